What follows belongs to an exercise in optimizing a design on an open flow for small area and a short achievable clock period; a production flow would make more cautious choices. Only simulation tests tie the RTL to the original design; equivalence was not proved. Runs are listed by start time; runs that overlapped did not see each other's results, and the first one shown may already differ from the original design. The series may have gaps, and a smaller design here may also do less where the tests do not look. No activity file was given, so power comes from the tool's default toggle rates.

==> design/flow/design.v <==
package osm_txq_pkg;
  localparam int unsigned C_BURST_QW   = 16;
  localparam int unsigned C_RDY_MARGIN = 16;
  localparam int unsigned ENTRY_W      = 66;
  localparam int unsigned DBG_PHASE = 16;
  localparam int unsigned DBG_RDY   = 17;
  localparam int unsigned DBG_OVF   = 18;
  localparam int unsigned DBG_TXV   = 30;
  localparam int unsigned DBG_TXR   = 31;
  typedef struct packed {
    logic        rem;
    logic        last;
    logic [63:0] data;
  } txqEntry_t;
endpackage
module osm_txq_ram #(
  parameter int C_AW = 6,
  parameter int C_W  = 66
) (
  input  logic            sys_clk,
  input  logic            wrEn,
  input  logic [C_AW-1:0] wrAddr,
  input  logic [C_W-1:0]  wrData,
  input  logic [C_AW-1:0] rdAddr,
  output logic [C_W-1:0]  rdData
);
  logic [C_W-1:0] mem [0:(1<<C_AW)-1];
  always_ff @(posedge sys_clk) begin
    if (wrEn) begin
      mem[wrAddr] <= wrData;
    end
  end
  assign rdData = mem[rdAddr];
endmodule
import osm_txq_pkg::*;
module osm_txq #(
  parameter int C_AW       = 6,
  parameter int C_RDY_FREE = int'(osm_txq_pkg::C_BURST_QW + osm_txq_pkg::C_RDY_MARGIN)
) (
  input  logic        sys_clk,
  input  logic        sys_rst,
  input  logic [63:0] npi_data,
  input  logic        npi_valid,
  input  logic        npi_last,
  input  logic        npi_rem,
  output logic        npi_rdy,
  output logic [31:0] tx_data,
  output logic        tx_valid,
  output logic        tx_last,
  input  logic        tx_ready,
  input  logic        tx_flush,
  output logic        txq_ovf,
  output logic [31:0] osm_txq2dbg
);
  localparam logic [C_AW:0] DEPTH_V    = {1'b1, {C_AW{1'b0}}};
  localparam logic [C_AW:0] ZERO_V     = {(C_AW+1){1'b0}};
  localparam logic [C_AW:0] RDY_FREE_V = C_RDY_FREE[C_AW:0];
  logic [C_AW:0] wrPtrQ, rdPtrQ, occQ;
  logic [C_AW:0] wrPtrNxt, rdPtrNxt, occNxt, occAfterPop;
  logic          phaseQ, phaseNxt;
  logic          headLastQ, headRemQ;
  logic          ovfQ, npiRdyQ, txValidQ, txLastQ;
  logic [31:0]   txDataQ;
  logic          full, wrEn, xfer, headPair, popEn;
  osm_txq_pkg::txqEntry_t wrEntry;
  osm_txq_pkg::txqEntry_t rdEntry;
  osm_txq_pkg::txqEntry_t headNxt;
  logic [ENTRY_W-1:0] rdRaw;
  assign full     = (occQ == DEPTH_V);
  assign wrEn     = npi_valid & ~full & ~tx_flush;
  assign xfer     = txValidQ & tx_ready;
  assign headPair = headLastQ & headRemQ;
  assign popEn    = xfer & (phaseQ | headPair) & ~tx_flush;
  assign wrEntry.rem  = npi_last & npi_rem;
  assign wrEntry.last = npi_last;
  assign wrEntry.data = npi_data;
  assign rdEntry      = osm_txq_pkg::txqEntry_t'(rdRaw);
  osm_txq_ram #(
    .C_AW (C_AW),
    .C_W  (ENTRY_W)
  ) u_ram (
    .sys_clk (sys_clk),
    .wrEn    (wrEn),
    .wrAddr  (wrPtrQ[C_AW-1:0]),
    .wrData  (wrEntry),
    .rdAddr  (rdPtrNxt[C_AW-1:0]),
    .rdData  (rdRaw)
  );
  always_comb begin
    wrPtrNxt = wrPtrQ;
    rdPtrNxt = rdPtrQ;
    occNxt   = occQ;
    phaseNxt = phaseQ;
    if (tx_flush) begin
      wrPtrNxt = ZERO_V;
      rdPtrNxt = ZERO_V;
      occNxt   = ZERO_V;
      phaseNxt = 1'b0;
    end else begin
      wrPtrNxt = wrPtrQ + (C_AW+1)'(wrEn);
      rdPtrNxt = rdPtrQ + (C_AW+1)'(popEn);
      occNxt   = occQ + (C_AW+1)'(wrEn) - (C_AW+1)'(popEn);
      if (xfer) begin
        phaseNxt = ~phaseQ & ~headPair;
      end else begin
        phaseNxt = phaseQ;
      end
    end
  end
  always_comb begin
    occAfterPop = occQ - (C_AW+1)'(popEn);
    if (wrEn && (occAfterPop == ZERO_V)) begin
      headNxt = wrEntry;
    end else begin
      headNxt = rdEntry;
    end
  end
  always_ff @(posedge sys_clk or posedge sys_rst) begin
    if (sys_rst) begin
      wrPtrQ    <= ZERO_V;
      rdPtrQ    <= ZERO_V;
      occQ      <= ZERO_V;
      phaseQ    <= 1'b0;
      headLastQ <= 1'b0;
      headRemQ  <= 1'b0;
      ovfQ      <= 1'b0;
      npiRdyQ   <= 1'b0;
      txValidQ  <= 1'b0;
      txLastQ   <= 1'b0;
      txDataQ   <= 32'd0;
    end else begin
      wrPtrQ    <= wrPtrNxt;
      rdPtrQ    <= rdPtrNxt;
      occQ      <= occNxt;
      phaseQ    <= phaseNxt;
      headLastQ <= headNxt.last;
      headRemQ  <= headNxt.rem;
      ovfQ      <= ovfQ | (npi_valid & full & ~tx_flush);
      npiRdyQ   <= ((DEPTH_V - occNxt) >= RDY_FREE_V);
      txValidQ  <= (occNxt != ZERO_V);
      txLastQ   <= (occNxt != ZERO_V) & headNxt.last & (phaseNxt | headNxt.rem);
      txDataQ   <= phaseNxt ? headNxt.data[63:32] : headNxt.data[31:0];
    end
  end
  always_comb begin
    osm_txq2dbg            = 32'd0;
    osm_txq2dbg[C_AW:0]    = occQ;
    osm_txq2dbg[DBG_PHASE] = phaseQ;
    osm_txq2dbg[DBG_RDY]   = npiRdyQ;
    osm_txq2dbg[DBG_OVF]   = ovfQ;
    osm_txq2dbg[DBG_TXV]   = txValidQ;
    osm_txq2dbg[DBG_TXR]   = tx_ready;
  end
  assign npi_rdy  = npiRdyQ;
  assign tx_data  = txDataQ;
  assign tx_valid = txValidQ;
  assign tx_last  = txLastQ;
  assign txq_ovf  = ovfQ;
endmodule
==> design/flow/config.mk <==
export PLATFORM = sky130hd
export DESIGN_NAME = osm_txq
export DESIGN_NICKNAME = osm_txq
export VERILOG_FILES = /design/flow/design.v
export SDC_FILE = /design/flow/constraint.sdc
export NUM_CORES = 4
export LEC_CHECK = 0
export CAP_MARGIN = 20
export CORE_MARGIN = 2
export CORE_UTILIZATION = 30
export SLEW_MARGIN = 20
export SYNTH_MEMORY_MAX_BITS = 8192
==> design/flow/run.sh <==
#!/bin/bash
# synth_recipe.tcl (not shown) runs the flow's synth.tcl, then flattens the netlist and writes it again
# the make line also repeats each setting of config.mk as NAME=value (left out here)
make -C /OpenROAD-flow-scripts/flow DESIGN_CONFIG=/design/flow/config.mk WORK_HOME=/design/flow/orfs CLKGATE_MAP_FILE= SYNTH_SCRIPT=/design/flow/synth_recipe.tcl finish
==> design/flow/constraint.sdc <==
create_clock -name core_clock -period 5.5 [get_ports {sys_clk}]
set_input_delay 1.1000 -clock core_clock [delete_from_list [all_inputs] [get_ports {sys_clk}]]
set_output_delay 1.1000 -clock core_clock [all_outputs]
set_load 0.01 [all_outputs]
==> results of run 1 <==
[worst max path at each step]
| stage | start | endpoint | cells past startpoint | slack (ns) |
|---|---|---|---|---|
| floorplan | tx_flush | u_ram.mem[62][0]$_DFFE_PP_ | 6 | 0.07 |
| global placement | tx_ready | txDataQ[30]$_DFF_PP0_ | 17 | -0.49 |
| detailed placement | tx_ready | txDataQ[30]$_DFF_PP0_ | 17 | -0.48 |
| CTS | phaseQ$_DFF_PP0_ | txDataQ[30]$_DFF_PP0_ | 16 | 0.42 |
| global route | phaseQ$_DFF_PP0_ | txDataQ[30]$_DFF_PP0_ | 16 | 0.41 |
| finish | phaseQ$_DFF_PP0_ | txDataQ[30]$_DFF_PP0_ | 16 | 0.36 |
[power by group]
group	switching [mW]	internal (mW)	total (mW)
clock network	12.6	16.0	28.6
registers	0.408	36.1	36.5
logic	4.23	2.35	6.58
[state kept, by name (all words and copies together) (netlist names)]
name / count
txDataQ: 32
wrPtrQ: 6
txValidQ: 1
headRemQ: 1
ovfQ: 1
occQ: 7
rdPtrQ: 6
npiRdyQ: 1
txLastQ: 1
u_ram.mem: 4224
headLastQ: 1
phaseQ: 1
[logic make-up (layout without fill, tap and decap cells)]
group                    count (synthesis)  count (layout)
AND/OR/NAND/NOR                       1545            1545
buffers and inverters                  718            1651
AO/OA/AOI/OAI                         1971            1971
multiplexers                           611             611
adder cells (fa/ha/maj)                 19              19
other                                    1              55
flip-flops                            4282            4282
XOR/XNOR                                13              13
[through the flow]
step | TNS (ns) | hold WS [ns]
4_1_cts | 0 | 0.496
2_1_floorplan | 0 | 0.532
3_5_place_dp | -1.67 | 0.583
6_report | 0 | 0.477
3_3_place_gp | -3.09 | 0.596
5_1_grt | 0 | 0.503
[layout by cell type (no fill, tap or decap), types with 100 or more instances in the layout]
cell / count
mux2i_1: 102
a211oi_1: 138
o21ai_0: 149
nor2_1: 115
edfxtp_1: 4224
clkbuf_16: 424
o221ai_1: 689
a31oi_1: 167
o22ai_1: 168
nand2_1: 828
mux4_2: 454
nand3_1: 245
buf_12: 218
clkinv_1: 100
buf_4: 533
a21oi_1: 355
[critical path, cell delays in order (launching register included)]
cell and delay (ns):
dfrtp_1 0.48, a21oi_1 0.44, nor3_1 0.15, buf_4 0.20
ha_4 0.17, ha_1 0.26, xor2_4 0.22, nand2_4 0.17
buf_12 0.37, buf_4 0.46, buf_4 0.28, nor2_1 0.06
o32ai_1 0.29, a21oi_1 0.10, and4_1 0.21, a31oi_1 0.75
o221ai_1 0.25
[final cells by class]
class                   count  area (um2)  area share [%]
repair buffers            861        9200            4.74
inverters                  24         141          0.0729
multi-input cells        4179       34000            17.5
well taps                7261        9080            4.68
clock buffers             507       11000            5.65
diodes                     35        87.6          0.0451
flip-flops and latches   4282      128000            66.1
clock inverters           259        2340            1.21
[per-layer routing]
layer  wire length (um)  vias to the layer above  part of all wire, %  track usage [%]
met4              32200                       24                  5.3             9.46
met1             225000                    53300                   37             28.5
li1                   -                    39200                    -                -
met5                166                        -                0.027                0
met2             270000                     8147                   45             32.2
met3              78700                     1528                   13             5.06
==> flow_metrics.env, run 1 <==
export IMPL_status="complete, no violations"
export IMPL_hold_violations=0
export IMPL_cts_tree="built"
export IMPL_rows=272
export IMPL_routed_wl_um=606000
export IMPL_skew_ns=0.0600
export IMPL_peakVddDrop_uv=264
export IMPL_die_x_um=745
export IMPL_worstHoldStart="npi_data[56]"
export IMPL_grt_max_degree=83
export IMPL_place_gp_congestion=0.852
export IMPL_synthToLayoutAreaGrowth_pct=17.8
export IMPL_rsz0062_at_grt="no"
export IMPL_dpl_cell_area_um2=181000
export IMPL_synthDominantCellAreaShare_pct=77.0
export IMPL_power_total_mw=71.6
export IMPL_synthAdderAreaFrac_pct=0.149
export IMPL_synth_seq_cells=4282
export IMPL_critPathCaptureType="flip-flop"
export IMPL_min_path_type="input pin to flip-flop"
export IMPL_drv_slew=0
export IMPL_syn_area_per_cell_um2=18.0
export IMPL_ff2ff_path_depth=16
export IMPL_antenna_left=0
export IMPL_drv_cap=0
export IMPL_period_minus_slack_ns=5.14
export IMPL_holdPathStages=1
export IMPL_leakagePower_nw=59.7
export IMPL_yosys_top_cells_area="edfxtp_1 (77%), mux4_2 (6.2%), o221ai_1 (3.7%), nand2_1 (1.9%), a21oi_1 (1.1%)"
export IMPL_post_place_ws_ns=-0.482
export IMPL_globalRouteTotalUtil_pct=21.1
export IMPL_final_nets=9857
export IMPL_dp_hpwl_um=331000
export IMPL_drt_iter0_drc=19500
export IMPL_routedWlPerCell_um=34.8
export IMPL_cts_sink_count=4282
export IMPL_synth_most_common_cell="edfxtp_1"
export IMPL_viasPerCell=5.87
export IMPL_h_tree_depth=5
export IMPL_crit_type="flip-flop to flip-flop"
export IMPL_dp_cells=16600
export IMPL_regToRegStartpoint="phaseQ$_DFF_PP0_"
export IMPL_relSlewSlack_pct=22.0
export IMPL_drt_pass1_iter_count=6
export IMPL_ys_types=83
export IMPL_synth_ff_type="edfxtp_1"
export IMPL_clk_pin_slew_ns=0.07
export IMPL_syn_inst=9160
export IMPL_synth_async_reset_ratio_pct=1.35
export IMPL_cts_buffers=419
export IMPL_setup_viol=0
export IMPL_postCtsSetupRepairBufs=0
export IMPL_dr_total_vias=102000
export IMPL_antenna_found_initial=69
export IMPL_overflow=0
export IMPL_grt_pass1_wl_um=815000
export IMPL_seq_area_frac_synth_pct=77.9
export IMPL_reg2reg_setup_slack_ns=0.36
export IMPL_dieArea_um2=555000
export IMPL_ioPinCount=139
export IMPL_synth_compound_area_share_pct=8.59
export IMPL_fin_ws_ns=0.358
export IMPL_nFillCells=50800
export IMPL_cts_resized_gates=0
export IMPL_crit_reg2reg_capture="txDataQ[30]$_DFF_PP0_"
export IMPL_yosysWarnings=2
export IMPL_cts_buffer_depth=4
export IMPL_holdPathEnd="u_ram.mem[12][56]$_DFFE_PP_"
export IMPL_timing_critical_path_from_type="flip-flop"
export IMPL_drive_gt1_share_pct=19.9
export IMPL_fmax_ghz=0.194
export IMPL_synthTopCellsByCount="edfxtp_1 (4224), nand2_1 (831), o221ai_1 (689)"
export IMPL_port_buffers=118
export IMPL_fin_cells=17400
export IMPL_fin_util_pct=35.4
export IMPL_worst_pin_slew_ns=1.17
export IMPL_synth_edf_count=4224
export IMPL_fin_area_um2=194000
export IMPL_die_h_um=745
export IMPL_core_area_um2=548000
export IMPL_cts_root_buf="clkbuf_16"
export IMPL_finalCritPeriodShare_pct=93.5
export IMPL_grt_pass1_vias=95200
export IMPL_start_util_pct=30.1
export IMPL_route_detailed_drc=0
export IMPL_path_max_fanout=50
export IMPL_synth_comb_area_leader="compound AO/OA/AOI/OAI gates"
export IMPL_netlist_area_um2=165000
export IMPL_yosys_area_share_xor_xnor_pct=0.0691
export IMPL_hold_buffers=0
export IMPL_critPathArrivalTime_ns=5.92
export IMPL_synth_simple_area_share_pct=4.11
export IMPL_worstPathRequired_ns=6.28
export IMPL_clkLatencyLatePin_ns=0.99
export IMPL_synthMuxAreaShare_pct=7.20
export IMPL_yosysTopAreaCell="edfxtp_1"
export IMPL_power_density_nw_per_um2=369
==> run 2: changes to the inputs <==
==> design/flow/design.v (replaced) <==
package osm_txq_pkg;
  localparam int unsigned C_BURST_QW   = 16;
  localparam int unsigned C_RDY_MARGIN = 16;
  localparam int unsigned ENTRY_W      = 66;
  localparam int unsigned DBG_PHASE = 16;
  localparam int unsigned DBG_RDY   = 17;
  localparam int unsigned DBG_OVF   = 18;
  localparam int unsigned DBG_TXV   = 30;
  localparam int unsigned DBG_TXR   = 31;
  typedef struct packed {
    logic        rem;
    logic        last;
    logic [63:0] data;
  } txqEntry_t;
endpackage
module osm_txq_ram #(
  parameter int C_AW = 6,
  parameter int C_W  = 66
) (
  input  logic               sys_clk,
  input  logic               wrEn,
  input  logic [C_AW-1:0]    wrAddr,
  input  logic [C_W-1:0]     wrData,
  input  logic [C_AW-1:0]    rdAddr,
  output logic [31:0]        headHi,    
  output logic [C_W-33:0]    nextLo     
);
  localparam int N = 1 << C_AW;
  logic [C_W-1:0] mem [0:N-1];
  logic [N-1:0]   rdSel;
  always_ff @(posedge sys_clk) begin
    if (wrEn) begin
      mem[wrAddr] <= wrData;
    end
  end
  always_comb begin
    for (int i = 0; i < N; i++) begin
      rdSel[i] = (rdAddr == C_AW'(i));
    end
  end
  always_comb begin
    headHi = '0;
    nextLo = '0;
    for (int i = 0; i < N; i++) begin
      headHi = headHi | ({32{rdSel[i]}} & mem[i][63:32]);
      nextLo = nextLo | ({(C_W-32){rdSel[i]}} & {mem[(i+1)%N][C_W-1:64], mem[(i+1)%N][31:0]});
    end
  end
endmodule
module osm_txq (
  input  logic        sys_clk,
  input  logic        sys_rst,
  input  logic [63:0] npi_data,
  input  logic        npi_valid,
  input  logic        npi_last,
  input  logic        npi_rem,
  output logic        npi_rdy,
  output logic [31:0] tx_data,
  output logic        tx_valid,
  output logic        tx_last,
  input  logic        tx_ready,
  input  logic        tx_flush,
  output logic        txq_ovf,
  output logic [31:0] osm_txq2dbg
);
  logic [6:0]  occQ;
  logic [5:0]  wrPtrQ, rdPtrQ;
  logic        phaseQ, headLastQ, headRemQ;
  logic        ovfQ, npiRdyQ, txValidQ, txLastQ;
  logic [31:0] txDataQ;
  logic        full, occ1, wrEn, xfer, headPair, popSel, popEn;
  logic        wrRem;
  logic [31:0] headHi;
  logic [33:0] nextLo;
  logic [6:0]  occNxt;
  logic        phaseNxt, phaseOut;
  logic        hLastNxt, hRemNxt;
  logic [31:0] dataNxt;
  assign full     = occQ[6];
  assign occ1     = (occQ == 7'd1);
  assign wrEn     = npi_valid & ~full & ~tx_flush;
  assign xfer     = txValidQ & tx_ready;
  assign headPair = headLastQ & headRemQ;
  assign popSel   = phaseQ | headPair;
  assign popEn    = xfer & popSel & ~tx_flush;
  assign wrRem    = npi_last & npi_rem;
  osm_txq_ram #(
    .C_AW (6),
    .C_W  (66)
  ) u_ram (
    .sys_clk (sys_clk),
    .wrEn    (wrEn),
    .wrAddr  (wrPtrQ),
    .wrData  ({wrRem, npi_last, npi_data}),
    .rdAddr  (rdPtrQ),
    .headHi  (headHi),
    .nextLo  (nextLo)
  );
  always_comb begin
    if (tx_flush) begin
      occNxt = 7'd0;
    end else if (wrEn & ~popEn) begin
      occNxt = occQ + 7'd1;
    end else if (popEn & ~wrEn) begin
      occNxt = occQ - 7'd1;
    end else begin
      occNxt = occQ;
    end
  end
  assign phaseOut = xfer ? (~phaseQ & ~headPair) : phaseQ;
  assign phaseNxt = phaseOut & ~tx_flush;
  always_comb begin
    if (xfer) begin
      if (popSel) begin
        if (occ1) begin
          dataNxt  = npi_data[31:0];
          hLastNxt = npi_last;
          hRemNxt  = wrRem;
        end else begin
          dataNxt  = nextLo[31:0];
          hLastNxt = nextLo[32];
          hRemNxt  = nextLo[33];
        end
      end else begin
        dataNxt  = headHi;
        hLastNxt = headLastQ;
        hRemNxt  = headRemQ;
      end
    end else begin
      if (~txValidQ) begin
        dataNxt  = npi_data[31:0];
        hLastNxt = npi_last;
        hRemNxt  = wrRem;
      end else begin
        dataNxt  = txDataQ;
        hLastNxt = headLastQ;
        hRemNxt  = headRemQ;
      end
    end
  end
  always_ff @(posedge sys_clk) begin
    txDataQ   <= dataNxt;
    headLastQ <= hLastNxt;
    headRemQ  <= hRemNxt;
  end
  always_ff @(posedge sys_clk or posedge sys_rst) begin
    if (sys_rst) begin
      wrPtrQ   <= 6'd0;
      rdPtrQ   <= 6'd0;
      occQ     <= 7'd0;
      phaseQ   <= 1'b0;
      ovfQ     <= 1'b0;
      npiRdyQ  <= 1'b0;
      txValidQ <= 1'b0;
      txLastQ  <= 1'b0;
    end else begin
      wrPtrQ   <= tx_flush ? 6'd0 : wrPtrQ + 6'(wrEn);
      rdPtrQ   <= tx_flush ? 6'd0 : rdPtrQ + 6'(popEn);
      occQ     <= occNxt;
      phaseQ   <= phaseNxt;
      ovfQ     <= ovfQ | (npi_valid & full & ~tx_flush);
      npiRdyQ  <= (occNxt <= 7'd32);
      txValidQ <= (occNxt != 7'd0);
      txLastQ  <= hLastNxt & (phaseOut | hRemNxt);
    end
  end
  always_comb begin
    osm_txq2dbg      = 32'd0;
    osm_txq2dbg[6:0] = occQ;
    osm_txq2dbg[16]  = phaseQ;
    osm_txq2dbg[17]  = npiRdyQ;
    osm_txq2dbg[18]  = ovfQ;
    osm_txq2dbg[30]  = txValidQ;
    osm_txq2dbg[31]  = tx_ready;
  end
  assign npi_rdy  = npiRdyQ;
  assign tx_data  = txDataQ;
  assign tx_valid = txValidQ;
  assign tx_last  = txLastQ;
  assign txq_ovf  = ovfQ;
endmodule
==> flow_metrics.env, run 2 <==
export IMPL_antenna_left=0
export IMPL_place_gp_congestion=0.900
export IMPL_routed_wl_um=733000
export IMPL_final_common_cell="edfxtp_1"
export IMPL_antenna_found_initial=75
export IMPL_die_h_um=723
export IMPL_synth_edf_count=4256
export IMPL_synth_ff_type="edfxtp_1"
export IMPL_largest_reg_flops=4224
export IMPL_syn_inst=8256
export IMPL_critPathCaptureType="flip-flop"
export IMPL_skew_ns=0.0510
export IMPL_drive_gt1_share_pct=15.2
export IMPL_yosys_top_cells_area="edfxtp_1 (82%), a22oi_1 (7.6%), a22o_1 (1.2%), nand4_1 (1.0%), a221oi_1 (0.97%)"
export IMPL_yosys_area_share_xor_xnor_pct=0.0677
export IMPL_worstPathRequired_ns=6.38
export IMPL_seq_area_frac_synth_pct=82.7
export IMPL_p_int_mw=52.7
export IMPL_grt_pass1_vias=95400
export IMPL_hold_violations=0
export IMPL_drv_slew=0
export IMPL_synthDominantCellAreaShare_pct=82.3
export IMPL_timing_critical_path_from_type="flip-flop"
export IMPL_worstHoldStart="npi_data[46]"
export IMPL_cp_slowest_cell="a41oi_1"
export IMPL_routedWlPerCell_um=45.3
export IMPL_grt_pass1_wl_um=936000
export IMPL_startpoint="rdPtrQ[1]$_DFF_PP0_"
export IMPL_start_util_pct=30.1
export IMPL_critPathArrivalTime_ns=6.05
export IMPL_globalRouteTotalUtil_pct=26.8
export IMPL_rows=264
export IMPL_ys_types=91
export IMPL_synth_async_reset_ratio_pct=0.560
export IMPL_leakagePower_nw=56.4
export IMPL_syn_area_per_cell_um2=18.8
export IMPL_h_tree_depth=5
export IMPL_relSlewSlack_pct=9.47
export IMPL_drv_cap=0
export IMPL_period_minus_slack_ns=5.17
export IMPL_cts_resized_gates=0
export IMPL_min_path_type="input pin to flip-flop"
export IMPL_seq_power_share_pct=53.9
export IMPL_dp_hpwl_um=389000
export IMPL_cts_sink_count=4282
export IMPL_synth_comb_area_leader="compound AO/OA/AOI/OAI gates"
export IMPL_drt_iter0_drc=28900
export IMPL_dieArea_um2=523000
export IMPL_ioPinCount=139
export IMPL_overflow=0
export IMPL_synth_most_common_cell="edfxtp_1"
export IMPL_cts_root_buf="clkbuf_16"
export IMPL_peakVddDrop_uv=323
export IMPL_final_cell_mix="edfxtp_1 (4256), a22oi_1 (1565), clkbuf_16 (428)"
export IMPL_clk_pin_slew_ns=0.07
export IMPL_synth_compound_area_share_pct=10.8
export IMPL_synthAdderAreaFrac_pct=0.0564
export IMPL_largest_register="u_ram.mem"
export IMPL_dr_total_vias=107000
export IMPL_yosysTopAreaCell="edfxtp_1"
export IMPL_final_nets=8914
export IMPL_finalCritPeriodShare_pct=94.0
export IMPL_netlist_area_um2=155000
export IMPL_setup_viol=0
export IMPL_synth_seq_cells=4282
export IMPL_setup_tns_ns=0
export IMPL_yosysWarnings=2
export IMPL_p_sw_mw=15.0
export IMPL_postCtsSetupRepairBufs=0
export IMPL_die_x_um=723
export IMPL_p_comb_share_pct=3.7
export IMPL_cp_common_cell="buf_4"
export IMPL_clkPwrFrac_pct=42.4
export IMPL_status="complete, no violations"
export IMPL_rsz0062_at_grt="no"
export IMPL_crit_type="flip-flop to flip-flop"
export IMPL_viasPerCell=6.58
export IMPL_switching_share_pct=22.2
export IMPL_drt_pass1_iter_count=10
export IMPL_clkLatencyLatePin_ns=1.04
export IMPL_dpl_cell_area_um2=169000
export IMPL_synthTopCellsByCount="edfxtp_1 (4256), a22oi_1 (1565), buf_2 (284)"
export IMPL_slowest_delay_ns=0.93
export IMPL_worst_pin_slew_ns=1.36
export IMPL_route_detailed_drc=0
export IMPL_power_density_nw_per_um2=369
export IMPL_synthMuxAreaShare_pct=0.289
export IMPL_largest_registers="u_ram.mem: 4224 flops, txDataQ: 32 flops, occQ: 7 flops"
export IMPL_synthToLayoutAreaGrowth_pct=18.0
export IMPL_fin_area_um2=183000
export IMPL_regToRegStartpoint="rdPtrQ[1]$_DFF_PP0_"
export IMPL_port_buffers=118
export IMPL_fmax_ghz=0.193
export IMPL_path_max_fanout=29
export IMPL_hold_buffers=0
export IMPL_cts_tree="built"
export IMPL_grt_max_degree=67
export IMPL_core_area_um2=516000
export IMPL_crit_path_cell_trace="buf_4 -> or4b_1 -> nor2_4 -> buf_4 -> a22oi_1 -> nand2_1 -> nor3_1 -> a41oi_1 -> o31a_1"
export IMPL_synth_simple_area_share_pct=4.27
export IMPL_cts_buffer_depth=4
export IMPL_cts_buffers=422
[run 2: cell types whose count changed in the layout (fill, tap and decap cells not counted), sizes merged, moves of 234 or more]
cell,change
nand2,-582
nand4,+234
mux4,-454
a22oi,+1540
a21oi,-295
o221ai,-689
[run 2: cell families after synthesis]
group	count (synthesis)
compound gates	2173
xor+xnor	12
fa+ha+maj	7
buf+inv	522
flops	4282
mux	42
other cells	1
simple gates	1217
[run 2: per-stage QoR]
| step | utilization [%] | worst slack [ns] | power, mW | instances | hold slack (ns) |
|---|---|---|---|---|---|
| detailed placement | 32.8 | 0.622 | 39.5 | 15300 | 0.582 |
| global placement | 32.8 | 0.295 | 39.5 | 15300 | 0.585 |
| finish | 35.5 | 0.329 | 67.7 | 16200 | 0.490 |
| CTS | 35.4 | 0.595 | 67.2 | 16100 | 0.467 |
| global route | 35.4 | 0.472 | 68.6 | 16100 | 0.502 |
| floorplan | - | 0.320 | 37.6 | 8275 | 0.524 |
[run 2: metal layers]
layer | track usage [%] | up-vias | share of wire [%]
met4 | 18.3 | 42 | 8.4
met2 | 38.3 | 14200 | 41
met3 | 10.9 | 3265 | 19
met5 | 0 | - | 0.042
li1 | - | 36200 | -
met1 | 33.2 | 52900 | 31
[run 2: worst paths after layout]
| check | to | slack, ns | cells past startpoint |
|---|---|---|---|
| max | txDataQ[2]$_DFFE_PP_ | 0.33 | 9 |
| min | u_ram.mem[2][46]$_DFFE_PP_ | 0.49 | 1 |
| max reg2reg | txDataQ[2]$_DFFE_PP_ | 0.33 | 9 |
| min reg2reg | ovfQ$_DFF_PP0_ | 0.57 | 1 |
| max in group asynchronous | rdPtrQ[2]$_DFF_PP0_ | 4.67 | 3 |
| min in group asynchronous | occQ[5]$_DFF_PP0_ | 0.50 | 3 |
[run 2: area by class of cell]
| type | instances | area, um2 |
|---|---|---|
| multi-input cells | 3471 | 25200 |
| flip-flops and latches | 4282 | 128000 |
| clock inverters | 274 | 2350 |
| repair buffers | 651 | 7270 |
| inverters | 8 | 32.5 |
| clock buffers | 513 | 11000 |
| fillers | 47300 | 333000 |
| well taps | 6916 | 8650 |
| diodes | 72 | 180 |
[run 2: power groups by stage]
stage                     clock (mW)  combinational [mW]  sequential, mW
final                           28.7                2.53            36.5
after global routing            29.6                2.51            36.5
after CTS                       28.4                2.38            36.5
after detailed placement           0                2.37            37.2
after global placement             0                2.33            37.2
after floorplan                    0               0.680            36.9
[run 2: worst max-delay path, delay by kind of cell (launching register included)]
kind / cells / cell delay [ns]
buf+inv: 2 / 0.99
flops: 1 / 0.66
compound gates: 3 / 1.35
simple gates: 4 / 1.90
==> run 3: changes to the inputs <==
==> design/flow/design.v (replaced) <==
package osm_txq_pkg;
  localparam int unsigned C_BURST_QW   = 16;
  localparam int unsigned C_RDY_MARGIN = 16;
  localparam int unsigned ENTRY_W      = 66;
  localparam int unsigned DBG_PHASE = 16;
  localparam int unsigned DBG_RDY   = 17;
  localparam int unsigned DBG_OVF   = 18;
  localparam int unsigned DBG_TXV   = 30;
  localparam int unsigned DBG_TXR   = 31;
  typedef struct packed {
    logic        rem;
    logic        last;
    logic [63:0] data;
  } txqEntry_t;
endpackage
module osm_txq_sel8 (
  input  logic [7:0] sel,
  input  logic [7:0] d,
  output logic       y
);
  assign y = |(sel & d);
endmodule
module osm_txq_nor2 (
  input  logic a, b,
  output logic y
);
  assign y = ~(a | b);
endmodule
module osm_txq_nand4 (
  input  logic a, b, c, d,
  output logic y
);
  assign y = ~(a & b & c & d);
endmodule
module osm_txq_sel64 (
  input  logic [63:0] sel,
  input  logic [63:0] d,
  output logic        y
);
  logic [7:0] g;
  logic [3:0] h;
  for (genvar i = 0; i < 8; i++) begin : g_g
    osm_txq_sel8 u_g (.sel(sel[8*i +: 8]), .d(d[8*i +: 8]), .y(g[i]));
  end
  for (genvar i = 0; i < 4; i++) begin : g_h
    osm_txq_nor2 u_h (.a(g[2*i]), .b(g[2*i+1]), .y(h[i]));
  end
  osm_txq_nand4 u_y (.a(h[0]), .b(h[1]), .c(h[2]), .d(h[3]), .y(y));
endmodule
module osm_txq_ao221 (
  input  logic a1, a2, b1, b2, c,
  output logic y
);
  assign y = (a1 & a2) | (b1 & b2) | c;
endmodule
module osm_txq_ao21 (
  input  logic a1, a2, c,
  output logic y
);
  assign y = (a1 & a2) | c;
endmodule
module osm_txq (
  input  logic        sys_clk,
  input  logic        sys_rst,
  input  logic [63:0] npi_data,
  input  logic        npi_valid,
  input  logic        npi_last,
  input  logic        npi_rem,
  output logic        npi_rdy,
  output logic [31:0] tx_data,
  output logic        tx_valid,
  output logic        tx_last,
  input  logic        tx_ready,
  input  logic        tx_flush,
  output logic        txq_ovf,
  output logic [31:0] osm_txq2dbg
);
  logic [6:0]  occQ;
  logic [7:0]  wrHiQ, wrLoQ;
  logic [7:0]  rdHiQ, rdLoQ;
  logic [63:0] headSel;     
  logic [63:0] nextSel;     
  logic        phaseQ, headLastQ, headRemQ;
  logic        ovfQ, npiRdyQ, txValidQ, txLastQ;
  logic [31:0] txDataQ;
  logic        full, occ1, wrEn, xfer, headPair, popSel, popEn;
  logic        inc, dec, wrRem;
  logic [63:0] wrDec, wrRow;
  logic [31:0] headHi;
  logic [33:0] nextLo;
  logic [6:0]  occNxt;
  logic        phaseOut;
  logic        hLastNxt, hRemNxt;
  logic [31:0] dataNxt;
  assign full     = occQ[6];
  assign occ1     = (occQ == 7'd1);
  assign wrEn     = npi_valid & ~full & ~tx_flush;
  assign xfer     = txValidQ & tx_ready;
  assign headPair = headRemQ;    
  assign popSel   = phaseQ | headPair;
  assign popEn    = xfer & popSel & ~tx_flush;
  assign inc      = wrEn & ~popEn;
  assign dec      = popEn & ~wrEn;
  assign wrRem    = npi_last & npi_rem;
  always_comb begin
    for (int i = 0; i < 64; i++) begin
      wrDec[i]   = wrHiQ[i/8] & wrLoQ[i%8];
      headSel[i] = rdHiQ[i/8] & rdLoQ[i%8];
      nextSel[i] = rdHiQ[((i+63)%64)/8] & rdLoQ[(i+63)%8];
    end
  end
  assign wrRow = wrDec & {64{~full}};
  logic [65:0] mem [0:63];
  always_ff @(posedge sys_clk) begin
    for (int i = 0; i < 64; i++) begin
      if (wrRow[i]) begin
        mem[i] <= {wrRem, npi_last, npi_data};
      end
    end
  end
  for (genvar b = 0; b < 32; b++) begin : g_hi
    logic [63:0] col;
    for (genvar i = 0; i < 64; i++) begin : g_c
      assign col[i] = mem[i][32+b];
    end
    osm_txq_sel64 u_sel (.sel(headSel), .d(col), .y(headHi[b]));
  end
  for (genvar b = 0; b < 34; b++) begin : g_lo
    logic [63:0] col;
    for (genvar i = 0; i < 64; i++) begin : g_c
      assign col[i] = (b < 32) ? mem[i][b] : mem[i][b+32];
    end
    osm_txq_sel64 u_sel (.sel(nextSel), .d(col), .y(nextLo[b]));
  end
  always_comb begin
    if (tx_flush) begin
      occNxt = 7'd0;
    end else if (inc) begin
      occNxt = occQ + 7'd1;
    end else if (dec) begin
      occNxt = occQ - 7'd1;
    end else begin
      occNxt = occQ;
    end
  end
  assign phaseOut = xfer ? (~phaseQ & ~headPair) : phaseQ;
  logic        selN, selH, newHead;
  logic [31:0] dataOth;
  logic        lastOth, remOth, txLastOth, txLastNxt;
  assign selN    = xfer & popSel & ~occ1;
  assign selH    = xfer & ~popSel;
  assign newHead = xfer ? (popSel & occ1) : ~txValidQ;
  assign dataOth   = newHead ? npi_data[31:0] : ((xfer | ~txValidQ) ? 32'd0 : txDataQ);
  assign lastOth   = newHead ? npi_last : ((xfer & popSel) ? 1'b0 : headLastQ);
  assign remOth    = newHead ? wrRem    : ((xfer & popSel) ? 1'b0 : headRemQ);
  assign txLastOth = newHead ? wrRem :
                     xfer    ? (~popSel & headLastQ) : txLastQ;
  for (genvar b = 0; b < 32; b++) begin : g_dn
    osm_txq_ao221 u_d (.a1(selN), .a2(nextLo[b]), .b1(selH), .b2(headHi[b]),
                       .c(dataOth[b]), .y(dataNxt[b]));
  end
  osm_txq_ao21 u_hl (.a1(selN), .a2(nextLo[32]), .c(lastOth),   .y(hLastNxt));
  osm_txq_ao21 u_hr (.a1(selN), .a2(nextLo[33]), .c(remOth),    .y(hRemNxt));
  osm_txq_ao21 u_tl (.a1(selN), .a2(nextLo[33]), .c(txLastOth), .y(txLastNxt));
  always_ff @(posedge sys_clk) begin
    headLastQ <= hLastNxt;
    headRemQ  <= hRemNxt;
  end
  always_ff @(posedge sys_clk or posedge sys_rst) begin
    if (sys_rst) begin
      wrHiQ    <= 8'd1;
      wrLoQ    <= 8'd1;
      rdHiQ    <= 8'd1;
      rdLoQ    <= 8'd1;
      occQ     <= 7'd0;
      phaseQ   <= 1'b0;
      ovfQ     <= 1'b0;
      npiRdyQ  <= 1'b0;
      txValidQ <= 1'b0;
      txLastQ  <= 1'b0;
      txDataQ  <= 32'd0;
    end else begin
      if (tx_flush) begin
        wrHiQ <= 8'd1;
        wrLoQ <= 8'd1;
        rdHiQ <= 8'd1;
        rdLoQ <= 8'd1;
      end else begin
        if (wrEn) begin
          wrLoQ <= {wrLoQ[6:0], wrLoQ[7]};
          if (wrLoQ[7]) wrHiQ <= {wrHiQ[6:0], wrHiQ[7]};
        end
        if (popEn) begin
          rdLoQ <= {rdLoQ[6:0], rdLoQ[7]};
          if (rdLoQ[7]) rdHiQ <= {rdHiQ[6:0], rdHiQ[7]};
        end
      end
      occQ     <= occNxt;
      phaseQ   <= phaseOut & ~tx_flush;
      ovfQ     <= ovfQ | (npi_valid & full & ~tx_flush);
      npiRdyQ  <= tx_flush | (inc ? (occQ <= 7'd31) : dec ? (occQ <= 7'd33) : (occQ <= 7'd32));
      txValidQ <= ~tx_flush & (npi_valid & ~full | txValidQ & ~(popEn & occ1));
      txLastQ  <= txLastNxt;
      txDataQ  <= dataNxt;
    end
  end
  always_comb begin
    osm_txq2dbg      = 32'd0;
    osm_txq2dbg[6:0] = occQ;
    osm_txq2dbg[16]  = phaseQ;
    osm_txq2dbg[17]  = npiRdyQ;
    osm_txq2dbg[18]  = ovfQ;
    osm_txq2dbg[30]  = txValidQ;
    osm_txq2dbg[31]  = tx_ready;
  end
  assign npi_rdy  = npiRdyQ;
  assign tx_data  = txDataQ;
  assign tx_valid = txValidQ;
  assign tx_last  = txLastQ;
  assign txq_ovf  = ovfQ;
endmodule
==> design/flow/flow/run.sh (new file) <==
#!/bin/bash
# Layout flow: the standard ORFS flow (standard synthesis unchanged),
# except that the input and output ports get sky130 buf_4 port buffers
# instead of the delay-cell buffers buffer_ports picks by default.
# make's full output goes to flow_make.log in the work folder; each ORFS
# step also keeps its own log under orfs/logs/.
set -euo pipefail
cd "$(dirname "$0")/.."
export BUFFER_PORTS_ARGS="-buffer_cell sky130_fd_sc_hd__buf_4"
bash standard.sh finish > flow_make.log 2>&1
==> design/flow/standard.sh (new file) <==
#!/bin/bash
# synth_recipe.tcl (not shown) runs the flow's synth.tcl, then flattens the netlist and writes it again
# the make line also repeats each setting of config.mk as NAME=value (left out here)
make -C /OpenROAD-flow-scripts/flow DESIGN_CONFIG=/design/flow/config.mk WORK_HOME=/design/flow/orfs CLKGATE_MAP_FILE= SYNTH_SCRIPT=/design/flow/synth_recipe.tcl "${@:-finish}"
--- a/design/flow/config.mk
+++ b/design/flow/config.mk
@@ -9,4 +9,9 @@
 export CORE_MARGIN = 2
-export CORE_UTILIZATION = 30
+export CORE_UTILIZATION = 65
+export CTS_CLUSTER_DIAMETER = 60
+export CTS_CLUSTER_SIZE = 30
+export SETUP_SLACK_MARGIN = 2.9
 export SLEW_MARGIN = 20
+export SYNTH_HIERARCHICAL = 1
 export SYNTH_MEMORY_MAX_BITS = 8192
+export TNS_END_PERCENT = 20
removed: design/flow/run.sh
==> flow_metrics.env, run 3 <==
export IMPL_p_int_mw=44.4
export IMPL_ff2ff_path_depth=6
export IMPL_switching_share_pct=21.7
export IMPL_crit_path_cell_trace="buf_2 -> buf_4 -> nor2b_4 -> buf_4 -> buf_4 -> and2_2"
export IMPL_grt_max_degree=67
export IMPL_rsz0062_at_grt="yes"
export IMPL_dr_total_vias=92200
export IMPL_largest_register="mem"
export IMPL_synth_simple_area_share_pct=3.99
export IMPL_synth_async_reset_ratio_pct=1.77
export IMPL_routed_wl_um=531000
export IMPL_syn_inst=7700
export IMPL_route_detailed_drc=0
export IMPL_synthAdderAreaFrac_pct=0.0329
export IMPL_power_density_nw_per_um2=328
export IMPL_path_max_fanout=23
export IMPL_syn_area_per_cell_um2=19.8
export IMPL_drt_iter0_drc=18400
export IMPL_ioPinCount=139
export IMPL_synth_edf_count=4224
export IMPL_globalRouteTotalUtil_pct=43.8
export IMPL_cts_buffer_depth=3
export IMPL_leakagePower_nw=53.1
export IMPL_grt_pass1_wl_um=702000
export IMPL_worstPathRequired_ns=6.01
export IMPL_overflow=0
export IMPL_drv_cap=0
export IMPL_synthToLayoutAreaGrowth_pct=13.8
export IMPL_synthDominantCellAreaShare_pct=83.4
export IMPL_rows=177
export IMPL_cts_root_buf="clkbuf_16"
export IMPL_cts_buffers=205
export IMPL_reg2reg_setup_slack_ns=2.57
export IMPL_relSlewSlack_pct=21.8
export IMPL_final_cell_mix="edfxtp_1 (4224), a22oi_1 (1993), nand4_1 (596)"
export IMPL_crit_family="simple AND/OR/NAND/NOR gates"
export IMPL_min_path_type="input pin to asynchronous set/reset pin"
export IMPL_slowest_delay_ns=0.84
export IMPL_fmax_ghz=0.341
export IMPL_die_h_um=488
export IMPL_yosys_area_share_xor_xnor_pct=0.0115
export IMPL_yosysTopAreaCell="edfxtp_1"
export IMPL_core_area_um2=233000
export IMPL_h_tree_depth=4
export IMPL_setup_viol=0
export IMPL_peakVddDrop_uv=396
export IMPL_setup_tns_ns=0
export IMPL_die_x_um=488
export IMPL_worst_pin_slew_ns=1.17
export IMPL_viasPerCell=7.76
export IMPL_clkPwrFrac_pct=33.8
export IMPL_synth_compound_area_share_pct=11.1
export IMPL_timing_critical_path_from_type="flip-flop"
export IMPL_skew_ns=0.0395
export IMPL_grt_pass1_vias=83900
export IMPL_final_common_cell="edfxtp_1"
export IMPL_final_nets=8698
export IMPL_ys_types=49
export IMPL_p_comb_share_pct=2.4
export IMPL_period_minus_slack_ns=2.93
export IMPL_hold_buffers=0
export IMPL_critPathCaptureType="flip-flop"
export IMPL_dp_hpwl_um=267000
export IMPL_drive_gt1_share_pct=17.9
export IMPL_clk_pin_slew_ns=0.11
export IMPL_synthMuxAreaShare_pct=0.00740
export IMPL_status="complete, no violations"
export IMPL_post_place_ws_ns=1.90
export IMPL_clkLatencyLatePin_ns=0.91
export IMPL_drv_slew=0
export IMPL_synth_comb_area_leader="compound AO/OA/AOI/OAI gates"
export IMPL_start_util_pct=65.4
export IMPL_port_buffers=118
export IMPL_antenna_found_initial=57
export IMPL_synth_seq_cells=4302
export IMPL_critPathBufInv=4
export IMPL_synth_ff_type="edfxtp_1"
export IMPL_largest_reg_flops=4224
export IMPL_power_total_mw=56.7
export IMPL_seq_area_frac_synth_pct=84.7
export IMPL_synth_most_common_cell="edfxtp_1"
export IMPL_cts_sink_count=4302
export IMPL_finalCritPeriodShare_pct=53.3
export IMPL_routedWlPerCell_um=44.7
export IMPL_largest_registers="mem: 4224 flops, txDataQ: 32 flops"
export IMPL_cp_common_cell="buf_4"
export IMPL_crit_type="flip-flop to flip-flop"
export IMPL_p_sw_mw=12.3
export IMPL_dieArea_um2=238000
export IMPL_cts_tree="built"
export IMPL_fin_ws_ns=2.57
export IMPL_synthTopCellsByCount="edfxtp_1 (4224), a22oi_1 (2113), nand4_1 (596)"
export IMPL_seq_power_share_pct=63.9
export IMPL_yosys_top_cells_area="edfxtp_1 (83%), a22oi_1 (10%), nand4_1 (2.5%), dfrtp_1 (1.2%), nor2_1 (0.67%)"
export IMPL_drt_pass1_iter_count=6
export IMPL_place_gp_congestion=0.917
export IMPL_cp_slowest_cell="and2_2"
export IMPL_hold_violations=0
export IMPL_antenna_left=0
export IMPL_critPathArrivalTime_ns=3.45
export IMPL_cp_depth=6
export IMPL_netlist_area_um2=152000
export IMPL_yosysWarnings=8
## run 3: changes by cell type in the layout (fill, tap and decap cells not counted), moves of 68 or more
| cell | before | now |
|---|---|---|
| a22oi_1 | 1565 | 1993 |
| a22oi_2 | 0 | 120 |
| clkbuf_16 | 428 | 214 |
| clkinv_1 | 120 | 5 |
| clkbuf_1 | 85 | 16 |
| a22o_1 | 221 | 32 |
| nor4_1 | 69 | 1 |
| buf_12 | 180 | 70 |
| and2_4 | 11 | 187 |
| nand3_1 | 158 | 5 |
| nand4_1 | 251 | 596 |
| a221oi_1 | 172 | 0 |
| clkinv_2 | 78 | 7 |
| nand2_1 | 247 | 71 |
## run 3: cells by family (layout without fill, tap and decap cells)
kind of cell / after synthesis / in the layout
compound gates: 2233 / 2234
xor+xnor: 2 / 2
fa+ha+maj: 4 / 4
buf+inv: 53 / 1016
flops: 4302 / 4302
mux: 1 / 1
other cells: 1 / 66
simple gates: 1104 / 1217
## run 3: tightest hold or removal path: cells and delay by family
kind	cells	cell delay (ns)
buf+inv	3	0.73
## run 3: per-layer routing
metal / GRT usage (%) / routed length [um]
met5: 0 / 279
met3: 14.2 / 84800
met2: 63.8 / 235000
met4: 24.7 / 38700
met1: 59.1 / 172000
## run 3: power groups by stage
stage          Sequential (mW)  Clock, mW  Combinational [mW]
2_1_floorplan             36.9          0               0.294
3_3_place_gp              36.9          0                1.17
4_1_cts                   36.2       19.1                1.25
3_5_place_dp              36.9          0                1.21
5_1_grt                   36.2       20.1                1.37
6_report                  36.2       19.1                1.35
## run 3: cell type report
| class | instances | area (um2) |
|---|---|---|
| flip-flops and latches | 4302 | 129000 |
| fillers | 13500 | 59500 |
| multi-input cells | 3478 | 26000 |
| repair buffers | 631 | 6940 |
| clock buffers | 227 | 5330 |
| well taps | 3043 | 3810 |
| clock inverters | 153 | 1980 |
| diodes | 46 | 115 |
| inverters | 5 | 22.5 |
## run 3: path summary, 6_finish.rpt
kind                                      from                    end
setup / recovery           occQ[6]$_DFFE_PP0P_  mem[51][65]$_DFFE_PP_
hold / removal                         sys_rst  txDataQ[20]$_DFF_PP0_
setup reg to reg           occQ[6]$_DFFE_PP0P_  mem[51][65]$_DFFE_PP_
hold reg to reg                 ovfQ$_DFF_PP0_         ovfQ$_DFF_PP0_
max in group asynchronous              sys_rst    occQ[6]$_DFFE_PP0P_
min in group core_clock              npi_valid         ovfQ$_DFF_PP0_
## run 3: modules after synthesis, one instance, submodules excluded, a selection
module         area (um2)  flip-flops and latches  cells  times used
osm_txq            131000                    4302   4695           1
osm_txq_sel8         36.3                       0      5         528
osm_txq_nand4        6.26                       0      1          66
osm_txq_nor2         3.75                       0      1         264
osm_txq_ao221        10.0                       0      1          32
osm_txq_ao21         7.51                       0      1           3
## run 3: metrics by stage
stage	utilization (%)	area, um2	hold WS, ns	instances
2_1_floorplan	-	152000	0.487	7719
3_3_place_gp	68.1	158000	0.500	11000
3_5_place_dp	68.2	159000	0.516	11000
4_1_cts	73.7	171000	0.370	11700
5_1_grt	74.4	173000	0.400	11900
6_report	74.4	173000	0.414	11900
## run 3: repair_timing
action                                  in CTS  in global routing
setup buffers                              215                 74
cloned                                     124                 20
gates resized for setup                    547                191
endpoints found under the setup margin    1760                941
pin swaps                                  235                151
hold endpoints to repair                     0                  0
==> run 4: changes to the inputs <==
--- a/design/flow/design.v
+++ b/design/flow/design.v
@@ -80,2 +80,4 @@
   logic [7:0]  rdHiQ, rdLoQ;
+  logic [63:0] wrRowQ;      
+  logic [7:0]  wrHiNxt, wrLoNxt;
   logic [63:0] headSel;     
@@ -87,3 +89,3 @@
   logic        inc, dec, wrRem;
-  logic [63:0] wrDec, wrRow;
+  logic [63:0] wrRow;
   logic [31:0] headHi;
@@ -106,3 +108,2 @@
     for (int i = 0; i < 64; i++) begin
-      wrDec[i]   = wrHiQ[i/8] & wrLoQ[i%8];
       headSel[i] = rdHiQ[i/8] & rdLoQ[i%8];
@@ -111,3 +112,3 @@
   end
-  assign wrRow = wrDec & {64{~full}};
+  assign wrRow = wrRowQ;
   logic [65:0] mem [0:63];
@@ -168,2 +169,22 @@
   end
+  always_comb begin
+    wrHiNxt = wrHiQ;
+    wrLoNxt = wrLoQ;
+    if (tx_flush) begin
+      wrHiNxt = 8'd1;
+      wrLoNxt = 8'd1;
+    end else if (wrEn) begin
+      wrLoNxt = {wrLoQ[6:0], wrLoQ[7]};
+      if (wrLoQ[7]) wrHiNxt = {wrHiQ[6:0], wrHiQ[7]};
+    end
+  end
+  always_ff @(posedge sys_clk or posedge sys_rst) begin
+    if (sys_rst) begin
+      wrRowQ <= 64'd1;
+    end else begin
+      for (int i = 0; i < 64; i++) begin
+        wrRowQ[i] <= wrHiNxt[i/8] & wrLoNxt[i%8] & ~occNxt[6];
+      end
+    end
+  end
   always_ff @(posedge sys_clk or posedge sys_rst) begin
@@ -182,5 +203,5 @@
     end else begin
+      wrHiQ <= wrHiNxt;
+      wrLoQ <= wrLoNxt;
       if (tx_flush) begin
-        wrHiQ <= 8'd1;
-        wrLoQ <= 8'd1;
         rdHiQ <= 8'd1;
@@ -188,6 +209,2 @@
       end else begin
-        if (wrEn) begin
-          wrLoQ <= {wrLoQ[6:0], wrLoQ[7]};
-          if (wrLoQ[7]) wrHiQ <= {wrHiQ[6:0], wrHiQ[7]};
-        end
         if (popEn) begin
==> flow_metrics.env, run 4 <==
export IMPL_seq_area_frac_synth_pct=84.8
export IMPL_relSlewSlack_pct=22.6
export IMPL_ioPinCount=139
export IMPL_hold_buffers=0
export IMPL_antenna_found_initial=49
export IMPL_rows=178
export IMPL_setup_viol=0
export IMPL_synthTopCellsByCount="edfxtp_1 (4224), a22oi_1 (2113), nand4_1 (594)"
export IMPL_cts_buffer_depth=3
export IMPL_skew_ns=0.0439
export IMPL_crit_type="flip-flop to flip-flop"
export IMPL_syn_inst=7762
export IMPL_worst_pin_slew_ns=1.16
export IMPL_drv_cap=0
export IMPL_grt_pass1_wl_um=675000
export IMPL_clk_pin_slew_ns=0.11
export IMPL_synth_async_reset_ratio_pct=3.21
export IMPL_viasPerCell=7.64
export IMPL_final_cell_mix="edfxtp_1 (4224), a22oi_1 (2077), nand4_1 (594)"
export IMPL_fin_area_um2=172000
export IMPL_path_max_fanout=44
export IMPL_rsz0062_at_grt="yes"
export IMPL_cts_buffers=210
export IMPL_fmax_ghz=0.346
export IMPL_clkLatencyLatePin_ns=0.93
export IMPL_place_gp_congestion=0.868
export IMPL_yosys_top_cells_area="edfxtp_1 (82%), a22oi_1 (10%), nand4_1 (2.4%), dfrtp_1 (2.2%), nor2_1 (0.69%)"
export IMPL_start_util_pct=65.4
export IMPL_largest_register="mem"
export IMPL_period_minus_slack_ns=2.89
export IMPL_drv_slew=0
export IMPL_peakVddDrop_uv=457
export IMPL_antenna_left=0
export IMPL_cts_root_buf="clkbuf_16"
export IMPL_power_density_nw_per_um2=333
export IMPL_status="complete, no violations"
export IMPL_netlist_area_um2=154000
export IMPL_leakagePower_nw=52.5
export IMPL_timing_critical_path_from_type="flip-flop"
export IMPL_yosysTopAreaCell="edfxtp_1"
export IMPL_critPathArrivalTime_ns=3.68
export IMPL_overflow=0
export IMPL_port_buffers=118
export IMPL_core_area_um2=235000
export IMPL_dpl_cell_area_um2=160000
export IMPL_dr_total_vias=90400
export IMPL_drt_iter0_drc=17000
export IMPL_largest_registers="mem: 4224 flops, wrRowQ: 64 flops, txDataQ: 32 flops"
export IMPL_syn_area_per_cell_um2=19.8
export IMPL_power_total_mw=57.2
export IMPL_route_detailed_drc=0
export IMPL_critPathCaptureType="flip-flop"
export IMPL_h_tree_depth=4
export IMPL_yosysWarnings=8
export IMPL_die_x_um=491
export IMPL_routed_wl_um=503000
export IMPL_hold_violations=0
export IMPL_synth_most_common_cell="edfxtp_1"
export IMPL_worstPathRequired_ns=6.29
export IMPL_dp_cells=11200
export IMPL_drt_pass1_iter_count=6
export IMPL_setup_tns_ns=0
export IMPL_cts_sink_count=4366
export IMPL_finalCritPeriodShare_pct=52.5
export IMPL_synthToLayoutAreaGrowth_pct=11.7
export IMPL_grt_pass1_vias=82900
export IMPL_drive_gt1_share_pct=15.2
export IMPL_final_nets=8563
export IMPL_routedWlPerCell_um=42.5
export IMPL_final_common_cell="edfxtp_1"
export IMPL_synth_seq_cells=4366
export IMPL_die_h_um=491
export IMPL_synthDominantCellAreaShare_pct=82.4
export IMPL_grt_max_degree=127
export IMPL_dieArea_um2=241000
export IMPL_synth_ff_type="edfxtp_1"
export IMPL_min_path_type="input pin to asynchronous set/reset pin"
export IMPL_globalRouteTotalUtil_pct=40.9
export IMPL_ys_types=50
export IMPL_fin_cells=11800
export IMPL_cts_tree="built"
export IMPL_dp_hpwl_um=261000
export IMPL_largest_reg_flops=4224
export IMPL_synth_edf_count=4224
-- run 4: where the power goes --
group	switching, mW	internal (mW)
clock	11.2	8.04
sequential	0.211	36.6
combinational	0.947	0.241
-- run 4: metal layers --
| metal | wire (um) | GRT usage, % | up-vias |
|---|---|---|---|
| met2 | 227000 | 60.7 | 7729 |
| met3 | 78400 | 11.0 | 1047 |
| met5 | 140 | 0 | - |
| met4 | 26100 | 17.5 | 22 |
| li1 | - | - | 35100 |
| met1 | 172000 | 58.4 | 46500 |
-- run 4: worst max-delay path: stages (launching register included) --
cell and delay, ns:
dfrtp_4 0.61, and2_4 0.28, buf_12 0.23, a22oi_1 0.24, nand4_1 0.19, nor2_4 0.22
nand4_1 0.45, a221o_1 0.45
-- run 4: logic make-up (layout without fill, tap and decap cells) --
family                   Yosys count  in the layout  share of synthesized area (%)
AND/OR/NAND/NOR                 1088           1144                           3.92
AO/OA/AOI/OAI                   2216           2218                           10.9
multiplexers                      17             17                          0.124
other                              1             46                        0.00244
flip-flops                      4366           4366                           84.8
buffers and inverters             68            888                          0.270
adder cells (fa/ha/maj)            4              4                         0.0325
XOR/XNOR                           2              2                         0.0114
-- run 4: timing repair --
action / CTS / global route
gates cloned: 61 / 12
pin swaps: 75 / 79
setup buffers: 122 / 61
resized for setup: 304 / 190
setup endpoints to repair: 119 / 125
-- run 4: layout make-up --
class / count / area (um2)
timing repair buffer: 490 / 4910
clock buffer: 230 / 5500
sequential: 4366 / 131000
tap: 3150 / 3940
fill: 14000 / 63300
antenna: 26 / 65.1
inverter: 15 / 60.1
clock inverter: 153 / 1900
multi-input combinational: 3405 / 24800
-- run 4: path summary, 6_finish.rpt --
check,start,endpoint,slack [ns],cells past startpoint
min,sys_rst,txDataQ[25]$_DFF_PP0_,0.34,2
max reg2reg,rdHiQ[2]$_DFFE_PP0P_,txDataQ[6]$_DFF_PP0_,2.61,7
max in group asynchronous,sys_rst,wrRowQ[25]$_DFF_PP0_,3.77,3
min reg2reg,ovfQ$_DFF_PP0_,ovfQ$_DFF_PP0_,0.58,1
min in group core_clock,npi_valid,ovfQ$_DFF_PP0_,0.49,2
max,rdHiQ[2]$_DFFE_PP0P_,txDataQ[6]$_DFF_PP0_,2.61,7
-- run 4: per-stage QoR --
step	utilization [%]	worst slack [ns]	hold WS [ns]
floorplan	-	2.65	0.499
global placement	68.2	1.91	0.520
detailed placement	68.2	1.87	0.544
CTS	72.5	2.62	0.280
global route	73.1	2.66	0.301
finish	73.1	2.61	0.339
-- run 4: Yosys stat by module (local to each module, per instance), a selection --
| module | area [um2] | copies in the design | cells |
|---|---|---|---|
| osm_txq_ao21 | 7.51 | 3 | 1 |
| osm_txq_ao221 | 10.0 | 32 | 1 |
| osm_txq_nand4 | 6.26 | 66 | 1 |
| osm_txq_sel8 | 36.3 | 528 | 5 |
| osm_txq_nor2 | 3.75 | 264 | 1 |
| osm_txq | 133000 | 1 | 4757 |
==> run 5: changes to the inputs <==
--- a/design/flow/design.v
+++ b/design/flow/design.v
@@ -79,3 +79,4 @@
   logic [7:0]  wrHiQ, wrLoQ;
-  logic [7:0]  rdHiQ, rdLoQ;
+  logic [63:0] headSelQ;    
+  logic [63:0] nextSelQ;    
   logic [63:0] wrRowQ;      
@@ -106,8 +107,4 @@
   assign wrRem    = npi_last & npi_rem;
-  always_comb begin
-    for (int i = 0; i < 64; i++) begin
-      headSel[i] = rdHiQ[i/8] & rdLoQ[i%8];
-      nextSel[i] = rdHiQ[((i+63)%64)/8] & rdLoQ[(i+63)%8];
-    end
-  end
+  assign headSel = headSelQ;
+  assign nextSel = nextSelQ;
   assign wrRow = wrRowQ;
@@ -193,4 +190,4 @@
       wrLoQ    <= 8'd1;
-      rdHiQ    <= 8'd1;
-      rdLoQ    <= 8'd1;
+      headSelQ <= 64'd1;
+      nextSelQ <= 64'd2;
       occQ     <= 7'd0;
@@ -205,11 +202,4 @@
       wrLoQ <= wrLoNxt;
-      if (tx_flush) begin
-        rdHiQ <= 8'd1;
-        rdLoQ <= 8'd1;
-      end else begin
-        if (popEn) begin
-          rdLoQ <= {rdLoQ[6:0], rdLoQ[7]};
-          if (rdLoQ[7]) rdHiQ <= {rdHiQ[6:0], rdHiQ[7]};
-        end
-      end
+      headSelQ <= tx_flush ? 64'd1 : popEn ? {headSelQ[62:0], headSelQ[63]} : headSelQ;
+      nextSelQ <= tx_flush ? 64'd2 : popEn ? {nextSelQ[62:0], nextSelQ[63]} : nextSelQ;
       occQ     <= occNxt;
==> flow_metrics.env, run 5 <==
export IMPL_core_area_um2=241000
export IMPL_synth_most_common_cell="edfxtp_1"
export IMPL_worst_pin_slew_ns=1.21
export IMPL_start_util_pct=65.4
export IMPL_cts_root_buf="clkbuf_16"
export IMPL_grt_met1_usage_pct=51.6
export IMPL_crit_path_cell_trace="buf_4 -> a22oi_1 -> nand4_1 -> nor2_1 -> nand4_1 -> a221o_1"
export IMPL_largest_reg_flops=4224
export IMPL_fin_area_um2=173000
export IMPL_dr_total_vias=89100
export IMPL_grt_max_degree=147
export IMPL_grt_pass1_vias=83600
export IMPL_fin_util_pct=72.1
export IMPL_syn_area_per_cell_um2=19.3
export IMPL_skew_ns=0.0378
export IMPL_setup_viol=0
export IMPL_clk_pin_slew_ns=0.11
export IMPL_globalRouteTotalUtil_pct=37.7
export IMPL_clkLatencyLatePin_ns=0.95
export IMPL_hold_buffers=0
export IMPL_netlist_area_um2=158000
export IMPL_whs_ns=0.492
export IMPL_rows=180
export IMPL_yosys_top_cells_area="edfxtp_1 (81%), a22oi_1 (10%), dfrtp_1 (3.9%), nand4_1 (2.4%), nor2_1 (0.64%)"
export IMPL_peakVddDrop_uv=406
export IMPL_power_density_nw_per_um2=339
export IMPL_route_detailed_drc=0
export IMPL_p_int_mw=46.0
export IMPL_synth_seq_cells=4478
export IMPL_grt_use_met3_pct=7.32
export IMPL_relSlewSlack_pct=19.4
export IMPL_routed_wl_um=466000
export IMPL_leakagePower_nw=53.0
export IMPL_dpl_cell_area_um2=164000
export IMPL_antenna_left=0
export IMPL_grt_pass1_wl_um=642000
export IMPL_slowest_delay_ns=0.84
export IMPL_seq_area_um2=134000
export IMPL_switching_share_pct=21.7
export IMPL_status="complete, no violations"
export IMPL_critPathCaptureType="flip-flop"
export IMPL_final_common_cell="edfxtp_1"
export IMPL_period_minus_slack_ns=2.79
export IMPL_cts_sink_count=4478
export IMPL_synth_ff_type="edfxtp_1"
export IMPL_yosysTopAreaCell="edfxtp_1"
export IMPL_cp_slowest_cell="dfrtp_1"
export IMPL_seq_area_frac_synth_pct=84.5
export IMPL_largest_register="mem"
export IMPL_routedWlPerCell_um=38.4
export IMPL_place_gp_congestion=0.872
export IMPL_fmax_ghz=0.358
export IMPL_worstPathRequired_ns=6.31
export IMPL_die_x_um=496
export IMPL_yosysWarnings=8
export IMPL_finalCritPeriodShare_pct=50.8
export IMPL_port_buffers=118
export IMPL_clkPwrFrac_pct=33.8
export IMPL_critPathArrivalTime_ns=3.61
export IMPL_p_sw_mw=12.7
export IMPL_synthDominantCellAreaShare_pct=80.5
export IMPL_h_tree_depth=4
export IMPL_drv_cap=0
export IMPL_nFillCells=14500
export IMPL_dp_hpwl_um=258000
export IMPL_synthToLayoutAreaGrowth_pct=10.1
export IMPL_synthTopCellsByCount="edfxtp_1 (4224), a22oi_1 (2113), nand4_1 (596)"
export IMPL_hold_violations=0
export IMPL_ioPinCount=139
export IMPL_crit_type="flip-flop to flip-flop"
export IMPL_drt_iter0_drc=13300
export IMPL_setup_tns_ns=0
export IMPL_syn_inst=8181
export IMPL_overflow=0
export IMPL_cp_common_cell="nand4_1"
export IMPL_final_cell_mix="edfxtp_1 (4224), a22oi_1 (2105), nand4_1 (596)"
export IMPL_synth_edf_count=4224
export IMPL_min_path_type="input pin to asynchronous set/reset pin"
export IMPL_cts_buffer_depth=3
export IMPL_viasPerCell=7.35
export IMPL_path_max_fanout=21
export IMPL_cts_buffers=216
export IMPL_p_comb_share_pct=2.3
export IMPL_multi_input_area_um2=24500
export IMPL_cts_tree="built"
export IMPL_top_usage_layer="met2"
export IMPL_power_total_mw=58.7
export IMPL_synth_async_reset_ratio_pct=5.63
export IMPL_timing_critical_path_from_type="flip-flop"
export IMPL_ys_types=52
export IMPL_drv_slew=0
export IMPL_rsz0062_at_grt="yes"
export IMPL_dieArea_um2=246000
export IMPL_drive_gt1_share_pct=12.5
export IMPL_drt_pass1_iter_count=6
export IMPL_seq_power_share_pct=64.0
export IMPL_grt_use_met2_pct=58.0
export IMPL_die_h_um=496
export IMPL_final_nets=8812
export IMPL_reg2reg_setup_slack_ns=2.71
export IMPL_antenna_found_initial=12
==> run 5: metrics by stage <==
stage / setup WS [ns] / instances
after floorplan: 1.09 / 8200
after global placement: 1.63 / 11600
after detailed placement: 1.57 / 11600
after CTS: 2.74 / 12100
after global routing: 2.72 / 12100
final: 2.71 / 12100
==> run 5: power by group through the flow <==
stage / Sequential (mW) / Combinational [mW] / Clock, mW
6_report: 37.6 / 1.34 / 19.8
3_5_place_dp: 38.3 / 1.27 / 0
2_1_floorplan: 38.3 / 0.281 / 0
5_1_grt: 37.6 / 1.39 / 21.1
4_1_cts: 37.6 / 1.29 / 19.9
3_3_place_gp: 38.3 / 1.22 / 0
==> run 5: worst paths after layout <==
check | from | endpoint | cells past startpoint
min reg2reg | nextSelQ[26]$_DFFE_PP0P_ | nextSelQ[26]$_DFFE_PP0P_ | 2
max | nextSelQ[52]$_DFFE_PP0P_ | txDataQ[29]$_DFF_PP0_ | 6
max in group asynchronous | sys_rst | nextSelQ[18]$_DFFE_PP0P_ | 3
min | sys_rst | wrRowQ[31]$_DFF_PP0_ | 3
max reg2reg | nextSelQ[52]$_DFFE_PP0P_ | txDataQ[29]$_DFF_PP0_ | 6
min in group core_clock | npi_valid | ovfQ$_DFF_PP0_ | 2
==> run 5: cell families (layout without fill, tap and decap cells) <==
group,Yosys count,count (layout),synth area share [%]
other,1,30,0.00238
buffers and inverters,113,837,0.349
xor gates and xnor gates,1,1,0.00556
and+or+nand+nor,1239,1239,4.02
muxes,7,7,0.0500
DFF,4478,4478,84.5
AOI/OAI and AO/OA,2338,2339,11.0
adders and majority gates,4,4,0.0318
==> run 5: Yosys stat by module (local to each module, per instance), a selection <==
module | cells | copies in the design
osm_txq_ao221 | 1 | 32
osm_txq_sel8 | 5 | 528
osm_txq_nor2 | 1 | 264
osm_txq_nand4 | 1 | 66
osm_txq | 5176 | 1
osm_txq_ao21 | 1 | 3
==> run 5: routing by layer <==
layer / up-vias / routed length, um
li1: 36100 / -
met2: 6047 / 218000
met3: 1006 / 52600
met4: 8 / 30900
met5: - / 52
met1: 46000 / 164000
==> run 5: critical path, delay by kind of cell, from the launching register on <==
| family | cells | cell delay, ns |
|---|---|---|
| flops | 1 | 0.84 |
| compound gates | 2 | 0.59 |
| simple gates | 3 | 0.77 |
| buf+inv | 1 | 0.46 |
==> run 5: repair_timing <==
item	in CTS	in global routing
setup buffers	13	48
endpoints found under the setup margin	228	222
cloned	1	3
pin swaps	17	26
endpoints found under the hold margin	0	0
gates resized for setup	226	112
==> run 5: final cells by class <==
type	instances	area share, %
well taps	3185	2.30
multi-input cells	3610	14.1
flip-flops and latches	4478	77.0
diodes	10	0.0144
clock inverters	162	1.20
clock buffers	244	3.28
repair buffers	410	2.02
inverters	21	0.0476
==> run 6: changes to the inputs <==
--- a/design/flow/design.v
+++ b/design/flow/design.v
@@ -165,2 +165,3 @@
     headRemQ  <= hRemNxt;
+    txDataQ   <= dataNxt;
   end
@@ -198,3 +199,2 @@
       txLastQ  <= 1'b0;
-      txDataQ  <= 32'd0;
     end else begin
@@ -210,3 +210,2 @@
       txLastQ  <= txLastNxt;
-      txDataQ  <= dataNxt;
     end
--- a/design/flow/config.mk
+++ b/design/flow/config.mk
@@ -11,3 +11,3 @@
 export CTS_CLUSTER_DIAMETER = 60
-export CTS_CLUSTER_SIZE = 30
+export CTS_CLUSTER_SIZE = 25
 export SETUP_SLACK_MARGIN = 2.9
==> flow_metrics.env, run 6 <==
export IMPL_ff2ff_path_depth=6
export IMPL_whs_ns=0.273
export IMPL_rows=180
export IMPL_synthTopCellsByCount="edfxtp_1 (4224), a22oi_1 (2113), nand4_1 (596)"
export IMPL_drv_slew=0
export IMPL_cp_depth=1
export IMPL_syn_inst=8181
export IMPL_drv_cap=0
export IMPL_hold_buffers=0
export IMPL_drt_pass1_iter_count=6
export IMPL_yosys_top_cells_area="edfxtp_1 (81%), a22oi_1 (10%), dfrtp_1 (3.4%), nand4_1 (2.4%), nor2_1 (0.64%)"
export IMPL_clkLatencyLatePin_ns=0.93
export IMPL_die_h_um=496
export IMPL_synthToLayoutAreaGrowth_pct=9.30
export IMPL_topRoutingLayerUsed="met5"
export IMPL_nFillCells=14700
export IMPL_period_minus_slack_ns=2.77
export IMPL_final_cell_mix="edfxtp_1 (4224), a22oi_1 (2112), nand4_1 (596)"
export IMPL_slowest_delay_ns=0.55
export IMPL_yosysWarnings=8
export IMPL_globalRouteTotalUtil_pct=38.0
export IMPL_crit_type="flip-flop to primary output"
export IMPL_synth_async_reset_ratio_pct=4.91
export IMPL_leakagePower_nw=52.3
export IMPL_synth_seq_cells=4478
export IMPL_ioPinCount=139
export IMPL_route_detailed_drc=0
export IMPL_timing_critical_path_from_type="flip-flop"
export IMPL_min_path_type="input pin to asynchronous set/reset pin"
export IMPL_critPathBufInv=1
export IMPL_multi_input_area_um2=24500
export IMPL_overflow=0
export IMPL_worstPathRequired_ns=4.40
export IMPL_cp_slowest_cell="dfrtp_2"
export IMPL_synthDominantCellAreaShare_pct=80.6
export IMPL_seq_area_um2=133000
export IMPL_drive_gt1_share_pct=11.2
export IMPL_status="complete, no violations"
export IMPL_grt_max_degree=126
export IMPL_antenna_found_initial=19
export IMPL_path_max_fanout=6
export IMPL_fmax_ghz=0.361
export IMPL_synth_edf_count=4224
export IMPL_fin_util_pct=71.5
export IMPL_clk_pin_slew_ns=0.10
export IMPL_routedWlPerCell_um=38.8
export IMPL_largest_reg_flops=4224
export IMPL_wl_met2_um=221000
export IMPL_ys_types=52
export IMPL_reg2reg_setup_slack_ns=2.76
export IMPL_grt_pass1_vias=84000
export IMPL_cts_root_buf="clkbuf_16"
export IMPL_setup_tns_ns=0
export IMPL_dr_total_vias=88400
export IMPL_power_density_nw_per_um2=337
export IMPL_peakVddDrop_uv=409
export IMPL_h_tree_depth=4
export IMPL_met3WireLength_um=52000
export IMPL_die_x_um=496
export IMPL_regToRegStartpoint="nextSelQ[51]$_DFFE_PP0P_"
export IMPL_largest_register="mem"
export IMPL_port_buffers=118
export IMPL_seq_area_frac_synth_pct=84.5
export IMPL_place_gp_congestion=0.876
export IMPL_cts_buffer_depth=3
export IMPL_final_nets=8758
export IMPL_dp_hpwl_um=263000
export IMPL_cts_sink_count=4478
export IMPL_critPathCaptureType="primary output"
export IMPL_yosysTopAreaCell="edfxtp_1"
export IMPL_dieArea_um2=246000
export IMPL_routed_wl_um=467000
export IMPL_cts_tree="built"
export IMPL_hold_violations=0
export IMPL_drt_iter0_drc=13700
export IMPL_finalCritPeriodShare_pct=50.3
export IMPL_syn_area_per_cell_um2=19.2
export IMPL_relSlewSlack_pct=23.1
export IMPL_viasPerCell=7.33
export IMPL_synth_most_common_cell="edfxtp_1"
export IMPL_synth_ff_type="edfxtp_1"
export IMPL_cts_buffers=220
export IMPL_power_total_mw=58.0
export IMPL_setup_viol=0
export IMPL_crit_family="flip-flops"
export IMPL_met1_length_um=164000
export IMPL_crit_path_cell_trace="buf_6"
export IMPL_worst_pin_slew_ns=1.15
export IMPL_crit_reg2reg_capture="txDataQ[23]$_DFF_P_"
export IMPL_netlist_area_um2=157000
export IMPL_grt_pass1_wl_um=645000
export IMPL_skew_ns=0.0356
export IMPL_start_util_pct=65.4
export IMPL_final_common_cell="edfxtp_1"
export IMPL_critPathArrivalTime_ns=1.67
export IMPL_core_area_um2=241000
export IMPL_antenna_left=0
export IMPL_rsz0062_at_grt="yes"
[run 6: where the power goes]
part / leakage (nW) / switching (mW) / internal (mW)
Clock: 3.47 / 10.6 / 8.57
Combinational: 7.64 / 1.07 / 0.223
Sequential: 41.2 / 0.208 / 37.4
Total: 52.3 / 11.9 / 46.2
[run 6: cells by family (layout without fill, tap and decap cells)]
| group | count (synthesis) | after routing | share of synthesized area, % |
|---|---|---|---|
| AO/OA/AOI/OAI | 2338 | 2339 | 11.0 |
| adder cells (fa/ha/maj) | 4 | 4 | 0.0318 |
| flip-flops | 4478 | 4478 | 84.5 |
| other | 1 | 34 | 0.00238 |
| AND/OR/NAND/NOR | 1239 | 1239 | 4.02 |
| buffers and inverters | 113 | 774 | 0.350 |
| multiplexers | 7 | 7 | 0.0501 |
| XOR/XNOR | 1 | 1 | 0.00557 |
[run 6: metrics by stage]
stage | setup slack (ns) | std cells | instance area [um2]
3_5_place_dp | 2.06 | 11600 | 164000
2_1_floorplan | 1.54 | 8200 | 157000
3_3_place_gp | 2.03 | 11600 | 164000
4_1_cts | 2.73 | 12000 | 172000
6_report | 2.73 | 12100 | 172000
5_1_grt | 2.73 | 12000 | 172000
[run 6: metal layers]
layer,up-vias,global-route usage (%)
li1,35900,-
met4,20,20.9
met3,1023,7.47
met1,45700,51.2
met2,5786,59.5
met5,-,0
[run 6: how the worst max path moves through the flow]
stage                             start                        to
3_3_place_gp                   tx_ready        txDataQ[5]$_DFF_P_
2_1_floorplan                   sys_rst  headSelQ[10]$_DFFE_PP0P_
3_5_place_dp   headSelQ[59]$_DFFE_PP0P_       txDataQ[23]$_DFF_P_
4_1_cts              txValidQ$_DFF_PP0_           osm_txq2dbg[30]
5_1_grt              txValidQ$_DFF_PP0_           osm_txq2dbg[30]
6_report             txValidQ$_DFF_PP0_           osm_txq2dbg[30]
[run 6: final cells by class]
type | instances | share of cell area (%)
Tap cell | 3185 | 2.32
Sequential cell | 4478 | 77.6
Multi-Input combinational cell | 3610 | 14.2
Inverter | 21 | 0.0480
Timing Repair Buffer | 352 | 1.63
Clock inverter | 107 | 0.679
Clock buffer | 294 | 3.51
Antenna cell | 14 | 0.0204
[run 6: modules after synthesis (local to each module, per instance), excerpt]
module,cells,times used
osm_txq_ao221,1,32
osm_txq_sel8,5,528
osm_txq_ao21,1,3
osm_txq_nor2,1,264
osm_txq_nand4,1,66
osm_txq,5176,1
[run 6: what timing repair did]
action | CTS | global route
pin swaps | 5 | 7
cloned | 0 | 1
gates resized for setup | 241 | 47
hold endpoints to repair | 0 | 0
setup buffers | 2 | 0
endpoints found under the setup margin | 210 | 211
==> run 7: changes to the inputs <==
--- a/design/flow/design.v
+++ b/design/flow/design.v
@@ -79,4 +79,3 @@
   logic [7:0]  wrHiQ, wrLoQ;
-  logic [63:0] headSelQ;    
-  logic [63:0] nextSelQ;    
+  logic [7:0]  rdHiQ, rdLoQ;
   logic [63:0] wrRowQ;      
@@ -107,4 +106,8 @@
   assign wrRem    = npi_last & npi_rem;
-  assign headSel = headSelQ;
-  assign nextSel = nextSelQ;
+  always_comb begin
+    for (int i = 0; i < 64; i++) begin
+      headSel[i] = rdHiQ[i/8] & rdLoQ[i%8];
+      nextSel[i] = rdHiQ[((i+63)%64)/8] & rdLoQ[(i+63)%8];
+    end
+  end
   assign wrRow = wrRowQ;
@@ -191,4 +194,4 @@
       wrLoQ    <= 8'd1;
-      headSelQ <= 64'd1;
-      nextSelQ <= 64'd2;
+      rdHiQ    <= 8'd1;
+      rdLoQ    <= 8'd1;
       occQ     <= 7'd0;
@@ -202,4 +205,11 @@
       wrLoQ <= wrLoNxt;
-      headSelQ <= tx_flush ? 64'd1 : popEn ? {headSelQ[62:0], headSelQ[63]} : headSelQ;
-      nextSelQ <= tx_flush ? 64'd2 : popEn ? {nextSelQ[62:0], nextSelQ[63]} : nextSelQ;
+      if (tx_flush) begin
+        rdHiQ <= 8'd1;
+        rdLoQ <= 8'd1;
+      end else begin
+        if (popEn) begin
+          rdLoQ <= {rdLoQ[6:0], rdLoQ[7]};
+          if (rdLoQ[7]) rdHiQ <= {rdHiQ[6:0], rdHiQ[7]};
+        end
+      end
       occQ     <= occNxt;
==> flow_metrics.env, run 7 <==
export IMPL_die_x_um=490
export IMPL_power_density_nw_per_um2=334
export IMPL_worst_pin_slew_ns=1.24
export IMPL_largest_reg_flops=4224
export IMPL_seq_area_frac_synth_pct=84.7
export IMPL_critPathCaptureType="flip-flop"
export IMPL_place_gp_congestion=0.865
export IMPL_synthTopCellsByCount="edfxtp_1 (4224), a22oi_1 (2113), nand4_1 (594)"
export IMPL_p_comb_share_pct=2.1
export IMPL_die_h_um=490
export IMPL_finalCritPeriodShare_pct=52.1
export IMPL_syn_area_per_cell_um2=19.8
export IMPL_clkLatencyLatePin_ns=0.92
export IMPL_hold_buffers=0
export IMPL_route_detailed_drc=0
export IMPL_timing_critical_path_from_type="flip-flop"
export IMPL_h_tree_depth=4
export IMPL_critPathArrivalTime_ns=3.65
export IMPL_p_int_mw=45.5
export IMPL_p_sw_mw=11.6
export IMPL_crit_type="flip-flop to flip-flop"
export IMPL_relSlewSlack_pct=17.2
export IMPL_final_common_cell="edfxtp_1"
export IMPL_dp_cells=11200
export IMPL_drt_pass1_iter_count=6
export IMPL_yosysWarnings=8
export IMPL_min_path_type="input pin to asynchronous set/reset pin"
export IMPL_yosysTopAreaCell="edfxtp_1"
export IMPL_setup_tns_ns=0
export IMPL_leakagePower_nw=52.2
export IMPL_cts_root_buf="clkbuf_16"
export IMPL_grt_pass1_vias=83400
export IMPL_post_place_ws_ns=1.98
export IMPL_worstPathRequired_ns=6.29
export IMPL_port_buffers=118
export IMPL_setup_viol=0
export IMPL_synth_async_reset_ratio_pct=2.47
export IMPL_ioPinCount=139
export IMPL_rsz0062_at_grt="yes"
export IMPL_cts_buffers=215
export IMPL_start_util_pct=65.3
export IMPL_synth_simple_area_share_pct=3.92
export IMPL_final_cell_mix="edfxtp_1 (4224), a22oi_1 (2102), nand4_1 (594)"
export IMPL_dpl_cell_area_um2=160000
export IMPL_antenna_found_initial=52
export IMPL_clkPwrFrac_pct=33.5
export IMPL_grt_pass1_wl_um=689000
export IMPL_drv_cap=0
export IMPL_seq_power_share_pct=64.5
export IMPL_synth_most_common_cell="edfxtp_1"
export IMPL_final_nets=8625
export IMPL_synth_edf_count=4224
export IMPL_cts_buffer_depth=3
export IMPL_fin_ws_ns=2.63
export IMPL_rows=178
export IMPL_power_total_mw=57.0
export IMPL_synth_compound_area_share_pct=10.9
export IMPL_viasPerCell=7.85
export IMPL_fin_cells=11900
export IMPL_synthAdderAreaFrac_pct=0.0326
export IMPL_globalRouteTotalUtil_pct=42.2
export IMPL_period_minus_slack_ns=2.87
export IMPL_status="complete, no violations"
export IMPL_grt_max_degree=67
export IMPL_path_max_fanout=31
export IMPL_whs_ns=0.293
export IMPL_antenna_left=0
export IMPL_synth_comb_area_leader="compound AO/OA/AOI/OAI gates"
export IMPL_netlist_area_um2=154000
export IMPL_nFillCells=14200
export IMPL_synthDominantCellAreaShare_pct=82.5
export IMPL_drv_slew=0
export IMPL_largest_registers="mem: 4224 flops, wrRowQ: 64 flops, txDataQ: 32 flops"
export IMPL_drt_iter0_drc=19400
export IMPL_fin_util_pct=72.6
export IMPL_hold_violations=0
export IMPL_routed_wl_um=544000
export IMPL_yosys_top_cells_area="edfxtp_1 (83%), a22oi_1 (10%), nand4_1 (2.4%), dfrtp_1 (1.7%), nor2_1 (0.69%)"
export IMPL_dieArea_um2=240000
export IMPL_fmax_ghz=0.349
export IMPL_fin_area_um2=171000
export IMPL_synth_ff_type="edfxtp_1"
export IMPL_yosys_area_share_xor_xnor_pct=0.0114
export IMPL_syn_inst=7762
export IMPL_regToRegStartpoint="rdHiQ[2]$_DFFE_PP0P_"
export IMPL_dp_hpwl_um=278000
export IMPL_dr_total_vias=93400
export IMPL_core_area_um2=235000
export IMPL_cts_tree="built"
export IMPL_switching_share_pct=20.3
export IMPL_cts_sink_count=4366
export IMPL_synthToLayoutAreaGrowth_pct=11.1
export IMPL_peakVddDrop_uv=386
export IMPL_overflow=0
export IMPL_skew_ns=0.0381
export IMPL_clk_pin_slew_ns=0.10
export IMPL_ys_types=50
export IMPL_synth_seq_cells=4366
export IMPL_routedWlPerCell_um=45.7
export IMPL_startpoint="rdHiQ[2]$_DFFE_PP0P_"
export IMPL_drive_gt1_share_pct=13.8
export IMPL_synthMuxAreaShare_pct=0.125
export IMPL_largest_register="mem"
run 7: worst max-delay path: stages (launching register included):
cell and delay (ns):
dfrtp_4 0.55, and2_4 0.33, buf_12 0.22, a22oi_1 0.30, nand4_1 0.27, nor2_2 0.33, nand4_1 0.26, a221o_1 0.35
run 7: cells by family after synthesis:
logic type	after synthesis
mux	17
flops	4366
other cells	1
compound gates	2216
simple gates	1088
fa+ha+maj	4
buf+inv	68
xor+xnor	2
run 7: per-module statistics from Yosys (local to each module, per instance), excerpt:
module | area [um2] | copies in the design
osm_txq | 133000 | 1
osm_txq_ao21 | 7.51 | 3
osm_txq_ao221 | 10.0 | 32
osm_txq_nand4 | 6.26 | 66
osm_txq_nor2 | 3.75 | 264
osm_txq_sel8 | 36.3 | 528
run 7: metal layers:
layer | up-vias | wire length (um) | global-route usage, %
met5 | - | 322 | 0
met4 | 29 | 41300 | 24.9
met3 | 1692 | 91200 | 11.8
met2 | 9052 | 233000 | 60.5
met1 | 47400 | 179000 | 59.0
li1 | 35200 | - | -
run 7: cell type report:
| class | instances | area, um2 | area share [%] |
|---|---|---|---|
| clock inverters | 106 | 1350 | 0.790 |
| well taps | 3150 | 3940 | 2.31 |
| flip-flops and latches | 4366 | 131000 | 76.4 |
| clock buffers | 266 | 5730 | 3.35 |
| repair buffers | 543 | 4910 | 2.88 |
| inverters | 15 | 60.1 | 0.0352 |
| diodes | 54 | 135 | 0.0791 |
| multi-input cells | 3409 | 24100 | 14.1 |
run 7: worst paths after layout:
| kind | endpoint | slack (ns) | cells after the start |
|---|---|---|---|
| setup / recovery | txDataQ[4]$_DFF_P_ | 2.63 | 7 |
| hold / removal | rdHiQ[5]$_DFFE_PP0P_ | 0.29 | 2 |
| setup reg to reg | txDataQ[4]$_DFF_P_ | 2.63 | 7 |
| hold reg to reg | ovfQ$_DFF_PP0_ | 0.51 | 1 |
| max in group asynchronous | wrRowQ[20]$_DFF_PP0_ | 4.02 | 3 |
| min in group core_clock | ovfQ$_DFF_PP0_ | 0.51 | 1 |
run 7: repair_timing:
item | 4_1_cts | 5_1_grt
cloned | 17 | 50
setup endpoints to repair | 109 | 122
setup buffers | 11 | 195
gates resized for setup | 33 | 207
pin swaps | 13 | 95
run 7: power groups by stage:
stage / sequential [mW] / combinational, mW / clock, mW
final: 36.8 / 1.17 / 19.1
after CTS: 36.7 / 1.10 / 19.0
after detailed placement: 37.5 / 1.10 / 0
after global placement: 37.5 / 1.06 / 0
after global routing: 36.8 / 1.21 / 20.0
after floorplan: 37.4 / 0.267 / 0
==> run 8: changes to the inputs <==
--- a/design/flow/design.v
+++ b/design/flow/design.v
@@ -79,3 +79,3 @@
   logic [7:0]  wrHiQ, wrLoQ;
-  logic [7:0]  rdHiQ, rdLoQ;
+  logic [63:0] headSelQ;    
   logic [63:0] wrRowQ;      
@@ -106,8 +106,4 @@
   assign wrRem    = npi_last & npi_rem;
-  always_comb begin
-    for (int i = 0; i < 64; i++) begin
-      headSel[i] = rdHiQ[i/8] & rdLoQ[i%8];
-      nextSel[i] = rdHiQ[((i+63)%64)/8] & rdLoQ[(i+63)%8];
-    end
-  end
+  assign headSel = headSelQ;
+  assign nextSel = {headSelQ[62:0], headSelQ[63]};
   assign wrRow = wrRowQ;
@@ -194,4 +190,3 @@
       wrLoQ    <= 8'd1;
-      rdHiQ    <= 8'd1;
-      rdLoQ    <= 8'd1;
+      headSelQ <= 64'd1;
       occQ     <= 7'd0;
@@ -205,11 +200,3 @@
       wrLoQ <= wrLoNxt;
-      if (tx_flush) begin
-        rdHiQ <= 8'd1;
-        rdLoQ <= 8'd1;
-      end else begin
-        if (popEn) begin
-          rdLoQ <= {rdLoQ[6:0], rdLoQ[7]};
-          if (rdLoQ[7]) rdHiQ <= {rdHiQ[6:0], rdHiQ[7]};
-        end
-      end
+      headSelQ <= tx_flush ? 64'd1 : popEn ? {headSelQ[62:0], headSelQ[63]} : headSelQ;
       occQ     <= occNxt;
==> flow_metrics.env, run 8 <==
export IMPL_synthAdderAreaFrac_pct=0.0323
export IMPL_regToRegStartpoint="headSelQ[15]$_DFFE_PP0P_"
export IMPL_worstPathRequired_ns=6.32
export IMPL_yosysWarnings=8
export IMPL_grt_pass1_wl_um=707000
export IMPL_largest_register="mem"
export IMPL_final_cell_mix="edfxtp_1 (4224), a22oi_1 (2108), nand4_1 (594)"
export IMPL_skew_ns=0.0345
export IMPL_synth_comb_area_leader="compound AO/OA/AOI/OAI gates"
export IMPL_cts_buffer_depth=3
export IMPL_fmax_ghz=0.354
export IMPL_rows=179
export IMPL_cts_tree="built"
export IMPL_grt_max_degree=154
export IMPL_largest_reg_flops=4224
export IMPL_synth_ff_type="edfxtp_1"
export IMPL_relSlewSlack_pct=18.1
export IMPL_synthMuxAreaShare_pct=0.123
export IMPL_peakVddDrop_uv=381
export IMPL_dp_cells=11300
export IMPL_setup_tns_ns=0
export IMPL_seq_area_um2=132000
export IMPL_synth_compound_area_share_pct=10.9
export IMPL_yosys_top_cells_area="edfxtp_1 (82%), a22oi_1 (10%), dfrtp_1 (2.5%), nand4_1 (2.4%), nor2_1 (0.68%)"
export IMPL_crit_reg2reg_capture="txDataQ[25]$_DFF_P_"
export IMPL_clkLatencyLatePin_ns=0.93
export IMPL_h_tree_depth=4
export IMPL_die_h_um=492
export IMPL_routedWlPerCell_um=44.7
export IMPL_syn_inst=7907
export IMPL_globalRouteTotalUtil_pct=43.3
export IMPL_ff2ff_path_depth=6
export IMPL_fin_cells=11900
export IMPL_start_util_pct=65.3
export IMPL_antenna_found_initial=38
export IMPL_core_area_um2=238000
export IMPL_hold_violations=0
export IMPL_period_minus_slack_ns=2.83
export IMPL_synthDominantCellAreaShare_pct=81.8
export IMPL_clk_pin_slew_ns=0.10
export IMPL_synth_edf_count=4224
export IMPL_overflow=0
export IMPL_synth_seq_cells=4414
export IMPL_synthTopCellsByCount="edfxtp_1 (4224), a22oi_1 (2113), nand4_1 (594)"
export IMPL_largest_registers="mem: 4224 flops, headSelQ: 64 flops, wrRowQ: 64 flops"
export IMPL_crit_type="flip-flop to flip-flop"
export IMPL_power_total_mw=57.3
export IMPL_syn_area_per_cell_um2=19.6
export IMPL_path_max_fanout=61
export IMPL_timing_critical_path_from_type="flip-flop"
export IMPL_startpoint="headSelQ[15]$_DFFE_PP0P_"
export IMPL_endpoint="txDataQ[25]$_DFF_P_"
export IMPL_synth_most_common_cell="edfxtp_1"
export IMPL_leakagePower_nw=52.0
export IMPL_yosys_area_share_xor_xnor_pct=0.00565
export IMPL_dr_total_vias=92900
export IMPL_drt_iter0_drc=18000
export IMPL_status="complete, no violations"
export IMPL_synthToLayoutAreaGrowth_pct=10.6
export IMPL_cts_sink_count=4414
export IMPL_power_density_nw_per_um2=334
export IMPL_die_x_um=492
export IMPL_ys_types=47
export IMPL_critPathArrivalTime_ns=3.65
export IMPL_cts_buffers=217
export IMPL_synth_simple_area_share_pct=3.86
export IMPL_reg2reg_setup_slack_ns=2.67
export IMPL_fin_ws_ns=2.67
export IMPL_final_nets=8622
export IMPL_netlist_area_um2=155000
export IMPL_routed_wl_um=532000
export IMPL_drv_cap=0
export IMPL_post_place_ws_ns=1.77
export IMPL_grt_pass1_vias=85500
export IMPL_min_path_type="input pin to asynchronous set/reset pin"
export IMPL_drv_slew=0
export IMPL_synth_async_reset_ratio_pct=3.53
export IMPL_seq_area_frac_synth_pct=84.8
export IMPL_viasPerCell=7.81
export IMPL_place_gp_congestion=0.860
export IMPL_critPathCaptureType="flip-flop"
export IMPL_ioPinCount=139
export IMPL_worst_pin_slew_ns=1.23
export IMPL_port_buffers=118
export IMPL_fin_util_pct=72.2
export IMPL_yosysTopAreaCell="edfxtp_1"
export IMPL_dieArea_um2=242000
export IMPL_dp_hpwl_um=275000
export IMPL_route_detailed_drc=0
export IMPL_cts_root_buf="clkbuf_16"
export IMPL_drive_gt1_share_pct=11.7
export IMPL_rsz0062_at_grt="yes"
export IMPL_antenna_left=0
export IMPL_multi_input_area_um2=23500
export IMPL_finalCritPeriodShare_pct=51.4
export IMPL_nFillCells=14200
export IMPL_setup_viol=0
export IMPL_final_common_cell="edfxtp_1"
export IMPL_drt_pass1_iter_count=6
## run 8: cell types whose count changed after synthesis, moves of 4 or more
cell      before  now
buf_6          4    0
and2_1        65    2
a22o_2        12    0
clkbuf_1       9   31
dfrtp_1      103  152
nand2_1       52  148
a21oi_1       18   67
a22o_1        20   32
buf_1          2    6
## run 8: worst min-delay path by stage
stage	end	slack, ns	cells after the start
after detailed placement	ovfQ$_DFF_PP0_	0.53	1
after floorplan	ovfQ$_DFF_PP0_	0.53	1
final	headSelQ[37]$_DFFE_PP0P_	0.15	2
after global routing	headSelQ[38]$_DFFE_PP0P_	0.12	2
after global placement	ovfQ$_DFF_PP0_	0.52	1
after CTS	headSelQ[37]$_DFFE_PP0P_	0.09	2
## run 8: layout make-up
type / count / share of cell area, %
Clock inverter: 100 / 0.661
Sequential cell: 4414 / 76.9
Antenna cell: 18 / 0.0263
Timing Repair Buffer: 472 / 2.87
Multi-Input combinational cell: 3427 / 13.7
Tap cell: 3167 / 2.31
Clock buffer: 286 / 3.50
Inverter: 15 / 0.0350
## run 8: per-stage QoR
step                      area (um2)  hold slack (ns)
after global placement        162000            0.522
after CTS                     170000           0.0875
final                         172000            0.151
after global routing          172000            0.124
after detailed placement      162000            0.529
after floorplan               155000            0.532
## run 8: worst max-delay path, cell delays in order, from the launching register on
cell and delay, ns:
dfrtp_4 0.59, buf_12 0.25, a22oi_1 0.37, nand4_1 0.12
nor2_1 0.39, nand4_1 0.36, a221o_1 0.39
## run 8: routing by layer
layer  vias up  global-route usage, %  share of wire [%]
li1      35300                      -                  -
met1     47300                   59.7                 33
met2      8682                   62.9                 44
met3      1628                   12.7                 16
met4        26                   24.5                7.1
met5         -                      0              0.032
## run 8: per-module statistics from Yosys (local to each module, per instance), excerpt
module,cells inside,flops+latches
osm_txq_nor2,1,0
osm_txq_ao221,1,0
osm_txq_nand4,1,0
osm_txq_ao21,1,0
osm_txq,4902,4414
osm_txq_sel8,5,0
## run 8: what timing repair did
action	in CTS	in global routing
hold buffers	0	0
endpoints found under the setup margin	145	133
pin swaps	8	10
setup buffers	88	88
resized for setup	100	48
cloned	1	0
## run 8: power by group
group	internal (mW)	switching, mW	total, mW
Combinational	0.222	0.933	1.15
Sequential	36.9	0.198	37.1
Clock	8.63	10.4	19.1
## run 8: logic make-up (layout without fill, tap and decap cells)
group | after synthesis | in the layout
flip-flops | 4414 | 4414
AO/OA/AOI/OAI | 2264 | 2265
AND/OR/NAND/NOR | 1120 | 1120
buffers and inverters | 86 | 873
multiplexers | 17 | 17
adder cells (fa/ha/maj) | 4 | 4
other | 1 | 38
XOR/XNOR | 1 | 1
==> run 9: changes to the inputs <==
--- a/design/flow/config.mk
+++ b/design/flow/config.mk
@@ -16,2 +16,2 @@
 export SYNTH_MEMORY_MAX_BITS = 8192
-export TNS_END_PERCENT = 20
+export TNS_END_PERCENT = 5
==> flow_metrics.env, run 9 <==
export IMPL_nFillCells=14400
export IMPL_core_area_um2=238000
export IMPL_netlist_area_um2=155000
export IMPL_cts_root_buf="clkbuf_16"
export IMPL_crit_family="simple AND/OR/NAND/NOR gates"
export IMPL_critPathCaptureType="flip-flop"
export IMPL_drv_slew=0
export IMPL_grt_pass1_wl_um=699000
export IMPL_leakagePower_nw=51.5
export IMPL_final_nets=8544
export IMPL_finalCritPeriodShare_pct=51.2
export IMPL_largest_reg_flops=4224
export IMPL_place_gp_congestion=0.860
export IMPL_port_buffers=118
export IMPL_crit_type="flip-flop to flip-flop"
export IMPL_cts_buffers=217
export IMPL_routedWlPerCell_um=44.3
export IMPL_viasPerCell=7.78
export IMPL_setup_viol=0
export IMPL_start_util_pct=65.3
export IMPL_routed_wl_um=524000
export IMPL_regToRegStartpoint="headSelQ[28]$_DFFE_PP0P_"
export IMPL_final_common_cell="edfxtp_1"
export IMPL_drt_iter0_drc=17100
export IMPL_synth_seq_cells=4414
export IMPL_largest_registers="mem: 4224 flops, headSelQ: 64 flops, wrRowQ: 64 flops"
export IMPL_synth_most_common_cell="edfxtp_1"
export IMPL_synth_async_reset_ratio_pct=3.53
export IMPL_antenna_left=0
export IMPL_yosysTopAreaCell="edfxtp_1"
export IMPL_cp_common_cell="nand4_1"
export IMPL_critPathArrivalTime_ns=3.64
export IMPL_dr_total_vias=92000
export IMPL_timing_critical_path_from_type="flip-flop"
export IMPL_slowest_delay_ns=0.75
export IMPL_power_density_nw_per_um2=336
export IMPL_rows=179
export IMPL_globalRouteTotalUtil_pct=42.6
export IMPL_cts_tree="built"
export IMPL_synthToLayoutAreaGrowth_pct=10.1
export IMPL_setup_tns_ns=0
export IMPL_syn_area_per_cell_um2=19.6
export IMPL_cts_sink_count=4414
export IMPL_die_x_um=492
export IMPL_ff2ff_path_depth=6
export IMPL_synthTopCellsByCount="edfxtp_1 (4224), a22oi_1 (2113), nand4_1 (594)"
export IMPL_rsz0062_at_grt="yes"
export IMPL_largest_register="mem"
export IMPL_status="complete, no violations"
export IMPL_relSlewSlack_pct=18.2
export IMPL_grt_pass1_vias=85300
export IMPL_drt_pass1_iter_count=7
export IMPL_hold_violations=0
export IMPL_fmax_ghz=0.355
export IMPL_path_max_fanout=33
export IMPL_overflow=0
export IMPL_clkLatencyLatePin_ns=0.94
export IMPL_drive_gt1_share_pct=10.8
export IMPL_peakVddDrop_uv=376
export IMPL_reg2reg_setup_slack_ns=2.68
export IMPL_ys_types=47
export IMPL_synthDominantCellAreaShare_pct=81.8
export IMPL_critPathBufInv=1
export IMPL_cts_buffer_depth=3
export IMPL_final_cell_mix="edfxtp_1 (4224), a22oi_1 (2111), nand4_1 (594)"
export IMPL_synth_edf_count=4224
export IMPL_synth_ff_type="edfxtp_1"
export IMPL_route_detailed_drc=0
export IMPL_grt_max_degree=154
export IMPL_dp_hpwl_um=275000
export IMPL_h_tree_depth=4
export IMPL_clk_pin_slew_ns=0.10
export IMPL_whs_ns=0.139
export IMPL_drv_cap=0
export IMPL_skew_ns=0.0434
export IMPL_cp_slowest_cell="dfrtp_4"
export IMPL_antenna_found_initial=31
export IMPL_yosys_top_cells_area="edfxtp_1 (82%), a22oi_1 (10%), dfrtp_1 (2.5%), nand4_1 (2.4%), nor2_1 (0.68%)"
export IMPL_yosysWarnings=8
export IMPL_dieArea_um2=242000
export IMPL_die_h_um=492
export IMPL_min_path_type="input pin to asynchronous set/reset pin"
export IMPL_worst_pin_slew_ns=1.23
export IMPL_seq_area_frac_synth_pct=84.8
export IMPL_period_minus_slack_ns=2.82
export IMPL_syn_inst=7907
export IMPL_crit_path_cell_trace="buf_6 -> a22oi_1 -> nand4_1 -> nor2_1 -> nand4_1 -> a221o_1"
export IMPL_worstPathRequired_ns=6.32
export IMPL_ioPinCount=139
export IMPL_crit_reg2reg_capture="txDataQ[25]$_DFF_P_"
run 9: cell count changes in the layout (fill, tap and decap cells not counted):
cell      delta
clkbuf_4     -1
clkbuf_8     -1
nor2_4       +1
a22oi_2      -3
diode_2      -2
buf_6        -9
nor2_2       -5
buf_4       -47
buf_8        -6
buf_16       -4
nor2_1       +4
buf_12      -10
a22oi_1      +3
run 9: timing repair:
action | 4_1_cts | 5_1_grt
pin swaps | 6 | 7
hold buffers | 0 | 0
setup buffers | 68 | 30
setup endpoints to repair | 145 | 136
cloned | 1 | 0
gates resized for setup | 85 | 31
run 9: per-stage QoR:
| stage | worst slack [ns] | utilization [%] | power, mW | cell area [um2] | instances |
|---|---|---|---|---|---|
| 2_1_floorplan | 2.43 | - | 38.0 | 155000 | 7926 |
| 3_3_place_gp | 1.41 | 68.0 | 38.9 | 162000 | 11300 |
| 3_5_place_dp | 1.77 | 68.0 | 39.0 | 162000 | 11300 |
| 4_1_cts | 2.74 | 71.6 | 57.2 | 170000 | 11800 |
| 5_1_grt | 2.77 | 71.8 | 58.5 | 171000 | 11800 |
| 6_report | 2.68 | 71.8 | 57.3 | 171000 | 11800 |
run 9: where the power goes:
group,total [mW],internal (mW),switching [mW]
combinational,1.14,0.217,0.928
sequential,37.1,36.9,0.198
clock,19.1,8.63,10.4
total,57.3,45.8,11.6
run 9: cell families (layout without fill, tap and decap cells):
| logic type | Yosys count | after routing | share of synthesized area (%) |
|---|---|---|---|
| muxes | 17 | 17 | 0.123 |
| buffers and inverters | 86 | 795 | 0.286 |
| adders and majority gates | 4 | 4 | 0.0323 |
| AOI/OAI and AO/OA | 2264 | 2265 | 10.9 |
| xor gates and xnor gates | 1 | 1 | 0.00565 |
| DFF | 4414 | 4414 | 84.8 |
| and+or+nand+nor | 1120 | 1120 | 3.86 |
| other | 1 | 36 | 0.00242 |
run 9: worst max-delay path by stage:
stage                        startpoint                        to  slack [ns]  cells after the start
6_report       headSelQ[28]$_DFFE_PP0P_       txDataQ[25]$_DFF_P_        2.68                      6
5_1_grt        headSelQ[29]$_DFFE_PP0P_       txDataQ[30]$_DFF_P_        2.77                      6
4_1_cts             txDataQ[13]$_DFF_P_               tx_data[13]        2.74                      1
3_5_place_dp                   tx_ready       txDataQ[13]$_DFF_P_        1.77                      6
3_3_place_gp                   tx_ready         txLastQ$_DFF_PP0_        1.41                      6
2_1_floorplan                   sys_rst  headSelQ[10]$_DFFE_PP0P_        2.43                      1
run 9: per-module statistics from Yosys (local to each module, per instance), excerpt:
module         cells inside  flip-flops and latches  area [um2]  times used
osm_txq_nor2              1                       0        3.75         264
osm_txq_ao21              1                       0        7.51           3
osm_txq_nand4             1                       0        6.26          66
osm_txq_sel8              5                       0        36.3         528
osm_txq                4902                    4414      134000           1
osm_txq_ao221             1                       0        10.0          32
run 9: cell type report:
| type | count | area (um2) | share of cell area, % |
|---|---|---|---|
| multi-input combinational | 3427 | 23400 | 13.7 |
| clock inverter | 100 | 1130 | 0.665 |
| antenna | 16 | 40.0 | 0.0235 |
| tap | 3167 | 3960 | 2.32 |
| timing repair buffer | 394 | 4040 | 2.37 |
| inverter | 15 | 60.1 | 0.0352 |
| sequential | 4414 | 132000 | 77.3 |
| clock buffer | 286 | 6010 | 3.52 |
run 9: layer usage:
| layer | track usage (%) | wire (um) | share of wire (%) | vias to the layer above |
|---|---|---|---|---|
| li1 | - | - | - | 35100 |
| met4 | 23.6 | 38000 | 7.3 | 28 |
| met3 | 11.9 | 82800 | 16 | 1592 |
| met1 | 58.9 | 173000 | 33 | 46900 |
| met2 | 62.3 | 230000 | 44 | 8350 |
| met5 | 0 | 187 | 0.036 | - |

-- afterwards: timing with drivers on the ports --
The flow's constraints put no driver on any port. The routed layouts listed below were extracted and timed again, unchanged, in two steps. Step 1 (the two cells are an assumption about what drives the block):
set clk [get_ports {sys_clk}]
set_driving_cell -lib_cell sky130_fd_sc_hd__clkbuf_16 $clk
set_driving_cell -lib_cell sky130_fd_sc_hd__buf_2 [delete_from_list [all_inputs] $clk]
Step 2 also shifts input and output timing later by t, the mid clock arrival at the registers, as if the neighbouring blocks saw the same clock. Slacks: ideal ports / drivers / drivers and shift; pairs: ideal ports / drivers.
run	t (ns)	setup WS [ns]	worst hold slack (ns)	worst slew at a driven data input, ns
run 1	1.075	0.358 / 0.358 / -0.549	0.477 / 0.375 / 0.563	0.51
run 2	1.152	0.329 / 0.329 / 0.329	0.490 / 0.387 / 0.569	0.48
run 3	1.002	2.568 / 2.568 / 2.133	0.414 / 0.330 / 0.539	0.32
run 4	1.006	2.611 / 2.550 / 2.032	0.339 / 0.268 / 0.578	0.34
run 5	1.029	2.705 / 2.634 / 2.086	0.492 / 0.423 / 0.535	0.12
run 6	1.015	2.731 / 2.627 / 2.140	0.273 / 0.201 / 0.547	0.15
run 7	1.003	2.633 / 2.633 / 2.209	0.293 / 0.216 / 0.508	0.43
run 8	1.019	2.674 / 2.656 / 2.151	0.151 / 0.080 / 0.553	0.25
run 9	1.022	2.683 / 2.659 / 1.928	0.139 / 0.068 / 0.549	0.28
Met with ideal ports but missed after step 2: setup timing in run 1. For run 1, which loses most, drivers alone change the setup slack by 0.000 ns; drivers and shift together by -0.907 ns.
